Background: an optimization exercise with open tools, aiming at a short achievable clock period and few clock cycles. Do not read the settings as production practice.
Only simulation tests tie the RTL to the original design; equivalence was not proved.
The runs stand in the order in which they began. Some may have run side by side, so a run need not build on the results above it, and the first need not be the original design.
Not every run is shown, and edits may drop behaviour that the tests do not exercise.
Power and IR drop assume default switching activity.

$ cat flow/design.v
`timescale 1ns/1ps
`default_nettype none
module dcache_array (
    input  logic  CLK,
    input  logic  nRST,
    input  logic [2:0]  lookup_idx,
    input  logic [25:0]  lookup_tag,
    output logic  hit,
    output logic  hit_way,
    output logic  lru_way,
    input  logic  rd_way,
    output logic  rd_valid,
    output logic  rd_dirty,
    output logic [25:0]  rd_tag,
    output logic [31:0] rd_data0,
    output logic [31:0] rd_data1,
    input  logic  wr_en,
    input  logic [2:0]  wr_idx,
    input  logic  wr_way,
    input  logic  wr_valid,
    input  logic  wr_dirty,
    input  logic [25:0]  wr_tag,
    input  logic [31:0] wr_data0,
    input  logic [31:0] wr_data1,
    input  logic  wr_lru
);
    localparam int WORD_W     = 32;
    localparam int ADDR_W     = 32;
    localparam int BYTE_OFF_W = 2;
    localparam int BLK_OFF_W  = 1;
    localparam int IDX_W      = 3;
    localparam int TAG_W      = ADDR_W - IDX_W - BLK_OFF_W - BYTE_OFF_W;
    localparam int NUM_SETS    = 1 << IDX_W;
    localparam int NUM_WAYS    = 2;
    localparam int NUM_FRAMES  = NUM_SETS * NUM_WAYS;
    localparam int FRAME_IDX_W = $clog2(NUM_FRAMES) + 1;
    logic  valid_q [NUM_SETS][NUM_WAYS];
    logic  dirty_q [NUM_SETS][NUM_WAYS];
    logic [25:0]  tag_q   [NUM_SETS][NUM_WAYS];
    logic [31:0] data0_q [NUM_SETS][NUM_WAYS];
    logic [31:0] data1_q [NUM_SETS][NUM_WAYS];
    logic  lru_q   [NUM_SETS];
    logic match0;
    logic match1;
    assign match0 = valid_q[lookup_idx][0] && (tag_q[lookup_idx][0] == lookup_tag);
    assign match1 = valid_q[lookup_idx][1] && (tag_q[lookup_idx][1] == lookup_tag);
    assign hit     = match0 || match1;
    assign hit_way = match1;
    assign lru_way = lru_q[lookup_idx];
    assign rd_valid = valid_q[lookup_idx][rd_way];
    assign rd_dirty = dirty_q[lookup_idx][rd_way];
    assign rd_tag   = tag_q[lookup_idx][rd_way];
    assign rd_data0 = data0_q[lookup_idx][rd_way];
    assign rd_data1 = data1_q[lookup_idx][rd_way];
    always_ff @(posedge CLK, negedge nRST) begin
        if (!nRST) begin
            for (int s = 0; s < NUM_SETS; s++) begin
                lru_q[s] <= 1'b0;
                for (int w = 0; w < NUM_WAYS; w++) begin
                    valid_q[s][w] <= 1'b0;
                    dirty_q[s][w] <= 1'b0;
                    tag_q[s][w]   <= '0;
                    data0_q[s][w] <= '0;
                    data1_q[s][w] <= '0;
                end
            end
        end else if (wr_en) begin
            valid_q[wr_idx][wr_way] <= wr_valid;
            dirty_q[wr_idx][wr_way] <= wr_dirty;
            tag_q[wr_idx][wr_way]   <= wr_tag;
            data0_q[wr_idx][wr_way] <= wr_data0;
            data1_q[wr_idx][wr_way] <= wr_data1;
            lru_q[wr_idx]           <= wr_lru;
        end
    end
endmodule
`default_nettype wire
`timescale 1ns/1ps
`default_nettype none
module dcache_ctrl (
    input  logic  CLK,
    input  logic  nRST,
    input  logic  dmem_ren,
    input  logic  dmem_wen,
    input  logic [31:0] dmem_addr,
    input  logic [31:0] dmem_store,
    input  logic  halt,
    output logic  dhit,
    output logic [31:0] dmem_load,
    output logic  flushed,
    output logic  mem_ren,
    output logic  mem_wen,
    output logic [31:0] mem_addr,
    output logic [31:0] mem_store,
    input  logic [31:0] mem_load,
    input  logic  mem_wait,
    output logic [2:0]  lookup_idx,
    output logic [25:0]  lookup_tag,
    input  logic  hit,
    input  logic  hit_way,
    input  logic  lru_way,
    output logic  rd_way,
    input  logic  rd_valid,
    input  logic  rd_dirty,
    input  logic [25:0]  rd_tag,
    input  logic [31:0] rd_data0,
    input  logic [31:0] rd_data1,
    output logic  wr_en,
    output logic [2:0]  wr_idx,
    output logic  wr_way,
    output logic  wr_valid,
    output logic  wr_dirty,
    output logic [25:0]  wr_tag,
    output logic [31:0] wr_data0,
    output logic [31:0] wr_data1,
    output logic  wr_lru
);
    localparam int WORD_W     = 32;
    localparam int ADDR_W     = 32;
    localparam int BYTE_OFF_W = 2;
    localparam int BLK_OFF_W  = 1;
    localparam int IDX_W      = 3;
    localparam int TAG_W      = ADDR_W - IDX_W - BLK_OFF_W - BYTE_OFF_W;
    localparam int NUM_SETS    = 1 << IDX_W;
    localparam int NUM_WAYS    = 2;
    localparam int NUM_FRAMES  = NUM_SETS * NUM_WAYS;
    localparam int FRAME_IDX_W = $clog2(NUM_FRAMES) + 1;
    localparam logic [3:0] IDLE        = 4'd0;
    localparam logic [3:0] WRITEBACK1  = 4'd1;
    localparam logic [3:0] WRITEBACK2  = 4'd2;
    localparam logic [3:0] LOAD1       = 4'd3;
    localparam logic [3:0] LOAD2       = 4'd4;
    localparam logic [3:0] FLUSH_CHECK = 4'd5;
    localparam logic [3:0] FLUSH_WB1   = 4'd6;
    localparam logic [3:0] FLUSH_WB2   = 4'd7;
    localparam logic [3:0] FLUSHED     = 4'd8;
    logic [3:0] state, next_state;
    logic [FRAME_IDX_W-1:0] flush_cnt, next_flush_cnt;
    logic flushed_q;
    logic [25:0] cpu_tag;
    logic [2:0] cpu_idx;
    logic cpu_blk;
    logic cpu_req;
    logic flush_mode;
    logic flush_done;
    assign cpu_tag = dmem_addr[ADDR_W-1 -: TAG_W];
    assign cpu_idx = dmem_addr[BYTE_OFF_W + BLK_OFF_W +: IDX_W];
    assign cpu_blk = dmem_addr[BYTE_OFF_W];
    assign cpu_req = dmem_ren || dmem_wen;
    assign flush_mode = (state == FLUSH_CHECK) || (state == FLUSH_WB1)
                     || (state == FLUSH_WB2);
    assign flush_done = (flush_cnt == FRAME_IDX_W'(NUM_FRAMES));
    assign lookup_idx = flush_mode ? flush_cnt[IDX_W-1:0] : cpu_idx;
    assign lookup_tag = cpu_tag;
    assign rd_way = flush_mode ? flush_cnt[IDX_W]
                  : ((state == IDLE) && hit) ? hit_way : lru_way;
    assign dhit      = (state == IDLE) && cpu_req && hit && !halt;
    assign dmem_load = cpu_blk ? rd_data1 : rd_data0;
    assign flushed   = flushed_q;
    always_comb begin
        next_state     = state;
        next_flush_cnt = flush_cnt;
        case (state)
            IDLE: begin
                if (halt) begin
                    next_state = FLUSH_CHECK;
                end else if (cpu_req && !hit) begin
                    next_state = rd_dirty ? WRITEBACK1 : LOAD1;
                end
            end
            WRITEBACK1:  if (!mem_wait) next_state = WRITEBACK2;
            WRITEBACK2:  if (!mem_wait) next_state = LOAD1;
            LOAD1:       if (!mem_wait) next_state = LOAD2;
            LOAD2:       if (!mem_wait) next_state = IDLE;
            FLUSH_CHECK: begin
                if (flush_done) begin
                    next_state = FLUSHED;
                end else if (rd_valid && rd_dirty) begin
                    next_state = FLUSH_WB1;
                end else begin
                    next_flush_cnt = flush_cnt + 1'b1;
                end
            end
            FLUSH_WB1:   if (!mem_wait) next_state = FLUSH_WB2;
            FLUSH_WB2: begin
                if (!mem_wait) begin
                    next_state     = FLUSH_CHECK;
                    next_flush_cnt = flush_cnt + 1'b1;
                end
            end
            FLUSHED:     next_state = FLUSHED;
            default:     next_state = IDLE;
        endcase
    end
    always_comb begin
        mem_ren   = 1'b0;
        mem_wen   = 1'b0;
        mem_addr  = '0;
        mem_store = '0;
        wr_en    = 1'b0;
        wr_idx   = lookup_idx;
        wr_way   = rd_way;
        wr_valid = rd_valid;
        wr_dirty = rd_dirty;
        wr_tag   = rd_tag;
        wr_data0 = rd_data0;
        wr_data1 = rd_data1;
        wr_lru   = lru_way;
        case (state)
            IDLE: begin
                if (dhit) begin
                    wr_en  = 1'b1;
                    wr_lru = ~hit_way;
                    if (dmem_wen) begin
                        wr_dirty = 1'b1;
                        if (cpu_blk) begin
                            wr_data1 = dmem_store;
                        end else begin
                            wr_data0 = dmem_store;
                        end
                    end
                end
            end
            WRITEBACK1, FLUSH_WB1: begin
                mem_wen   = 1'b1;
                mem_addr  = {rd_tag, lookup_idx, 1'b0, {BYTE_OFF_W{1'b0}}};
                mem_store = rd_data0;
            end
            WRITEBACK2, FLUSH_WB2: begin
                mem_wen   = 1'b1;
                mem_addr  = {rd_tag, lookup_idx, 1'b1, {BYTE_OFF_W{1'b0}}};
                mem_store = rd_data1;
                if ((state == FLUSH_WB2) && !mem_wait) begin
                    wr_en    = 1'b1;
                    wr_valid = 1'b0;
                    wr_dirty = 1'b0;
                end
            end
            LOAD1: begin
                mem_ren  = 1'b1;
                mem_addr = {cpu_tag, cpu_idx, 1'b0, {BYTE_OFF_W{1'b0}}};
                if (!mem_wait) begin
                    wr_en    = 1'b1;
                    wr_valid = 1'b0;
                    wr_dirty = 1'b0;
                    wr_tag   = cpu_tag;
                    wr_data0 = mem_load;
                end
            end
            LOAD2: begin
                mem_ren  = 1'b1;
                mem_addr = {cpu_tag, cpu_idx, 1'b1, {BYTE_OFF_W{1'b0}}};
                if (!mem_wait) begin
                    wr_en    = 1'b1;
                    wr_valid = 1'b1;
                    wr_dirty = 1'b0;
                    wr_tag   = cpu_tag;
                    wr_data1 = mem_load;
                end
            end
            default: begin
            end
        endcase
    end
    always_ff @(posedge CLK, negedge nRST) begin
        if (!nRST) begin
            state     <= IDLE;
            flush_cnt <= '0;
            flushed_q <= 1'b0;
        end else begin
            state     <= next_state;
            flush_cnt <= next_flush_cnt;
            flushed_q <= (next_state == FLUSHED);
        end
    end
endmodule
`default_nettype wire
`timescale 1ns/1ps
`default_nettype none
module dcache_top (
    input  logic  CLK,
    input  logic  nRST,
    input  logic  dmem_ren,
    input  logic  dmem_wen,
    input  logic [31:0] dmem_addr,
    input  logic [31:0] dmem_store,
    input  logic  halt,
    output logic  dhit,
    output logic [31:0] dmem_load,
    output logic  flushed,
    output logic  mem_ren,
    output logic  mem_wen,
    output logic [31:0] mem_addr,
    output logic [31:0] mem_store,
    input  logic [31:0] mem_load,
    input  logic  mem_wait
);
    localparam int WORD_W     = 32;
    localparam int ADDR_W     = 32;
    localparam int BYTE_OFF_W = 2;
    localparam int BLK_OFF_W  = 1;
    localparam int IDX_W      = 3;
    localparam int TAG_W      = ADDR_W - IDX_W - BLK_OFF_W - BYTE_OFF_W;
    localparam int NUM_SETS    = 1 << IDX_W;
    localparam int NUM_WAYS    = 2;
    localparam int NUM_FRAMES  = NUM_SETS * NUM_WAYS;
    localparam int FRAME_IDX_W = $clog2(NUM_FRAMES) + 1;
    logic [2:0]  lookup_idx;
    logic [25:0]  lookup_tag;
    logic  hit;
    logic  hit_way;
    logic  lru_way;
    logic  rd_way;
    logic  rd_valid;
    logic  rd_dirty;
    logic [25:0]  rd_tag;
    logic [31:0] rd_data0;
    logic [31:0] rd_data1;
    logic  wr_en;
    logic [2:0]  wr_idx;
    logic  wr_way;
    logic  wr_valid;
    logic  wr_dirty;
    logic [25:0]  wr_tag;
    logic [31:0] wr_data0;
    logic [31:0] wr_data1;
    logic  wr_lru;
    dcache_array u_array (
        .CLK        (CLK),
        .nRST       (nRST),
        .lookup_idx (lookup_idx),
        .lookup_tag (lookup_tag),
        .hit        (hit),
        .hit_way    (hit_way),
        .lru_way    (lru_way),
        .rd_way     (rd_way),
        .rd_valid   (rd_valid),
        .rd_dirty   (rd_dirty),
        .rd_tag     (rd_tag),
        .rd_data0   (rd_data0),
        .rd_data1   (rd_data1),
        .wr_en      (wr_en),
        .wr_idx     (wr_idx),
        .wr_way     (wr_way),
        .wr_valid   (wr_valid),
        .wr_dirty   (wr_dirty),
        .wr_tag     (wr_tag),
        .wr_data0   (wr_data0),
        .wr_data1   (wr_data1),
        .wr_lru     (wr_lru)
    );
    dcache_ctrl u_ctrl (
        .CLK        (CLK),
        .nRST       (nRST),
        .dmem_ren   (dmem_ren),
        .dmem_wen   (dmem_wen),
        .dmem_addr  (dmem_addr),
        .dmem_store (dmem_store),
        .halt       (halt),
        .dhit       (dhit),
        .dmem_load  (dmem_load),
        .flushed    (flushed),
        .mem_ren    (mem_ren),
        .mem_wen    (mem_wen),
        .mem_addr   (mem_addr),
        .mem_store  (mem_store),
        .mem_load   (mem_load),
        .mem_wait   (mem_wait),
        .lookup_idx (lookup_idx),
        .lookup_tag (lookup_tag),
        .hit        (hit),
        .hit_way    (hit_way),
        .lru_way    (lru_way),
        .rd_way     (rd_way),
        .rd_valid   (rd_valid),
        .rd_dirty   (rd_dirty),
        .rd_tag     (rd_tag),
        .rd_data0   (rd_data0),
        .rd_data1   (rd_data1),
        .wr_en      (wr_en),
        .wr_idx     (wr_idx),
        .wr_way     (wr_way),
        .wr_valid   (wr_valid),
        .wr_dirty   (wr_dirty),
        .wr_tag     (wr_tag),
        .wr_data0   (wr_data0),
        .wr_data1   (wr_data1),
        .wr_lru     (wr_lru)
    );
endmodule
`default_nettype wire
$ cat flow/run.sh
#!/bin/bash
# synth_recipe.tcl (not shown) runs the flow's synth.tcl, then flattens the netlist and writes it again
# the make line also repeats each setting of config.mk as NAME=value (left out here)
make -C /OpenROAD-flow-scripts/flow DESIGN_CONFIG=/design/flow/config.mk WORK_HOME=/design/flow/orfs CLKGATE_MAP_FILE= SYNTH_SCRIPT=/design/flow/synth_recipe.tcl finish
$ cat flow/config.mk
export PLATFORM = sky130hd
export DESIGN_NAME = dcache_top
export DESIGN_NICKNAME = dcache_top
export VERILOG_FILES = /design/flow/design.v
export SDC_FILE = /design/flow/constraint.sdc
export NUM_CORES = 4
export LEC_CHECK = 0
export CAP_MARGIN = 20
export CORE_MARGIN = 2
export CORE_UTILIZATION = 40
export SETUP_SLACK_MARGIN = 0.2
export SLEW_MARGIN = 20
$ cat flow/constraint.sdc
create_clock -name core_clock -period 10.0 [get_ports {CLK}]
set_input_delay 2.0000 -clock core_clock [delete_from_list [all_inputs] [get_ports {CLK}]]
set_output_delay 2.0000 -clock core_clock [all_outputs]
set_load 0.01 [all_outputs]
==> results of run 1 <==
## worst max-delay path by stage
stage	from	end	slack [ns]	cells past startpoint
after floorplan	dmem_addr[3]	dmem_load[9]	1.92	19
after global placement	dmem_addr[4]	mem_store[20]	0.16	21
after detailed placement	dmem_addr[4]	mem_store[10]	0.15	20
after CTS	dmem_addr[4]	mem_store[14]	0.21	22
after global routing	dmem_addr[4]	mem_store[20]	0.21	22
final	dmem_addr[4]	mem_store[20]	0.28	22
## repair_timing
item / 4_1_cts / 5_1_grt
cloned: 0 / 2
setup endpoints to repair: 6 / 85
pin swaps: 0 / 2
gates resized for setup: 3 / 23
setup buffers: 0 / 7
## metal layers
metal	GRT usage	wire length [um]	vias up	part of all wire
met2	0.475	123000	3164	0.45
met1	0.417	112000	30100	0.41
met3	0.0635	25700	671	0.094
met5	0	43	-	0.00016
li1	-	-	26400	-
met4	0.138	13300	6	0.048
## metrics by stage
step / cell area, um^2 / util / power, uW
final: 80100 / 0.468 / 30500
after global routing: 80100 / 0.468 / 31900
after CTS: 79900 / 0.467 / 30000
after detailed placement: 74300 / 0.434 / 23700
after global placement: 74200 / 0.434 / 23400
after floorplan: 68700 / - / 16800
## cell usage in the layout (no fill, tap or decap), drive strengths merged, types with 80 or more instances in the layout
master / instances
a21oi: 416
mux2i: 117
a22o: 96
buf: 394
o22ai: 80
nand2: 1382
a221oi: 128
dfrtp: 1490
nand3: 109
o21ai: 1337
a22oi: 348
nor2: 461
clkdlybuf4s50: 196
clkbuf: 229
## cell type report
type	count	area [um^2]
diodes	1	2.50
clock buffers	229	4660
clock inverters	58	932
fillers	16200	91000
inverters	47	176
multi-input cells	5165	28800
flip-flops and latches	1490	37300
well taps	2233	2790
repair buffers	590	5430
## critical path: stages
cell,delay [ns]
clkdlybuf4s50_1,0.45
buf_12,0.18
inv_1,0.30
a21oi_4,0.12
buf_4,0.20
o22ai_2,0.42
buf_4,0.29
a21oi_1,0.06
nor4_1,0.35
buf_4,0.22
xnor2_1,0.07
nor4_1,0.35
nand4_1,0.21
or2_4,0.36
o211a_4,0.34
buf_12,0.17
buf_4,0.19
a211oi_1,0.24
nand2_1,0.08
o211ai_1,0.24
o22ai_1,0.23
clkdlybuf4s50_1,0.56
## sequential cells by signal, indices dropped and copies added (netlist names)
name / count
u_array.lru_q: 8
u_array.data0_q: 512
u_array.valid_q: 16
u_array.data1_q: 512
u_array.dirty_q: 16
u_ctrl.flushed_q: 1
u_array.tag_q: 416
u_ctrl.flush_cnt: 5
u_ctrl.state: 4
## report_power, final
part	internal (uW)	switching, uW	leakage, uW
clock network	3660	2630	0.00272
registers	8200	1300	0.0199
logic	4890	9790	0.0122
## kinds of logic (layout without fill, tap and decap cells)
| logic type | count (synthesis) | in the layout | share of synthesized area |
|---|---|---|---|
| flip-flops | 1490 | 1490 | 0.543 |
| buffers and inverters | 744 | 924 | 0.0441 |
| AO/OA/AOI/OAI | 2731 | 2732 | 0.246 |
| adder cells (fa/ha/maj) | 2 | 2 | 0.000364 |
| XOR/XNOR | 34 | 34 | 0.00434 |
| multiplexers | 185 | 185 | 0.0289 |
| other | 1 | 3 | 0.0000546 |
| AND/OR/NAND/NOR | 2209 | 2210 | 0.133 |
==> results.tsv, run 1 <==
metric	value	unit
crit_path_end_kind	output pin	
antenna_found_initial	7	
track_usage	0.308	
num_rows	152	
cts_hold_buf	0	
yosysMostFrequentCell	dfrtp_1	
vdd_drop_max	0.269	mV
cts_buffer_depth	3	
start_kind	input port	
ys_seq_area_frac	0.543	
drc	0	
finalNonFillerCells	9813	
holdPathStages	2	
cts_tree	built	
synth_warnings	8	
fin_tns_setup	0	ns
layout-drive-gt1-share	0.115	
grt_pass1_vias	57500	
place_ws	0.152	ns
htree_num_levels	4	
synthTopCellsByCount	dfrtp_1, nand2_1, o21ai_0	
status	complete, no violations	
fin_crit_sh	0.972	
routedWlPerCell	27.9	um
timing.rr.end	u_array.data0_q[14][21]$_DFFE_PN0P_	
die_w	418	um
arrival	7.72	ns
grt.overflow.total	0	
drt-initial-drc-count	7732	
finalHoldViolCount	0	
core	171000	um^2
start_util	0.401	
synth_ff_type	dfrtp_1	
dr.pass1.iters	8	
avgSynthCellArea	9.28	um^2
port_buffers	197	
reg2regPathDepth	16	
netlist.area_leader.share	0.543	
setup-violations-final	0	
hold_end	u_array.tag_q[11][11]$_DFFE_PN0P_	
syn-instance-count	7396	
leakagePower	0.0349	uW
rr_startpoint	u_ctrl.state[2]$_DFF_PN0_	
hpwlAfterDp	166000	um
avgViaCountPerCell	6.16	
clock_latency	0.83	ns
clock_skew	0.0521	ns
clk_pin_slew	0.05	ns
grt_max_degree	181	
required	8.00	ns
die_h	418	um
rsz0062_at_grt	false	
cap_viol_max_count	0	
cts_root_buffer	clkbuf_16	
wl	274000	um
die_area	175000	um^2
nNetsFinal	7560	
area_growth	16.7	%
grt_pass1_wl	399000	um
synthTopCellsByArea	dfrtp_1, o21ai_0, nand2_1	
r2r_slack	2.24	ns
maxSlewViolCount	0	
async_flop_share	1.00	
ys_seq_elements	1490	
synth_top_cell_by_area	dfrtp_1	
hold_slack	0.475	ns
final_antenna_net_count	0	
p_per_area	380	nW/um^2
min_from	u_array.tag_q[11][11]$_DFFE_PN0P_	
synth_edf_count	0	
gp_congestion	0.959	
synth.distinct_cells	101	
min_period	9.72	ns
worst_slew_pin_slew	1.18	ns
synth_area	68700	um^2
fmax	103	MHz
layout_setup_ws	0.278	ns
worstPathMaxFanout	22	
placed_cells	9507	
io_pins	202	
max_slew_margin	0.210	
vias	60400	
worstSetupPathType	in -> out	
numClockSinks	1490	
hp-class	reg -> reg	
cts_buffers	162	
Testbench counts, summed over its fixed seeds: cycles 60,186.
==> inputs of run 2 (changes only) <==
==> flow/design.v (replaced) <==
`timescale 1ns/1ps
`default_nettype none
module dcache_array (
    input  logic         CLK,
    input  logic         nRST,
    output logic [15:0]       valid,
    output logic [15:0]       dirty,
    output logic [7:0]        lru,
    output logic [16*26-1:0]  tags,
    output logic [16*32-1:0]  data0,
    output logic [16*32-1:0]  data1,
    input  logic [15:0]  fa_we0,
    input  logic [15:0]  fa_we1,
    input  logic [31:0]  fa_wd0,
    input  logic [31:0]  fa_wd1,
    input  logic [15:0]  fb_we0,
    input  logic [15:0]  fb_we1,
    input  logic [31:0]  fb_wd,
    input  logic [15:0]  tag_we,
    input  logic [25:0]  tag_wd,
    input  logic [15:0]  v_set,
    input  logic [15:0]  v_clr,
    input  logic [15:0]  d_set,
    input  logic [15:0]  d_clr,
    input  logic [7:0]   lru_we,
    input  logic         lru_wd
);
    always_ff @(posedge CLK, negedge nRST) begin
        if (!nRST) begin
            valid <= '0;
            lru   <= '0;
        end else begin
            valid <= (valid & ~v_clr) | v_set;
            for (int s = 0; s < 8; s++)
                if (lru_we[s]) lru[s] <= lru_wd;
        end
    end
    always_ff @(posedge CLK) begin
        dirty <= (dirty & ~d_clr) | d_set;
        for (int f = 0; f < 16; f++) begin
            if (tag_we[f]) tags[f*26 +: 26] <= tag_wd;
            if (fa_we0[f])      data0[f*32 +: 32] <= fa_wd0;
            else if (fb_we0[f]) data0[f*32 +: 32] <= fb_wd;
            if (fa_we1[f])      data1[f*32 +: 32] <= fa_wd1;
            else if (fb_we1[f]) data1[f*32 +: 32] <= fb_wd;
        end
    end
endmodule
`default_nettype wire
`timescale 1ns/1ps
`default_nettype none
module dcache_ctrl (
    input  logic         CLK,
    input  logic         nRST,
    input  logic         dmem_ren,
    input  logic         dmem_wen,
    input  logic [31:0]  dmem_addr,
    input  logic [31:0]  dmem_store,
    input  logic         halt,
    output logic         dhit,
    output logic [31:0]  dmem_load,
    output logic         flushed,
    output logic         mem_ren,
    output logic         mem_wen,
    output logic [31:0]  mem_addr,
    output logic [31:0]  mem_store,
    input  logic [31:0]  mem_load,
    input  logic         mem_wait,
    input  logic [15:0]       valid,
    input  logic [15:0]       dirty,
    input  logic [7:0]        lru,
    input  logic [16*26-1:0]  tags,
    input  logic [16*32-1:0]  data0,
    input  logic [16*32-1:0]  data1,
    output logic [15:0]  fa_we0,
    output logic [15:0]  fa_we1,
    output logic [31:0]  fa_wd0,
    output logic [31:0]  fa_wd1,
    output logic [15:0]  fb_we0,
    output logic [15:0]  fb_we1,
    output logic [31:0]  fb_wd,
    output logic [15:0]  tag_we,
    output logic [25:0]  tag_wd,
    output logic [15:0]  v_set,
    output logic [15:0]  v_clr,
    output logic [15:0]  d_set,
    output logic [15:0]  d_clr,
    output logic [7:0]   lru_we,
    output logic         lru_wd
);
    localparam logic [1:0] C_IDLE = 2'd0;   
    localparam logic [1:0] C_WAIT = 2'd1;   
    localparam logic [1:0] C_RESP = 2'd2;   
    localparam logic [1:0] C_HALT = 2'd3;   
    localparam logic [2:0] E_IDLE = 3'd0;
    localparam logic [2:0] E_WB0  = 3'd1;
    localparam logic [2:0] E_WB1  = 3'd2;
    localparam logic [2:0] E_RD0  = 3'd3;
    localparam logic [2:0] E_RD1  = 3'd4;
    localparam logic [2:0] E_FWB0 = 3'd5;
    localparam logic [2:0] E_FWB1 = 3'd6;
    logic [1:0]  cstate;
    logic [2:0]  estate;
    logic [2:0]  r_set;
    logic        r_way;
    logic        r_blk;
    logic        r_st;        
    logic [31:0] r_sdata;
    logic [2:0]  e_set;
    logic        e_way;
    logic [25:0] e_tag;
    logic        e_merge;     
    logic        e_blk;
    logic [31:0] e_sdata;
    logic        dhit_q;
    logic [31:0] load_q;
    logic        flushed_q;
    logic        ren_q, wen_q;
    logic [29:0] addr_q;
    logic [31:0] store_q;
    assign dhit      = dhit_q;
    assign dmem_load = load_q;
    assign flushed   = flushed_q;
    assign mem_ren   = ren_q;
    assign mem_wen   = wen_q;
    assign mem_addr  = {addr_q, 2'b00};
    assign mem_store = store_q;
    logic [25:0] c_tag;
    logic [2:0]  c_set;
    logic        c_blk;
    logic        c_req;
    assign c_tag = dmem_addr[31:6];
    assign c_set = dmem_addr[5:3];
    assign c_blk = dmem_addr[2];
    assign c_req = dmem_ren | dmem_wen;
    logic [7:0]  set_dec;
    logic [15:0] fmatch;
    logic [1:0]  hit_w;
    logic        hit;
    always_comb begin
        for (int s = 0; s < 8; s++) set_dec[s] = (c_set == 3'(s));
        for (int f = 0; f < 16; f++)
            fmatch[f] = set_dec[f % 8] && valid[f] && (tags[f*26 +: 26] == c_tag);
        hit_w[0] = |fmatch[7:0];
        hit_w[1] = |fmatch[15:8];
    end
    assign hit = hit_w[0] | hit_w[1];
    logic [31:0] w0_word, w1_word;
    logic        c_lru;
    logic [25:0] v_tag;
    logic [31:0] v_data0;
    logic        v_dirty;
    logic [3:0]  c_f0, c_f1, c_fv;
    assign c_f0    = {1'b0, c_set};
    assign c_f1    = {1'b1, c_set};
    assign c_lru   = lru[c_set];
    assign c_fv    = {c_lru, c_set};
    assign w0_word = c_blk ? data1[c_f0*32 +: 32] : data0[c_f0*32 +: 32];
    assign w1_word = c_blk ? data1[c_f1*32 +: 32] : data0[c_f1*32 +: 32];
    assign v_tag   = tags[c_fv*26 +: 26];
    assign v_data0 = data0[c_fv*32 +: 32];
    assign v_dirty = valid[c_fv] && dirty[c_fv];
    logic [15:0] fdirty;
    logic        fl_any;
    logic [3:0]  fl_f;
    always_comb begin
        fdirty = valid & dirty;
        fl_any = |fdirty;
        fl_f   = '0;
        for (int f = 15; f >= 0; f--) if (fdirty[f]) fl_f = 4'(f);
    end
    logic [3:0] e_f;
    assign e_f = {e_way, e_set};
    logic e_busy;
    assign e_busy = (estate != E_IDLE);
    logic xfer;
    assign xfer = !mem_wait;    
    always_ff @(posedge CLK, negedge nRST) begin
        if (!nRST) begin
            cstate    <= C_IDLE;
            estate    <= E_IDLE;
            dhit_q    <= 1'b0;
            flushed_q <= 1'b0;
            ren_q     <= 1'b0;
            wen_q     <= 1'b0;
        end else begin
            dhit_q <= 1'b0;
            case (cstate)
                C_IDLE: begin
                    if (c_req) begin
                        if (hit) begin
                            dhit_q <= 1'b1;
                            cstate <= C_RESP;
                        end else if (!e_busy) begin
                            estate <= v_dirty ? E_WB0 : E_RD0;
                            wen_q  <= v_dirty;
                            ren_q  <= !v_dirty;
                            if (dmem_wen) begin
                                dhit_q <= 1'b1;
                                cstate <= C_RESP;
                            end else begin
                                cstate <= C_WAIT;
                            end
                        end
                    end else if (halt && !e_busy) begin
                        cstate <= C_HALT;
                        if (fl_any) begin
                            estate <= E_FWB0;
                            wen_q  <= 1'b1;
                        end else begin
                            flushed_q <= 1'b1;
                        end
                    end
                end
                C_WAIT: begin
                    if (xfer && ((estate == E_RD0 && !e_blk) || (estate == E_RD1))) begin
                        dhit_q <= 1'b1;
                        cstate <= C_RESP;
                    end
                end
                C_RESP:  cstate <= C_IDLE;
                default: ;
            endcase
            case (estate)
                E_WB0:  if (xfer) estate <= E_WB1;
                E_WB1:  if (xfer) begin
                    estate <= E_RD0;
                    wen_q  <= 1'b0;
                    ren_q  <= 1'b1;
                end
                E_RD0:  if (xfer) estate <= E_RD1;
                E_RD1:  if (xfer) begin
                    estate <= E_IDLE;
                    ren_q  <= 1'b0;
                end
                E_FWB0: if (xfer) estate <= E_FWB1;
                E_FWB1: if (xfer) begin
                    if (fl_any) begin
                        estate <= E_FWB0;
                    end else begin
                        estate    <= E_IDLE;
                        wen_q     <= 1'b0;
                        flushed_q <= 1'b1;
                    end
                end
                default: ;
            endcase
        end
    end
    always_ff @(posedge CLK) begin
        case (cstate)
            C_IDLE: begin
                r_set   <= c_set;
                r_way   <= hit ? hit_w[1] : c_lru;
                r_blk   <= c_blk;
                r_st    <= dmem_wen && hit;
                r_sdata <= dmem_store;
                load_q  <= hit_w[1] ? w1_word : w0_word;
            end
            C_WAIT: begin
                load_q <= mem_load;
            end
            default: ;
        endcase
        case (estate)
            E_IDLE: begin
                if (cstate == C_IDLE && !c_req) begin
                    e_set   <= fl_f[2:0];
                    e_way   <= fl_f[3];
                    addr_q  <= {tags[fl_f*26 +: 26], fl_f[2:0], 1'b0};
                    store_q <= data0[fl_f*32 +: 32];
                end else begin
                    e_set   <= c_set;
                    e_way   <= c_lru;
                    e_tag   <= c_tag;
                    e_merge <= dmem_wen;
                    e_blk   <= c_blk;
                    e_sdata <= dmem_store;
                    addr_q  <= {v_dirty ? v_tag : c_tag, c_set, 1'b0};
                    store_q <= v_data0;
                end
            end
            E_WB0, E_FWB0: if (xfer) begin
                addr_q[0] <= 1'b1;
                store_q   <= data1[e_f*32 +: 32];
            end
            E_WB1: if (xfer) begin
                addr_q <= {e_tag, e_set, 1'b0};
            end
            E_RD0: if (xfer) begin
                addr_q[0] <= 1'b1;
            end
            E_FWB1: if (xfer) begin
                e_set   <= fl_f[2:0];
                e_way   <= fl_f[3];
                addr_q  <= {tags[fl_f*26 +: 26], fl_f[2:0], 1'b0};
                store_q <= data0[fl_f*32 +: 32];
            end
            default: ;
        endcase
    end
    logic launch;
    assign launch = (cstate == C_IDLE) && c_req && !hit && !e_busy;
    always_comb begin
        fa_we0 = '0;
        fa_we1 = '0;
        fb_we0 = '0;
        fb_we1 = '0;
        tag_we = '0;
        v_set  = '0;
        v_clr  = '0;
        d_set  = '0;
        d_clr  = '0;
        lru_we = '0;
        fa_wd0 = (e_merge && !e_blk) ? e_sdata : mem_load;
        fa_wd1 = (e_merge &&  e_blk) ? e_sdata : mem_load;
        fb_wd  = r_sdata;
        tag_wd = e_tag;
        lru_wd = !r_way;
        if (launch) v_clr[c_fv] = 1'b1;
        if (xfer && estate == E_RD0) fa_we0[e_f] = 1'b1;
        if (xfer && estate == E_RD1) begin
            fa_we1[e_f] = 1'b1;
            tag_we[e_f] = 1'b1;
            v_set[e_f]  = 1'b1;
            if (e_merge) d_set[e_f] = 1'b1;
            else         d_clr[e_f] = 1'b1;
        end
        if (xfer && estate == E_FWB0) d_clr[e_f] = 1'b1;
        if (cstate == C_RESP) begin
            lru_we[r_set] = 1'b1;
            if (r_st) begin
                d_set[{r_way, r_set}] = 1'b1;
                if (r_blk) fb_we1[{r_way, r_set}] = 1'b1;
                else       fb_we0[{r_way, r_set}] = 1'b1;
            end
        end
    end
endmodule
`default_nettype wire
`timescale 1ns/1ps
`default_nettype none
module dcache_top (
    input  logic  CLK,
    input  logic  nRST,
    input  logic  dmem_ren,
    input  logic  dmem_wen,
    input  logic [31:0] dmem_addr,
    input  logic [31:0] dmem_store,
    input  logic  halt,
    output logic  dhit,
    output logic [31:0] dmem_load,
    output logic  flushed,
    output logic  mem_ren,
    output logic  mem_wen,
    output logic [31:0] mem_addr,
    output logic [31:0] mem_store,
    input  logic [31:0] mem_load,
    input  logic  mem_wait
);
    logic [15:0]       valid;
    logic [15:0]       dirty;
    logic [7:0]        lru;
    logic [16*26-1:0]  tags;
    logic [16*32-1:0]  data0;
    logic [16*32-1:0]  data1;
    logic [15:0]  fa_we0;
    logic [15:0]  fa_we1;
    logic [31:0]  fa_wd0;
    logic [31:0]  fa_wd1;
    logic [15:0]  fb_we0;
    logic [15:0]  fb_we1;
    logic [31:0]  fb_wd;
    logic [15:0]  tag_we;
    logic [25:0]  tag_wd;
    logic [15:0]  v_set;
    logic [15:0]  v_clr;
    logic [15:0]  d_set;
    logic [15:0]  d_clr;
    logic [7:0]   lru_we;
    logic         lru_wd;
    dcache_array u_array (
        .CLK    (CLK),
        .nRST   (nRST),
        .valid  (valid),
        .dirty  (dirty),
        .lru    (lru),
        .tags   (tags),
        .data0  (data0),
        .data1  (data1),
        .fa_we0 (fa_we0),
        .fa_we1 (fa_we1),
        .fa_wd0 (fa_wd0),
        .fa_wd1 (fa_wd1),
        .fb_we0 (fb_we0),
        .fb_we1 (fb_we1),
        .fb_wd  (fb_wd),
        .tag_we (tag_we),
        .tag_wd (tag_wd),
        .v_set  (v_set),
        .v_clr  (v_clr),
        .d_set  (d_set),
        .d_clr  (d_clr),
        .lru_we (lru_we),
        .lru_wd (lru_wd)
    );
    dcache_ctrl u_ctrl (
        .CLK        (CLK),
        .nRST       (nRST),
        .dmem_ren   (dmem_ren),
        .dmem_wen   (dmem_wen),
        .dmem_addr  (dmem_addr),
        .dmem_store (dmem_store),
        .halt       (halt),
        .dhit       (dhit),
        .dmem_load  (dmem_load),
        .flushed    (flushed),
        .mem_ren    (mem_ren),
        .mem_wen    (mem_wen),
        .mem_addr   (mem_addr),
        .mem_store  (mem_store),
        .mem_load   (mem_load),
        .mem_wait   (mem_wait),
        .valid      (valid),
        .dirty      (dirty),
        .lru        (lru),
        .tags       (tags),
        .data0      (data0),
        .data1      (data1),
        .fa_we0     (fa_we0),
        .fa_we1     (fa_we1),
        .fa_wd0     (fa_wd0),
        .fa_wd1     (fa_wd1),
        .fb_we0     (fb_we0),
        .fb_we1     (fb_we1),
        .fb_wd      (fb_wd),
        .tag_we     (tag_we),
        .tag_wd     (tag_wd),
        .v_set      (v_set),
        .v_clr      (v_clr),
        .d_set      (d_set),
        .d_clr      (d_clr),
        .lru_we     (lru_we),
        .lru_wd     (lru_wd)
    );
endmodule
`default_nettype wire
==> results.tsv, run 2 <==
metric	value	unit	change
synth_area	95400	um^2	+39%
cts_buffers	185		+14%
dr.pass1.iters	8		unchanged
setup-violations-final	0		unchanged
use_met1	0.388		-0.0293
min_period	6.18	ns	-3.54 ns
final_antenna_net_count	0		unchanged
antenna_found_initial	15		+8
required	10.73	ns	+2.73 ns
routedWlPerCell	34.5	um	+24%
hp-class	reg -> reg		
grt_pass1_wl	539000	um	+35%
die_w	492	um	+18%
synth_edf_count	1636		+1,636
final_common_cell	nand2_1		
synthTopCellsByCount	nand2_1, edfxtp_1, o21ai_0		
start_util	0.402		+0.000583
crit_path_top_delay_cell	clkdlybuf4s50_1		
fmax	162	MHz	+57%
grt_max_degree	171		-5.5%
core	237000	um^2	+39%
cts_resized	0		-3
clk_pin_slew	0.06	ns	about the same
hpwlAfterDp	247000	um	+49%
cts_tree	built		
netlist.area_leader.share	0.515		-0.0279
grt.overflow.total	0		unchanged
nNetsFinal	8170		+8.1%
arrival	6.91	ns	-0.81 ns
rr_startpoint	u_array.valid[7]$_DFF_PN0_		
seqCellArea	50300	um^2	+35%
maxSlewViolCount	0		unchanged
avgSynthCellArea	11.6	um^2	+25%
cts_buffer_depth	3		unchanged
leakagePower	0.0379	uW	+8.7%
avgViaCountPerCell	6.49		+5.4%
n_fill_cell	21400		+32%
layout-drive-gt1-share	0.146		+0.0318
cpPeakStageDelay	1.19	ns	+0.63 ns
grt_util_met3	0.0711		+0.00767
timing.rr.end	u_ctrl.addr_q[5]$_DFFE_PP_		
grt.busiest_layer	met2		
htree_num_levels	4		unchanged
vias	73800		+22%
post_cts_buffers	0		unchanged
num_rows	179		+18%
vdd_drop_max	0.436	mV	+62%
path_cells	clkdlybuf4s50_1 -> xor2_1 -> nor4_1 -> nand4_1 -> o22ai_1 -> nor4_4 -> buf_4 -> nand2_1 -> or3_1 -> o21ai_1 -> o221a_2		
synth_warnings	2		-6
crit_path_end_kind	flop		
async_flop_share	0.0196		-0.980
track_usage	0.315		+0.00749
placed_cells	11000		+16%
grt_pass1_vias	69100		+20%
cts_root_buffer	clkbuf_16		
crit_buf_inv	2		-7
path_depth	11		-50%
gp_congestion	0.981		+2.3%
drc	0		unchanged
synth.distinct_cells	70		-31%
p_per_area	263	nW/um^2	-31%
area_growth	11.9	%	
start_kind	input port		
top_regs	u_array.data0 (512), u_array.data1 (512), u_array.tags (416)		
grtUsageMet2	0.497		+0.0222
syn-instance-count	8248		+12%
cp-startpoint	dmem_addr[22]		
r2r_slack	5.10	ns	+2.86 ns
max_slew_margin	0.181		-0.0296
die_area	242000	um^2	+38%
finalNonFillerCells	11400		+16%
die_h	492	um	+18%
synthTopCellsByArea	edfxtp_1, mux4_2, nand2_1		
cap_viol_max_count	0		unchanged
rsz0062_at_grt	false		
final_cell_mix	nand2_1, edfxtp_1, o21ai_0		
numClockSinks	1685		+13%
worstSetupPathType	in -> reg		
reg2regPathDepth	10		-6
clock_skew	0.0819	ns	+0.0298 ns
worst_slew_pin_slew	1.23	ns	+0.0444 ns
fin_crit_sh	0.618		-0.354
multi_input_area	42600	um^2	+48%
finalHoldViolCount	0		unchanged
worstPathMaxFanout	20		-9.1%
fin_tns_setup	0	ns	unchanged
wl	392000	um	+43%
ys_seq_area_frac	0.527		-0.0159
status	complete, no violations		
synth_top_cell_by_area	edfxtp_1		
yosysMostFrequentCell	nand2_1		
post-route-util	0.450		-0.0184
cts_hold_buf	0		unchanged
synth_ff_type	edfxtp_1		
drt-initial-drc-count	11100		+43%
clock_latency	0.88	ns	+0.05 ns
ys_seq_elements	1685		+13%
io_pins	202		unchanged
crit_family	simple AND/OR/NAND/NOR gates		
endpoint	u_ctrl.wen_q$_DFF_PN0_		
hold_slack	0.457	ns	-0.0178 ns
port_buffers	197		unchanged
[run 2: changes by cell type in the layout (fill, tap and decap cells not counted), sizes merged, moves of 310 or more]
| cell | delta |
|---|---|
| mux4 | +554 |
| edfxtp | +1636 |
| dfrtp | -1457 |
| mux2i | +310 |
| o21ai | -324 |
| nand2 | +314 |
| xor2 | +411 |
[run 2: area by class of cell]
class                      instances  area share
antenna                           13    0.000305
clock buffer                     244      0.0463
clock inverter                    86     0.00836
inverter                          38     0.00134
multi-input combinational       5717       0.399
sequential                      1685       0.471
tap                             3167      0.0371
timing repair buffer             423      0.0365
[run 2: how the worst min path moves through the flow]
stage	cells past startpoint	slack, ns	start	to
finish	1	0.46	u_ctrl.flushed_q$_DFF_PN0_	u_ctrl.flushed_q$_DFF_PN0_
global route	1	0.47	u_ctrl.flushed_q$_DFF_PN0_	u_ctrl.flushed_q$_DFF_PN0_
global placement	1	0.45	u_ctrl.flushed_q$_DFF_PN0_	u_ctrl.flushed_q$_DFF_PN0_
detailed placement	1	0.45	u_ctrl.flushed_q$_DFF_PN0_	u_ctrl.flushed_q$_DFF_PN0_
CTS	1	0.46	u_ctrl.flushed_q$_DFF_PN0_	u_ctrl.flushed_q$_DFF_PN0_
floorplan	2	0.44	u_array.lru[2]$_DFFE_PN0P_	u_array.lru[2]$_DFFE_PN0P_
[run 2: layer usage]
| layer | up-vias | share of wire |
|---|---|---|
| met5 | - | 0.00014 |
| met4 | 8 | 0.081 |
| met3 | 1146 | 0.11 |
| met2 | 5278 | 0.46 |
| met1 | 36600 | 0.35 |
| li1 | 30800 | - |
[run 2: cell families after synthesis]
| group | share of synthesized area |
|---|---|
| compound gates | 0.107 |
| mux | 0.177 |
| xor+xnor | 0.0387 |
| other cells | 0.0000393 |
| fa+ha+maj | 0.00236 |
| flops | 0.527 |
| simple gates | 0.110 |
| buf+inv | 0.0378 |
[run 2: metrics by stage]
stage                     total power, uW  instance area [um^2]  worst slack (ns)
final                               28000                107000              3.82
after global routing                29000                107000              3.69
after CTS                           27700                106000              3.95
after detailed placement            21000                101000              3.05
after global placement              20800                100000              3.09
after floorplan                     16800                 95400              4.38
[run 2: power by group]
part	leakage, uW	internal [uW]	switching, uW	total (uW)
clock	0.00283	3790	3000	6790
sequential	0.0153	8860	694	9550
combinational	0.0197	4080	7620	11700
total	0.0379	16700	11300	28000
Testbench counts for the RTL of run 2, summed over its fixed seeds: cycles 66,852.
==> inputs of run 3 (changes only) <==
--- a/flow/design.v
+++ b/flow/design.v
@@ -32,3 +32,3 @@
         end else begin
-            valid <= (valid & ~v_clr) | v_set;
+            valid <= (valid | v_set) & ~v_clr;
             for (int s = 0; s < 8; s++)
@@ -91,3 +91,2 @@
     localparam logic [1:0] C_IDLE = 2'd0;   
-    localparam logic [1:0] C_WAIT = 2'd1;   
     localparam logic [1:0] C_RESP = 2'd2;   
@@ -111,5 +110,4 @@
     logic [25:0] e_tag;
-    logic        e_merge;     
-    logic        e_blk;
-    logic [31:0] e_sdata;
+    logic        e_m0, e_m1;    
+    logic [31:0] e_sd0, e_sd1;
     logic        dhit_q;
@@ -147,2 +145,12 @@
     assign hit = hit_w[0] | hit_w[1];
+    logic [3:0] e_f;
+    assign e_f = {e_way, e_set};
+    logic e_busy;
+    assign e_busy = (estate != E_IDLE);
+    logic xfer;
+    assign xfer = !mem_wait;    
+    logic fin;                  
+    assign fin = xfer && (estate == E_RD1);
+    logic e_free;               
+    assign e_free = !e_busy || fin;
     logic [31:0] w0_word, w1_word;
@@ -159,5 +167,7 @@
     assign w1_word = c_blk ? data1[c_f1*32 +: 32] : data0[c_f1*32 +: 32];
-    assign v_tag   = tags[c_fv*26 +: 26];
-    assign v_data0 = data0[c_fv*32 +: 32];
-    assign v_dirty = valid[c_fv] && dirty[c_fv];
+    logic v_fin;
+    assign v_fin   = fin && (c_fv == e_f);
+    assign v_tag   = v_fin ? e_tag : tags[c_fv*26 +: 26];
+    assign v_data0 = (v_fin && e_m0) ? e_sd0 : data0[c_fv*32 +: 32];
+    assign v_dirty = v_fin ? (e_m0 || e_m1) : (valid[c_fv] && dirty[c_fv]);
     logic [15:0] fdirty;
@@ -171,8 +181,22 @@
     end
-    logic [3:0] e_f;
-    assign e_f = {e_way, e_set};
-    logic e_busy;
-    assign e_busy = (estate != E_IDLE);
-    logic xfer;
-    assign xfer = !mem_wait;    
+    logic same;
+    assign same = e_busy && (estate == E_WB0 || estate == E_WB1 || estate == E_RD0
+                             || estate == E_RD1)
+               && (c_set == e_set) && (c_tag == e_tag);
+    logic        s_merged, s_filled, s_arrive;
+    logic [31:0] s_word;
+    always_comb begin
+        s_merged = c_blk ? e_m1 : e_m0;
+        s_filled = !c_blk && (estate == E_RD1);
+        s_arrive = xfer && (c_blk ? (estate == E_RD1) : (estate == E_RD0));
+        if (s_merged)      s_word = c_blk ? e_sd1 : e_sd0;
+        else if (s_filled) s_word = data0[e_f*32 +: 32];
+        else               s_word = mem_load;
+    end
+    logic s_ok;                 
+    assign s_ok = same && (dmem_wen ? !fin : (s_merged || s_filled || s_arrive));
+    logic launch;               
+    assign launch = (cstate == C_IDLE) && c_req && !hit && !same && e_free;
+    logic s_st;                 
+    assign s_st = (cstate == C_IDLE) && c_req && dmem_wen && same && !fin;
     always_ff @(posedge CLK, negedge nRST) begin
@@ -190,9 +214,6 @@
                     if (c_req) begin
-                        if (hit) begin
+                        if (hit || s_ok) begin
                             dhit_q <= 1'b1;
                             cstate <= C_RESP;
-                        end else if (!e_busy) begin
-                            estate <= v_dirty ? E_WB0 : E_RD0;
-                            wen_q  <= v_dirty;
-                            ren_q  <= !v_dirty;
+                        end else if (e_free && !same) begin
                             if (dmem_wen) begin
@@ -200,4 +221,2 @@
                                 cstate <= C_RESP;
-                            end else begin
-                                cstate <= C_WAIT;
                             end
@@ -214,8 +233,2 @@
                 end
-                C_WAIT: begin
-                    if (xfer && ((estate == E_RD0 && !e_blk) || (estate == E_RD1))) begin
-                        dhit_q <= 1'b1;
-                        cstate <= C_RESP;
-                    end
-                end
                 C_RESP:  cstate <= C_IDLE;
@@ -247,2 +260,7 @@
             endcase
+            if (launch) begin
+                estate <= v_dirty ? E_WB0 : E_RD0;
+                wen_q  <= v_dirty;
+                ren_q  <= !v_dirty;
+            end
         end
@@ -253,3 +271,3 @@
                 r_set   <= c_set;
-                r_way   <= hit ? hit_w[1] : c_lru;
+                r_way   <= hit ? hit_w[1] : (same ? e_way : c_lru);
                 r_blk   <= c_blk;
@@ -257,6 +275,3 @@
                 r_sdata <= dmem_store;
-                load_q  <= hit_w[1] ? w1_word : w0_word;
-            end
-            C_WAIT: begin
-                load_q <= mem_load;
+                load_q  <= hit ? (hit_w[1] ? w1_word : w0_word) : s_word;
             end
@@ -266,17 +281,6 @@
             E_IDLE: begin
-                if (cstate == C_IDLE && !c_req) begin
-                    e_set   <= fl_f[2:0];
-                    e_way   <= fl_f[3];
-                    addr_q  <= {tags[fl_f*26 +: 26], fl_f[2:0], 1'b0};
-                    store_q <= data0[fl_f*32 +: 32];
-                end else begin
-                    e_set   <= c_set;
-                    e_way   <= c_lru;
-                    e_tag   <= c_tag;
-                    e_merge <= dmem_wen;
-                    e_blk   <= c_blk;
-                    e_sdata <= dmem_store;
-                    addr_q  <= {v_dirty ? v_tag : c_tag, c_set, 1'b0};
-                    store_q <= v_data0;
-                end
+                e_set   <= fl_f[2:0];
+                e_way   <= fl_f[3];
+                addr_q  <= {tags[fl_f*26 +: 26], fl_f[2:0], 1'b0};
+                store_q <= data0[fl_f*32 +: 32];
             end
@@ -300,5 +304,23 @@
         endcase
+        if (launch) begin
+            e_set   <= c_set;
+            e_way   <= c_lru;
+            e_tag   <= c_tag;
+            e_m0    <= dmem_wen && !c_blk;
+            e_m1    <= dmem_wen &&  c_blk;
+            e_sd0   <= dmem_store;
+            e_sd1   <= dmem_store;
+            addr_q  <= {v_dirty ? v_tag : c_tag, c_set, 1'b0};
+            store_q <= v_data0;
+        end
+        if (s_st) begin
+            if (c_blk) begin
+                e_m1  <= 1'b1;
+                e_sd1 <= dmem_store;
+            end else begin
+                e_m0  <= 1'b1;
+                e_sd0 <= dmem_store;
+            end
+        end
     end
-    logic launch;
-    assign launch = (cstate == C_IDLE) && c_req && !hit && !e_busy;
     always_comb begin
@@ -314,4 +336,4 @@
         lru_we = '0;
-        fa_wd0 = (e_merge && !e_blk) ? e_sdata : mem_load;
-        fa_wd1 = (e_merge &&  e_blk) ? e_sdata : mem_load;
+        fa_wd0 = e_m0 ? e_sd0 : mem_load;
+        fa_wd1 = e_m1 ? e_sd1 : mem_load;
         fb_wd  = r_sdata;
@@ -322,2 +344,3 @@
         if (xfer && estate == E_RD1) begin
+            fa_we0[e_f] = e_m0;
             fa_we1[e_f] = 1'b1;
@@ -325,4 +348,4 @@
             v_set[e_f]  = 1'b1;
-            if (e_merge) d_set[e_f] = 1'b1;
-            else         d_clr[e_f] = 1'b1;
+            if (e_m0 || e_m1) d_set[e_f] = 1'b1;
+            else              d_clr[e_f] = 1'b1;
         end
--- a/flow/config.mk
+++ b/flow/config.mk
@@ -7,2 +7,3 @@
 export LEC_CHECK = 0
+export ABC_CLOCK_PERIOD_IN_PS = 3000
 export CAP_MARGIN = 20
@@ -10,3 +11,4 @@
 export CORE_UTILIZATION = 40
-export SETUP_SLACK_MARGIN = 0.2
+export SETUP_SLACK_MARGIN = 5
 export SLEW_MARGIN = 20
+export TNS_END_PERCENT = 100
==> results.tsv, run 3 <==
metric	value	unit	change
rr_startpoint	u_array.valid[3]$_DFF_PN0_		
nNetsFinal	8568		+4.9%
track_usage	0.340		+0.0248
numClockSinks	1717		+1.9%
antenna_found_initial	26		+11
ys_seq_area_frac	0.501		-0.0263
min_period	5.09	ns	-1.08 ns
final_antenna_net_count	0		unchanged
drt-initial-drc-count	14800		+34%
wl_met1	152000	um	+12%
vdd_drop_max	0.543	mV	+25%
num_rows	184		+2.8%
layout_setup_ws	4.91	ns	+1.08 ns
status	complete, no violations		
avgViaCountPerCell	6.89		+6.2%
avgSynthCellArea	11.6	um^2	+0.40%
vias	82500		+12%
async_flop_share	0.0192		-0.000365
synth_warnings	2		unchanged
p_per_area	228	nW/um^2	-13%
grt_max_degree	126		-26%
rsz0062_at_grt	true		
required	10.68	ns	-0.05 ns
synth_ff_type	edfxtp_1		
crit_path_end_kind	flop		
fmax	196	MHz	+21%
met2_wirelength	193000	um	+6.9%
cap_viol_max_count	0		unchanged
io_pins	202		unchanged
grt.overflow.total	0		unchanged
max_slew_margin	0.162		-0.0190
place_ws	2.36	ns	-0.694 ns
dr.pass1.iters	7		-1
finalHoldViolCount	0		unchanged
arrival	5.77	ns	-1.14 ns
port_buffers	197		unchanged
cts_tree	built		
leakagePower	0.0390	uW	+2.9%
drc	0		unchanged
hp-class	reg -> reg		
maxSlewViolCount	0		unchanged
r2r_slack	5.04	ns	-0.06 ns
clk_pin_slew	0.06	ns	about the same
finalNonFillerCells	12000		+5.3%
hpwlAfterDp	265000	um	+7.1%
wl_met3	65200	um	+48%
final_common_cell	edfxtp_1		
htree_num_levels	4		unchanged
cts_buffer_depth	3		unchanged
grt_pass1_vias	77600		+12%
die_w	506	um	+2.9%
fin_tns_setup	0	ns	unchanged
core	251000	um^2	+5.8%
final_cell_mix	edfxtp_1, nand2_1, mux4_2		
synthTopCellsByArea	edfxtp_1, mux4_2, nand2_1		
layout-drive-gt1-share	0.188		+0.0415
ys_seq_elements	1717		+1.9%
start_kind	input port		
synth_top_cell_by_area	edfxtp_1		
die_area	256000	um^2	+5.8%
cts_buffers	190		+2.7%
worst_slew_pin_slew	1.26	ns	+0.0285 ns
clock_latency	0.89	ns	about the same
dpl-instance-area	107000	um^2	+6.0%
routedWlPerCell	37.4	um	+8.5%
worstPathMaxFanout	22		+10%
gp_congestion	1.06		+7.7%
netlist.area_leader.share	0.476		-0.0389
fin_crit_sh	0.509		-0.108
grt_pass1_wl	614000	um	+14%
highest_layer	met5		
wl	448000	um	+14%
top_regs	u_array.data0 (512), u_array.data1 (512), u_array.tags (416)		
synthTopCellsByCount	edfxtp_1, nand2_1, o21ai_0		
synth_area	101000	um^2	+5.9%
cp-startpoint	dmem_addr[26]		
syn-instance-count	8696		+5.4%
setup-violations-final	0		unchanged
area_growth	13.4	%	
yosysMostFrequentCell	edfxtp_1		
cts_root_buffer	clkbuf_16		
n_fill_cell	22400		+4.9%
start_util	0.402		about the same
synth_edf_count	1601		-2.1%
placed_cells	11600		+5.1%
clock_skew	0.112	ns	+0.0301 ns
synth.distinct_cells	70		unchanged
die_h	506	um	+2.9%
min_from	u_array.lru[2]$_DFFE_PN0P_		
final_cell_area	115000	um^2	+7.3%
worstSetupPathType	in -> reg		
-- run 3: changes by cell type after synthesis, sizes merged, moves of 71 or more --
| cell | delta |
|---|---|
| o21ai | -334 |
| mux2 | +94 |
| a31oi | +71 |
| o22ai | -85 |
| a211oi | +76 |
| nor2 | +365 |
| a21oi | +335 |
| nor4 | -94 |
| clkbuf | +82 |
| nand2 | -489 |
| a22oi | +81 |
| mux4 | +112 |
-- run 3: worst max-delay path, cell delays in order --
cell,delay (ns)
clkdlybuf4s50_1,0.48
buf_6,0.30
xnor2_4,0.21
nand4_1,0.33
or4_1,0.59
o32ai_4,0.38
nor4_4,0.13
nand3_4,0.15
buf_12,0.16
inv_16,0.08
nand2_1,0.11
buf_4,0.33
o221a_1,0.43
-- run 3: final timing paths --
check	endpoint	cells after the start
setup / recovery	u_ctrl.addr_q[25]$_DFFE_PP_	13
hold / removal	u_array.lru[2]$_DFFE_PN0P_	2
setup reg to reg	u_ctrl.addr_q[28]$_DFFE_PP_	11
hold reg to reg	u_array.lru[2]$_DFFE_PN0P_	2
max in group asynchronous	u_ctrl.wen_q$_DFF_PN0_	1
min in group asynchronous	u_array.lru[7]$_DFFE_PN0P_	1
-- run 3: per-stage QoR --
step / total power [uW] / utilization / hold slack (ns)
floorplan: 14400 / - / 0.445
global placement: 18400 / 0.423 / 0.471
detailed placement: 18500 / 0.424 / 0.477
CTS: 25700 / 0.453 / 0.490
global route: 26600 / 0.456 / 0.539
finish: 26100 / 0.456 / 0.486
-- run 3: power breakdown --
part / switching, uW / internal (uW)
logic: 6760 / 3500
clock network: 3160 / 4100
registers: 320 / 8290
total: 10200 / 15900
-- run 3: cells by family after synthesis --
logic type	count (synthesis)	share of synthesized area
fa+ha+maj	14	0.00173
simple gates	2367	0.0996
xor+xnor	454	0.0394
mux	1186	0.202
compound gates	2035	0.120
flops	1717	0.501
buf+inv	922	0.0365
other cells	1	0.0000371
-- run 3: timing repair --
action,in CTS,in global routing
hold buffers,0,0
setup buffers,14,4
gates resized for setup,152,66
endpoints found under the setup margin,637,504
pin swaps,6,5
gates cloned,3,0
-- run 3: per-layer routing --
layer / up-vias / global-route usage
met5: - / 0
met4: 22 / 0.232
met3: 1721 / 0.102
met2: 7494 / 0.503
met1: 40500 / 0.429
li1: 32800 / -
-- run 3: final cells by class --
| cell class | instances | area (um^2) | share of cell area |
|---|---|---|---|
| Clock buffer | 252 | 5190 | 0.0453 |
| Clock inverter | 107 | 1110 | 0.00973 |
| Multi-Input combinational cell | 6059 | 48800 | 0.426 |
| Inverter | 28 | 131 | 0.00115 |
| Timing Repair Buffer | 456 | 4490 | 0.0392 |
| Sequential cell | 1717 | 50600 | 0.441 |
| Tap cell | 3348 | 4190 | 0.0366 |
| Antenna cell | 10 | 25.0 | 0.000218 |
Testbench counts for the RTL of run 3, summed over its fixed seeds: cycles 62,694.
==> inputs of run 4 (changes only) <==
--- a/flow/design.v
+++ b/flow/design.v
@@ -280,8 +280,2 @@
         case (estate)
-            E_IDLE: begin
-                e_set   <= fl_f[2:0];
-                e_way   <= fl_f[3];
-                addr_q  <= {tags[fl_f*26 +: 26], fl_f[2:0], 1'b0};
-                store_q <= data0[fl_f*32 +: 32];
-            end
             E_WB0, E_FWB0: if (xfer) begin
@@ -304,3 +298,9 @@
         endcase
-        if (launch) begin
+        if (cstate == C_IDLE && e_free && !c_req) begin
+            e_set   <= fl_f[2:0];
+            e_way   <= fl_f[3];
+            addr_q  <= {tags[fl_f*26 +: 26], fl_f[2:0], 1'b0};
+            store_q <= data0[fl_f*32 +: 32];
+        end
+        if (cstate == C_IDLE && e_free && c_req) begin
             e_set   <= c_set;
==> flow/flow/run.sh (new file) <==
#!/bin/bash
set -euo pipefail
bash standard.sh SETUP_SLACK_MARGIN=6.5 finish > standard.log 2>&1
==> flow/standard.sh (new file) <==
#!/bin/bash
# synth_recipe.tcl (not shown) runs the flow's synth.tcl, then flattens the netlist and writes it again
# the make line also repeats each setting of config.mk as NAME=value (left out here)
make -C /OpenROAD-flow-scripts/flow DESIGN_CONFIG=/design/flow/config.mk WORK_HOME=/design/flow/orfs CLKGATE_MAP_FILE= SYNTH_SCRIPT=/design/flow/synth_recipe.tcl "${@:-finish}"
--- a/flow/config.mk
+++ b/flow/config.mk
@@ -11,3 +11,2 @@
 export CORE_UTILIZATION = 40
-export SETUP_SLACK_MARGIN = 5
 export SLEW_MARGIN = 20
removed: flow/run.sh
==> results.tsv, run 4 <==
metric	value	unit	change
status	complete, no violations		
synth.distinct_cells	72		+2.9%
crit_family	simple AND/OR/NAND/NOR gates		
leakagePower	0.0453	uW	+16%
reg2regPathDepth	10		-1
start_util	0.402		about the same
synth_area	102000	um^2	+1.2%
yosysMostFrequentCell	edfxtp_1		
numClockSinks	1717		unchanged
dr.pass1.iters	10		+3
ys_seq_elements	1717		unchanged
antenna_found_initial	51		+96%
r2r_slack	6.01	ns	+0.97 ns
htree_num_levels	4		unchanged
cts_hold_buf	0		unchanged
grt_pass1_wl	736000	um	+20%
worst_slew_pin_slew	1.26	ns	-0.00122 ns
hp-class	reg -> reg		
worstSetupPathType	in -> reg		
drt-initial-drc-count	18100		+22%
avgSynthCellArea	11.1	um^2	-4.0%
min_period	4.13	ns	-0.960 ns
synth_top_cell_by_area	edfxtp_1		
holdPathStages	1		-1
final_antenna_net_count	0		unchanged
worstPathMaxFanout	19		-14%
hold_slack	0.475	ns	-0.0106 ns
use_met1	0.482		+0.0539
cap_viol_max_count	0		unchanged
start_kind	input port		
wl	554000	um	+24%
clock_skew	0.0843	ns	-0.0276 ns
grt_pass1_vias	85100		+9.6%
grtUsageMet2	0.578		+0.0748
async_flop_share	0.0192		unchanged
netlist.area_leader.share	0.470		-0.00572
rr_startpoint	u_array.valid[12]$_DFF_PN0_		
grt_max_degree	118		-6.3%
track_usage	0.417		+0.0772
fin_crit_sh	0.413		-0.0960
timing.rr.end	u_ctrl.addr_q[8]$_DFFE_PP_		
nNetsFinal	9439		+10%
switchingPower	14300	uW	+40%
clock_power_share	0.225		-0.053
die_h	509	um	+0.60%
drc	0		unchanged
grt.overflow.total	0		unchanged
cts_buffer_depth	3		unchanged
syn-instance-count	9172		+5.5%
required	10.62	ns	-0.06 ns
final_common_cell	edfxtp_1		
p_int	18700	uW	+18%
maxSlewViolCount	0		unchanged
cts_tree	built		
gp_congestion	1.06		+0.62%
cts_buffers	195		+2.6%
swShare	0.433		+0.0416
clock_latency	0.91	ns	+0.02 ns
n_fill_cell	21500		-3.9%
synth_warnings	2		unchanged
hold_end	u_ctrl.flushed_q$_DFF_PN0_		
arrival	4.76	ns	-1.01 ns
synth_ff_type	edfxtp_1		
hpwlAfterDp	293000	um	+11%
crit_path_end_kind	flop		
cts_root_buffer	clkbuf_16		
vdd_drop_max	0.322	mV	-41%
finalHoldViolCount	0		unchanged
io_pins	202		unchanged
fmax	242	MHz	+23%
layout-drive-gt1-share	0.267		+0.0795
setup-violations-final	0		unchanged
core	254000	um^2	+1.2%
rsz0062_at_grt	true		
synth_edf_count	1601		unchanged
max_slew_margin	0.163		+0.000816
grt.busiest_layer	met2		
fin_tns_setup	0	ns	unchanged
cpPeakStageDelay	0.56	ns	-0.03 ns
clk_pin_slew	0.06	ns	about the same
path_cells	buf_6 -> xor2_2 -> nor3_1 -> nand4_1 -> o32ai_4 -> buf_12 -> or4_4 -> buf_12 -> buf_12 -> buf_4 -> o21ai_4 -> a21oi_4		
port_buffers	197		unchanged
seqPwrFrac	0.308		-0.021
synthTopCellsByCount	edfxtp_1, nand2_1, o21ai_0		
p_per_area	257	nW/um^2	+13%
vias	92400		+12%
avgViaCountPerCell	7.16		+4.0%
final_cell_mix	edfxtp_1, nand2_1, o21ai_0		
critPathMostFrequentCell	buf_12		
min_from	u_ctrl.flushed_q$_DFF_PN0_		
crit_path_top_delay_cell	or4_4		
num_rows	185		+0.54%
synthTopCellsByArea	edfxtp_1, mux4_2, mux2i_1		
grt_util_met3	0.181		+0.0789
top_regs	u_array.data0 (512), u_array.data1 (512), u_array.tags (416)		
die_area	260000	um^2	+1.2%
routedWlPerCell	42.9	um	+15%
area_growth	25.6	%	
die_w	509	um	+0.60%
combPwrFrac	0.467		+0.074
ys_seq_area_frac	0.495		-0.00601
crit_buf_inv	5		unchanged
-- run 4: how the worst max path moves through the flow --
stage             startpoint  slack [ns]  cells past startpoint                      endpoint
2_1_floorplan   dmem_addr[4]        5.34                     11   u_ctrl.addr_q[24]$_DFFE_PP_
3_3_place_gp    dmem_addr[7]        2.65                      8   u_ctrl.load_q[24]$_DFFE_PN_
4_1_cts         dmem_addr[4]        5.95                     10   u_ctrl.addr_q[17]$_DFFE_PP_
6_report       dmem_addr[29]        5.87                     12   u_ctrl.load_q[21]$_DFFE_PN_
5_1_grt         dmem_addr[4]        5.86                     12  u_ctrl.store_q[18]$_DFFE_PP_
3_5_place_dp   dmem_addr[18]        2.88                      9   u_ctrl.load_q[24]$_DFFE_PN_
-- run 4: power by group through the flow --
stage / logic (uW) / clock network, uW / registers (uW)
after floorplan: 8070 / 0 / 9630
after global placement: 12300 / 0 / 10300
after detailed placement: 12500 / 0 / 10400
after CTS: 14200 / 7380 / 10200
after global routing: 15600 / 7660 / 10200
final: 15400 / 7420 / 10200
-- run 4: metal layers --
layer / vias to the layer above / wire length, um
met5: - / 457
met4: 36 / 64800
met3: 2705 / 91700
met2: 9777 / 224000
met1: 44900 / 173000
li1: 35000 / -
-- run 4: layout make-up --
cell class,instances,area [um^2],share of cell area
multi-input cells,6530,55300,0.431
flip-flops and latches,1717,50600,0.394
repair buffers,850,11500,0.0898
clock buffers,269,5400,0.0420
well taps,3366,4210,0.0328
clock inverters,93,1030,0.00806
inverters,28,191,0.00149
diodes,45,113,0.000877
repair inverters,1,8.76,0.0000682
-- run 4: cells by family after synthesis --
group,after synthesis,share of synthesized area
flops,1717,0.495
other cells,1,0.0000367
fa+ha+maj,14,0.00171
buf+inv,943,0.0370
compound gates,1959,0.114
xor+xnor,454,0.0389
mux,1260,0.194
simple gates,2824,0.119
-- run 4: timing repair --
action | in CTS | in global routing
gates resized for setup | 1790 | 171
setup endpoints to repair | 2799 | 1069
setup buffers | 273 | 46
cloned | 102 | 4
pin swaps | 191 | 83
-- run 4: worst reg2reg max path: cells and delay by family, from the launching register on --
kind | cells | cell delay, ns
and+or+nand+nor | 2 | 0.89
AOI/OAI and AO/OA | 3 | 0.87
muxes | 3 | 0.78
buffers and inverters | 2 | 0.68
DFF | 1 | 0.54
-- run 4: stage by stage --
step / instances / total power [uW] / worst slack [ns] / util / instance area (um^2)
2_1_floorplan: 9173 / 17700 / 5.34 / - / 104000
3_3_place_gp: 12000 / 22600 / 2.65 / 0.424 / 108000
3_5_place_dp: 12100 / 22900 / 2.88 / 0.426 / 108000
4_1_cts: 12800 / 31800 / 5.95 / 0.498 / 127000
5_1_grt: 12900 / 33500 / 5.86 / 0.505 / 128000
6_report: 12900 / 33000 / 5.87 / 0.505 / 128000
Testbench counts for the RTL of run 4, summed over its fixed seeds: cycles 62,694.
==> inputs of run 5 (changes only) <==
--- a/flow/design.v
+++ b/flow/design.v
@@ -106,3 +106,5 @@
     logic        r_st;        
+    logic        r_m0, r_m1;  
     logic [31:0] r_sdata;
+    logic        launch_q;    
     logic [2:0]  e_set;
@@ -154,3 +156,3 @@
     logic e_free;               
-    assign e_free = !e_busy || fin;
+    assign e_free = !e_busy || (fin && (c_set != e_set));
     logic [31:0] w0_word, w1_word;
@@ -167,7 +169,15 @@
     assign w1_word = c_blk ? data1[c_f1*32 +: 32] : data0[c_f1*32 +: 32];
-    logic v_fin;
-    assign v_fin   = fin && (c_fv == e_f);
-    assign v_tag   = v_fin ? e_tag : tags[c_fv*26 +: 26];
-    assign v_data0 = (v_fin && e_m0) ? e_sd0 : data0[c_fv*32 +: 32];
-    assign v_dirty = v_fin ? (e_m0 || e_m1) : (valid[c_fv] && dirty[c_fv]);
+    logic [25:0] vs_tag   [8];
+    logic [31:0] vs_data0 [8];
+    logic [7:0]  vs_dirty;
+    always_comb begin
+        for (int i = 0; i < 8; i++) begin
+            vs_tag[i]   = lru[i] ? tags[(8+i)*26 +: 26] : tags[i*26 +: 26];
+            vs_data0[i] = lru[i] ? data0[(8+i)*32 +: 32] : data0[i*32 +: 32];
+            vs_dirty[i] = lru[i] ? (valid[8+i] && dirty[8+i]) : (valid[i] && dirty[i]);
+        end
+    end
+    assign v_tag   = vs_tag[c_set];
+    assign v_data0 = vs_data0[c_set];
+    assign v_dirty = vs_dirty[c_set];
     logic [15:0] fdirty;
@@ -199,2 +209,7 @@
     assign launch = (cstate == C_IDLE) && c_req && !hit && !same && e_free;
+    logic e_take;               
+    assign e_take = !e_busy || fin;
+    logic pm0, pm1;
+    assign pm0 = (cstate == C_RESP) && r_m0;
+    assign pm1 = (cstate == C_RESP) && r_m1;
     logic s_st;                 
@@ -209,4 +224,6 @@
             wen_q     <= 1'b0;
+            launch_q  <= 1'b0;
         end else begin
-            dhit_q <= 1'b0;
+            dhit_q   <= 1'b0;
+            launch_q <= launch;
             case (cstate)
@@ -274,2 +291,4 @@
                 r_st    <= dmem_wen && hit;
+                r_m0    <= s_st && !c_blk;
+                r_m1    <= s_st &&  c_blk;
                 r_sdata <= dmem_store;
@@ -298,3 +317,3 @@
         endcase
-        if (cstate == C_IDLE && e_free && !c_req) begin
+        if (cstate == C_IDLE && e_take && !c_req) begin
             e_set   <= fl_f[2:0];
@@ -304,3 +323,3 @@
         end
-        if (cstate == C_IDLE && e_free && c_req) begin
+        if (cstate == C_IDLE && e_take && c_req) begin
             e_set   <= c_set;
@@ -315,10 +334,9 @@
         end
-        if (s_st) begin
-            if (c_blk) begin
-                e_m1  <= 1'b1;
-                e_sd1 <= dmem_store;
-            end else begin
-                e_m0  <= 1'b1;
-                e_sd0 <= dmem_store;
-            end
+        if (pm0) begin
+            e_m0  <= 1'b1;
+            e_sd0 <= r_sdata;
+        end
+        if (pm1) begin
+            e_m1  <= 1'b1;
+            e_sd1 <= r_sdata;
         end
@@ -336,4 +354,4 @@
         lru_we = '0;
-        fa_wd0 = e_m0 ? e_sd0 : mem_load;
-        fa_wd1 = e_m1 ? e_sd1 : mem_load;
+        fa_wd0 = pm0 ? r_sdata : (e_m0 ? e_sd0 : mem_load);
+        fa_wd1 = pm1 ? r_sdata : (e_m1 ? e_sd1 : mem_load);
         fb_wd  = r_sdata;
@@ -341,6 +359,6 @@
         lru_wd = !r_way;
-        if (launch) v_clr[c_fv] = 1'b1;
+        if (launch_q) v_clr[e_f] = 1'b1;
         if (xfer && estate == E_RD0) fa_we0[e_f] = 1'b1;
         if (xfer && estate == E_RD1) begin
-            fa_we0[e_f] = e_m0;
+            fa_we0[e_f] = e_m0 || pm0;
             fa_we1[e_f] = 1'b1;
@@ -348,3 +366,3 @@
             v_set[e_f]  = 1'b1;
-            if (e_m0 || e_m1) d_set[e_f] = 1'b1;
+            if (e_m0 || e_m1 || pm0 || pm1) d_set[e_f] = 1'b1;
             else              d_clr[e_f] = 1'b1;
--- a/flow/config.mk
+++ b/flow/config.mk
@@ -10,3 +10,3 @@
 export CORE_MARGIN = 2
-export CORE_UTILIZATION = 40
+export CORE_UTILIZATION = 30
 export SLEW_MARGIN = 20
==> results.tsv, run 5 <==
metric	value	unit	change
clock_latency	0.97	ns	+0.06 ns
synth_edf_count	1667		+4.1%
nNetsFinal	9937		+5.3%
die_h	599	um	+18%
synth_ff_type	edfxtp_1		
vias	99900		+8.1%
reg2regPathDepth	7		-3
start_util	0.301		-0.101
combPwrFrac	0.573		+0.106
core	352000	um^2	+39%
io_pins	202		unchanged
final_cell_mix	nand2_1, edfxtp_1, o21ai_0		
layout-drive-gt1-share	0.272		+0.00456
hpwlAfterDp	336000	um	+15%
dpl-instance-area	114000	um^2	+5.3%
cp-startpoint	u_ctrl.e_m0$_SDFFE_PP1P_		
ys_seq_elements	1720		+0.17%
syn-instance-count	9638		+5.1%
max_slew_margin	0.154		-0.00885
wl	616000	um	+11%
p_int	21400	uW	+15%
clock_skew	0.124	ns	+0.0401 ns
num_rows	218		+18%
worst_slew_pin_slew	1.27	ns	+0.0133 ns
final_cell_area	135000	um^2	+5.0%
cts_buffer_depth	4		+1
post-route-util	0.383		-0.122
synth.distinct_cells	84		+17%
worstSetupPathType	reg -> reg		
grt.overflow.total	0		unchanged
clock_power_share	0.177		-0.048
grt_pass1_wl	789000	um	+7.3%
avgViaCountPerCell	6.77		-5.5%
fin_crit_sh	0.419		+0.00529
fmax	239	MHz	-1.3%
r2r_slack	5.81	ns	-0.20 ns
finalHoldViolCount	0		unchanged
port_buffers	197		unchanged
synthTopCellsByCount	nand2_1, edfxtp_1, o21ai_0		
min_period	4.19	ns	+0.0529 ns
area_growth	27.0	%	
htree_num_levels	4		unchanged
synth_area	106000	um^2	+3.9%
setup-violations-final	0		unchanged
status	complete, no violations		
fin_tns_setup	0	ns	unchanged
netlist.area_leader.share	0.471		+0.00104
leakagePower	0.0479	uW	+5.7%
arrival	4.93	ns	+0.17 ns
required	10.74	ns	+0.12 ns
worstPathMaxFanout	26		+7
rr_startpoint	u_ctrl.e_m0$_SDFFE_PP1P_		
die_area	359000	um^2	+38%
maxSlewViolCount	0		unchanged
swShare	0.487		+0.0540
endpoint	u_ctrl.load_q[2]$_DFFE_PP_		
clk_pin_slew	0.06	ns	about the same
grt_pass1_vias	89600		+5.3%
yosysMostFrequentCell	nand2_1		
cts_hold_buf	0		unchanged
cts_root_buffer	clkbuf_16		
antenna_found_initial	51		unchanged
cts_tree	built		
hp-class	reg -> reg		
seqPwrFrac	0.250		-0.058
final_common_cell	nand2_1		
routedWlPerCell	41.8	um	-2.7%
dr.pass1.iters	13		+3
gp_congestion	1.05		-1.3%
vdd_drop_max	0.609	mV	+89%
top_regs	u_array.data0 (512), u_array.data1 (512), u_array.tags (416)		
grt_max_degree	141		+19%
numClockSinks	1720		+0.17%
final_antenna_net_count	0		unchanged
start_kind	flop		
ys_seq_area_frac	0.483		-0.0117
track_usage	0.322		-0.0949
drt-initial-drc-count	21500		+19%
rsz0062_at_grt	true		
synth_warnings	4		+2
synthTopCellsByArea	edfxtp_1, mux4_2, nand2_1		
synth_top_cell_by_area	edfxtp_1		
drc	0		unchanged
p_per_area	310	nW/um^2	+21%
avgSynthCellArea	11.0	um^2	-1.1%
switchingPower	20400	uW	+43%
timing.rr.end	u_ctrl.load_q[2]$_DFFE_PP_		
cts_buffers	196		+0.51%
async_flop_share	0.0198		+0.000548
cap_viol_max_count	0		unchanged
die_w	599	um	+18%
crit_path_end_kind	flop		
-- run 5: cell count changes in the layout (fill, tap and decap cells not counted), sizes merged, moves of 98 or more --
cell / before / now
a211oi: 12 / 124
a221oi: 134 / 3
nand2: 1548 / 2052
a22oi: 123 / 25
a21oi: 527 / 148
o22ai: 37 / 208
xor2: 422 / 95
xnor2: 32 / 357
nor2: 518 / 144
o21ai: 833 / 1247
-- run 5: worst min-delay path by stage --
stage                                       start                            end  depth (start not counted)
global route        u_ctrl.addr_q[0]$_SDFFE_PN0P_  u_ctrl.addr_q[0]$_SDFFE_PN0P_                          2
floorplan                u_array.dirty[8]$_DFF_P_       u_array.dirty[8]$_DFF_P_                          2
CTS                    u_ctrl.flushed_q$_DFF_PN0_     u_ctrl.flushed_q$_DFF_PN0_                          1
detailed placement     u_ctrl.flushed_q$_DFF_PN0_     u_ctrl.flushed_q$_DFF_PN0_                          1
global placement       u_ctrl.flushed_q$_DFF_PN0_     u_ctrl.flushed_q$_DFF_PN0_                          1
finish                 u_ctrl.flushed_q$_DFF_PN0_     u_ctrl.flushed_q$_DFF_PN0_                          1
-- run 5: timing repair --
item / in CTS / in global routing
resized for setup: 1544 / 479
cloned: 85 / 37
endpoints found under the setup margin: 2818 / 1479
setup buffers: 250 / 109
pin swaps: 144 / 187
-- run 5: kinds of logic after synthesis --
family          Yosys count  share of synthesized area
simple gates           2985                      0.122
fa+ha+maj                 8                   0.000943
buf+inv                1044                     0.0405
xor+xnor                452                     0.0373
flops                  1720                      0.483
other cells               1                  0.0000353
mux                    1288                      0.197
compound gates         2140                      0.118
-- run 5: area by class of cell --
type                            count  area [um^2]
Fill cell                       33400       218000
Multi-Input combinational cell   6895        58400
Sequential cell                  1720        51300
Timing Repair Buffer              976        12700
Tap cell                         4730         5920
Clock buffer                      224         5050
Clock inverter                    123         1120
Inverter                           36          223
Antenna cell                       48          120
Timing Repair inverter              2         15.0
-- run 5: power groups by stage --
stage | clock, uW | combinational [uW] | sequential, uW
CTS | 7340 | 20300 | 10400
global placement | 0 | 18100 | 10600
detailed placement | 0 | 18200 | 10600
global route | 7600 | 24000 | 10400
finish | 7410 | 24000 | 10400
floorplan | 0 | 11900 | 9790
-- run 5: worst max-delay path: stages (launching register included) --
cell and delay [ns]:
dfxtp_4 0.89, buf_4 0.84, mux2_4 0.62, o21bai_4 0.42, buf_8 0.52, o221a_2 0.31, mux2i_1 0.08, o21ai_2 0.28
-- run 5: per-layer routing --
metal	share of wire	track usage	vias to the layer above
met2	0.39	0.439	11400
li1	-	-	37100
met4	0.11	0.262	52
met1	0.32	0.380	48000
met5	0.0018	0.00655	-
met3	0.18	0.158	3375
-- run 5: per-stage QoR --
step	hold WS (ns)	cells	power [uW]	worst slack (ns)
final	0.464	14800	41800	5.81
after global routing	0.521	14700	42100	6.01
after CTS	0.470	14600	38000	6.04
after detailed placement	0.459	13900	28800	3.30
after global placement	0.458	13900	28700	3.34
after floorplan	0.464	9639	21600	5.78
Testbench counts for the RTL of run 5, summed over its fixed seeds: cycles 62,639.

-- static timing again, ports no longer ideal --
Ports are ideal in the flow. The routed layouts listed here were re-timed in OpenROAD. Step 1 (the two cells are an assumption about what drives the block):
set clk [get_ports {CLK}]
set_driving_cell -lib_cell sky130_fd_sc_hd__clkbuf_16 $clk
set_driving_cell -lib_cell sky130_fd_sc_hd__buf_2 [delete_from_list [all_inputs] $clk]
Step 2 moves the port delays by t, midway between the first and last clock arrival at a register: inputs arrive t later, outputs are due t later. That takes back most of the time a late clock gives input paths. a / b / c = ideal ports / drivers / drivers and shift; a / b = the first two.
| run | shift t [ns] | setup WS [ns] | worst setup path after step 2 |
|---|---|---|---|
| run 1 | 0.894 | 0.278 / 0.253 / 0.253 | input to output |
| run 2 | 0.930 | 3.822 / 3.873 / 2.943 | input to register |
| run 3 | 0.930 | 4.906 / 4.935 / 4.005 | input to register |
| run 4 | 0.976 | 5.866 / 5.592 / 4.616 | input to register |
| run 5 | 1.019 | 5.813 / 5.702 / 4.683 | input to register |
After both steps every run listed still meets setup and hold. For run 4, which loses most, drivers alone change the setup slack by -0.274 ns; drivers and shift together by -1.250 ns.
